Context: an optimization exercise on an open-source flow, tuned for small area and a short achievable clock period. The choices shown serve that exercise and are no tape-out recipe. In this exercise RTL edits were held to simulation tests only and were not proved equivalent to the original. Runs are listed by start time; runs that overlapped did not see each other's results, and the first one shown may already differ from the original design. Not every run is shown, and edits may drop behaviour that the tests do not exercise. Power figures rest on the tool's default switching activity, not on a simulated workload.

===== config.mk =====
export PLATFORM = sky130hd
export DESIGN_NAME = mem_writeback_buffer
export DESIGN_NICKNAME = mem_writeback_buffer
export VERILOG_FILES = /design/flow/design.v
export SDC_FILE = /design/flow/constraint.sdc
export NUM_CORES = 4
export LEC_CHECK = 0
export CAP_MARGIN = 20
export CORE_MARGIN = 2
export CORE_UTILIZATION = 40
export SLEW_MARGIN = 20

===== constraint.sdc =====
create_clock -name core_clock -period 7.5 [get_ports {clk}]
set_input_delay 1.5000 -clock core_clock [delete_from_list [all_inputs] [get_ports {clk}]]
set_output_delay 1.5000 -clock core_clock [all_outputs]
set_load 0.01 [all_outputs]

===== design.v =====
module mem_writeback_buffer #(
  parameter int ADDR_W = 9,
  parameter int DATA_W = 32,
  parameter int DEPTH  = 8
) (
  input  logic                     clk,
  input  logic                     rst_n,
  input  logic [3:0]               wr_valid,
  input  logic [ADDR_W-1:0]        wr_addr0,
  input  logic [ADDR_W-1:0]        wr_addr1,
  input  logic [ADDR_W-1:0]        wr_addr2,
  input  logic [ADDR_W-1:0]        wr_addr3,
  input  logic [DATA_W-1:0]        wr_data0,
  input  logic [DATA_W-1:0]        wr_data1,
  input  logic [DATA_W-1:0]        wr_data2,
  input  logic [DATA_W-1:0]        wr_data3,
  output logic                     wb_stall,
  input  logic                     mem_ready,
  output logic                     mem_we,
  output logic [ADDR_W-1:0]        mem_addr,
  output logic [DATA_W-1:0]        mem_data,
  input  logic [ADDR_W-1:0]        rd_addr1,
  input  logic [ADDR_W-1:0]        rd_addr2,
  output logic                     fwd_hit1,
  output logic [DATA_W-1:0]        fwd_data1,
  output logic                     fwd_hit2,
  output logic [DATA_W-1:0]        fwd_data2,
  output logic [$clog2(DEPTH):0]   occupancy,
  output logic                     overflow
);
  localparam int ENT_W = ADDR_W + DATA_W;
  logic [2:0] rd_ptr_q, wr_ptr_q;
  logic [3:0] count_q;
  logic       overflow_q;
  logic [7:0][ENT_W-1:0] ent_q;    
  logic [ENT_W-1:0] src [4];
  assign src[0] = {wr_addr0, wr_data0};
  assign src[1] = {wr_addr1, wr_data1};
  assign src[2] = {wr_addr2, wr_data2};
  assign src[3] = {wr_addr3, wr_data3};
  assign wb_stall = count_q[3] | (count_q[2] & |count_q[1:0]);
  logic acc;
  assign acc = ~wb_stall;
  logic [1:0] pos [4];
  assign pos[0] = 2'd0;
  assign pos[1] = {1'b0, wr_valid[0]};
  assign pos[2] = 2'(wr_valid[0] + wr_valid[1]);
  assign pos[3] = 2'(wr_valid[0] + wr_valid[1] + wr_valid[2]);
  logic [2:0] n_enq;
  assign n_enq = acc ? 3'(wr_valid[0] + wr_valid[1] + wr_valid[2] + wr_valid[3]) : 3'd0;
  logic pop;
  assign pop = (count_q != 4'd0) & mem_ready;
  logic [ENT_W-1:0] bank_d [4];
  logic [3:0]       bank_we;
  logic [3:0]       bank_row;
  always_comb begin
    for (int b = 0; b < 4; b++) begin
      logic [1:0] off;
      logic [2:0] slot;
      off  = 2'(b) - wr_ptr_q[1:0];
      slot = wr_ptr_q + 3'(off);
      bank_row[b] = slot[2];
      bank_we[b]  = (n_enq > 3'(off));
      bank_d[b]   = '0;
      for (int s = 0; s < 4; s++)
        if (wr_valid[s] && pos[s] == off) bank_d[b] = bank_d[b] | src[s];
    end
  end
  always_ff @(posedge clk) begin
    for (int b = 0; b < 4; b++)
      for (int r = 0; r < 2; r++)
        if (bank_we[b] && bank_row[b] == r[0]) ent_q[r*4+b] <= bank_d[b];
  end
  always_ff @(posedge clk or negedge rst_n) begin
    if (!rst_n) begin
      rd_ptr_q   <= '0;
      wr_ptr_q   <= '0;
      count_q    <= '0;
      overflow_q <= 1'b0;
    end else begin
      rd_ptr_q   <= rd_ptr_q + 3'(pop);
      wr_ptr_q   <= wr_ptr_q + n_enq;
      count_q    <= count_q + 4'(n_enq) - 4'(pop);
      overflow_q <= overflow_q | (wb_stall & (|wr_valid));
    end
  end
  logic [2:0] age [8];
  logic [7:0] live;
  always_comb
    for (int i = 0; i < 8; i++) begin
      age[i]  = 3'(i) - rd_ptr_q;
      live[i] = {1'b0, age[i]} < count_q;
    end
  always_comb begin
    logic [ENT_W-1:0] h;
    h = '0;
    for (int i = 0; i < 8; i++)
      if (rd_ptr_q == 3'(i) && count_q != 4'd0) h = h | ent_q[i];
    mem_addr = h[ENT_W-1:DATA_W];
    mem_data = h[DATA_W-1:0];
  end
  assign mem_we    = (count_q != 4'd0);
  assign occupancy = count_q;
  assign overflow  = overflow_q;
  logic [7:0][7:0] younger;
  always_comb
    for (int i = 0; i < 8; i++)
      for (int j = 0; j < 8; j++)
        younger[i][j] = age[j] > age[i];
  function automatic logic [DATA_W:0] lookup(input logic [ADDR_W-1:0] a,
                                             input logic [7:0][ENT_W-1:0] e,
                                             input logic [7:0] lv,
                                             input logic [7:0][7:0] yg);
    logic [7:0] m;
    logic [DATA_W-1:0] d;
    d = '0;
    for (int i = 0; i < 8; i++) m[i] = lv[i] && (e[i][ENT_W-1:DATA_W] == a);
    for (int i = 0; i < 8; i++)
      if (m[i] && !(|(m & yg[i]))) d = d | e[i][DATA_W-1:0];
    lookup = {(|m), d};
  endfunction
  assign {fwd_hit1, fwd_data1} = lookup(rd_addr1, ent_q, live, younger);
  assign {fwd_hit2, fwd_data2} = lookup(rd_addr2, ent_q, live, younger);
endmodule

===== run.sh =====
#!/bin/bash
# synth_recipe.tcl (not shown) runs the flow's synth.tcl, then flattens the netlist and writes it again
# the make line also repeats each setting of config.mk as NAME=value (left out here)
make -C /OpenROAD-flow-scripts/flow DESIGN_CONFIG=/design/flow/config.mk WORK_HOME=/design/flow/orfs CLKGATE_MAP_FILE= SYNTH_SCRIPT=/design/flow/synth_recipe.tcl finish

==> results of run 1 <==
through the flow:
stage	cells	instance area [um2]	total power [mW]
2_1_floorplan	2280	23630	8.734
3_3_place_gp	3293	28170	12.68
3_5_place_dp	3293	28170	12.73
4_1_cts	3369	29580	14.84
5_1_grt	3372	29590	15.66
6_report	3375	29590	15.17
power by group:
group | switching, mW | internal (mW)
clock | 0.845 | 1.26
sequential | 1.16 | 3.81
combinational | 5.41 | 2.68
total | 7.42 | 7.75
layout by cell type, fill, tap and decap left out, drive strengths merged, types with 10 or more instances in the layout:
cell type | synthesis | layout
ha | 69 | 69
xor2 | 73 | 73
edfxtp | 328 | 328
a32o | 17 | 17
a22oi | 287 | 287
o21ai | 10 | 10
nand2 | 200 | 200
nand3b | 21 | 21
inv | 50 | 51
a222oi | 63 | 63
and3 | 45 | 45
clkinv | 0 | 19
clkdlybuf4s50 | 0 | 302
a21oi | 66 | 66
nand3 | 167 | 167
a21o | 18 | 18
o32ai | 16 | 16
nand4 | 81 | 81
a22o | 109 | 109
clkbuf | 148 | 49
a221o | 85 | 85
nor4 | 14 | 14
dfrtp | 11 | 11
nor4b | 15 | 15
a2111oi | 18 | 18
nor3 | 28 | 28
buf | 58 | 144
a221oi | 31 | 31
nor2 | 48 | 48
xnor2 | 93 | 93
and2 | 21 | 21
logic make-up after synthesis:
kind of cell | after synthesis | synth area share
compound gates | 768 | 0.2719
simple gates | 678 | 0.1492
flops | 339 | 0.4284
buf+inv | 256 | 0.04812
xor+xnor | 166 | 0.06247
fa+ha+maj | 73 | 0.03992
sequential cells by signal, summed over array words and instances (netlist names):
name        cells
count_q         4
ent_q         328
overflow_q      1
rd_ptr_q        3
wr_ptr_q        3
worst min-delay path by stage:
stage	cells past startpoint	end	start	slack, ns
finish	1	overflow_q	overflow_q	0.49
global route	1	overflow_q	overflow_q	0.51
CTS	1	overflow_q	overflow_q	0.49
detailed placement	1	overflow_q	overflow_q	0.47
global placement	1	overflow_q	overflow_q	0.46
floorplan	1	overflow_q	overflow_q	0.51
layout make-up:
type | instances | area [um2] | share of cell area
multi-input combinational | 1685 | 12610 | 0.4261
clock inverter | 27 | 312.8 | 0.01057
clock buffer | 49 | 1099 | 0.03712
inverter | 50 | 187.7 | 0.006342
antenna | 6 | 15.01 | 0.0005073
sequential | 339 | 10120 | 0.3421
timing repair buffer | 446 | 4279 | 0.1446
tap | 773 | 967.2 | 0.03268
worst reg2reg max path, stage by stage (launching register included):
cell     delay, ns
dfrtp_1       0.39
inv_1         0.33
nor2_1        0.10
nor2_1        0.76
nand2_1       0.53
inv_1         0.34
ha_1          0.30
nand2_1       0.07
o21ai_0       0.27
a21oi_4       0.83
buf_4         0.44
layer usage:
layer	track usage	routed length [um]	up-vias
met5	0	27	-
met4	0.1786	6056	4
met3	0.1136	17610	461
met2	0.5871	52780	2339
met1	0.5523	48460	11998
li1	-	-	9877
==> notes.md, run 1 <==
status=no timing/DRC/antenna violations; mean post-synth cell area=10.37 um2; R2R Path Start=count_q[2]; first-pass GRT wire length=175700 um; deepest clock path buffer count=3; core area=58690 um2; die span in y=247.1 um; Netlist Area Pre-Place=roughly 24000 um2; Post-Syn Instances=2280; CTS root buf=clkbuf_16; pre-CTS setup slack=0.4499 ns; H-tree Lvls=2; period utilisation layout=0.9632; DRC Markers=0; Worst-path clk slew=0.06 ns; crit-path leading delay family=simple AND/OR/NAND/NOR gates; initial antenna violation count=5; Slew Viols, Final=0; fmax=138.4 MHz; Reg2Reg Depth=10; Worst-Margin Slew=1.120 ns; CP max-delay cell=clkdlybuf4s50_1; die width=247.1 um; Sink Count=339; post-CTS sizing=0; pwr/cell area=512.4 nW/um2; DR WL/cell=37.02 um; Synth-to-Final Area Change=25.22%; placement row count=89; share of cells above drive strength 1=0.1090; vias in the first global route=around 24000; top post-synthesis cells by area=edfxtp_1, a22oi_1, a22o_1, ha_1, a221o_1; internal reg-to-reg setup slack=between 2 and 3 ns; Synth Warn #=5; number of port buffers=302; area of the die=slightly above 60000 um2; boundary pin count=between 300 and 400; Worst VDD drop=545.5 uV; crit path from=rd_addr2[4]; GRT overflow=0; slew margin rel.=0.2534; synthesized net count=2542; cell taking the most area after synthesis=edfxtp_1; final core occ=0.5043; Critical Path Fanout Max=11; dominant synthesized flop cell=edfxtp_1; total number of vias=24679; register bit total from synthesis=about 340; initial core utilization=0.4027; CP Cell Sequence=clkdlybuf4s50_1 > xor2_1 > nor4_1 > and3_1 > nand2_1 > a2111oi_4 > and2_1 > a22oi_1 > nand4_1 > clkdlybuf4s50_1; total negative slack=0 ns; Distinct cells, synth=77; Detailed Route WL=between 100000 and 150000 um; CP Data Arrival Time=approximately 5.7 ns; pin count of the biggest net entering global routing=42; Leak Pwr=about 11 nW; top-area cell type share of the netlist area=0.4168; Post-synth EDFFs=328; WS Path Type=primary input to output port; Async SR Flop Fraction=0.03245; startpoint types=primary input; most numerous cell in the Yosys netlist=edfxtp_1; hold buffers post-CTS=0; Fin Hold WS=0.4941 ns; Max Cap Viol=0; most frequent CP cell=clkdlybuf4s50_1; RSZ-0062 raised after global routing=no; fin worst setup slack=between 0.2 and 0.3 ns; Initial DRC Count=4780; clock network latency to the later pin of the worst-skew pair=0.60 ns; Final Skew=0.02209 ns; Synth top cells by count=edfxtp_1, a22oi_1, nand2_1, nand3_1, clkbuf_1; Seq/Total Area, Yosys=0.4284; Post-CTS Setup Bufs=0; capturing point of the worst reg2reg path=ent_q[208]; CP Buf/Inv Count=2; Data required, critical path=6.00 ns; CP Capture Type=output port; final number of setup-violating endpoints=0; CTS tree=built; DPL Wire Length=83060 um; gpl congestion=a little under 1; Num CTS Buffers=42; endpoints failing hold=0; Final min period=7.224 ns; nets=2826; Max stage delay on crit path=0.77 ns; HP Class=flip-flop to flip-flop; fillers=5171; gr usage total=0.4021; post-route ant nets=0; crit path to=fwd_data2[13]; Stages on worst setup path=10; DR vias/cell=7.312; drt pass-1 iters=10
==> inputs of run 2 (changes only) <==
--- a/design.v
+++ b/design.v
@@ -35,3 +35,3 @@
   logic [7:0][ENT_W-1:0] ent_q;    
-  logic [ENT_W-1:0] src [4];
+  logic [3:0][ENT_W-1:0] src;
   assign src[0] = {wr_addr0, wr_data0};
@@ -40,28 +40,70 @@
   assign src[3] = {wr_addr3, wr_data3};
-  assign wb_stall = count_q[3] | (count_q[2] & |count_q[1:0]);
-  logic acc;
+  logic [3:0] v;
+  assign v = wr_valid;
+  logic nonempty;
+  assign nonempty = |count_q;
+  assign wb_stall = count_q[3] | (count_q[2] & (count_q[1] | count_q[0]));
+  logic acc, pop;
   assign acc = ~wb_stall;
-  logic [1:0] pos [4];
-  assign pos[0] = 2'd0;
-  assign pos[1] = {1'b0, wr_valid[0]};
-  assign pos[2] = 2'(wr_valid[0] + wr_valid[1]);
-  assign pos[3] = 2'(wr_valid[0] + wr_valid[1] + wr_valid[2]);
-  logic [2:0] n_enq;
-  assign n_enq = acc ? 3'(wr_valid[0] + wr_valid[1] + wr_valid[2] + wr_valid[3]) : 3'd0;
-  logic pop;
-  assign pop = (count_q != 4'd0) & mem_ready;
-  logic [ENT_W-1:0] bank_d [4];
-  logic [3:0]       bank_we;
-  logic [3:0]       bank_row;
+  assign pop = nonempty & mem_ready;
+  logic [7:0] rd_oh;
+  logic [3:0] wp_oh;
+  always_comb begin
+    for (int k = 0; k < 8; k++) rd_oh[k] = (rd_ptr_q == 3'(k));
+    for (int k = 0; k < 4; k++) wp_oh[k] = (wr_ptr_q[1:0] == 2'(k));
+  end
+  logic [7:0] cnt_gt;
+  always_comb
+    case (count_q)
+      4'd0:    cnt_gt = 8'b0000_0000;
+      4'd1:    cnt_gt = 8'b0000_0001;
+      4'd2:    cnt_gt = 8'b0000_0011;
+      4'd3:    cnt_gt = 8'b0000_0111;
+      4'd4:    cnt_gt = 8'b0000_1111;
+      4'd5:    cnt_gt = 8'b0001_1111;
+      4'd6:    cnt_gt = 8'b0011_1111;
+      4'd7:    cnt_gt = 8'b0111_1111;
+      default: cnt_gt = 8'b1111_1111;
+    endcase
+  logic [3:0][3:0] pos_oh;
+  always_comb begin
+    pos_oh[0] = 4'b0001;
+    pos_oh[1] = v[0] ? 4'b0010 : 4'b0001;
+    case (v[1:0])
+      2'b00:          pos_oh[2] = 4'b0001;
+      2'b01, 2'b10:   pos_oh[2] = 4'b0010;
+      default:        pos_oh[2] = 4'b0100;
+    endcase
+    case (v[2:0])
+      3'b000:                         pos_oh[3] = 4'b0001;
+      3'b001, 3'b010, 3'b100:         pos_oh[3] = 4'b0010;
+      3'b011, 3'b101, 3'b110:         pos_oh[3] = 4'b0100;
+      default:                        pos_oh[3] = 4'b1000;
+    endcase
+  end
+  logic [3:0] nv_ge;
+  assign nv_ge[0] = |v;
+  assign nv_ge[1] = (v[0] & (v[1] | v[2] | v[3])) | (v[1] & (v[2] | v[3])) | (v[2] & v[3]);
+  assign nv_ge[2] = (v[0] & v[1] & (v[2] | v[3])) | (v[2] & v[3] & (v[0] | v[1]));
+  assign nv_ge[3] = &v;
+  logic [3:0][ENT_W-1:0] bank_d;
+  logic [3:0]            bank_we;
+  logic [3:0]            bank_row;
   always_comb begin
     for (int b = 0; b < 4; b++) begin
-      logic [1:0] off;
-      logic [2:0] slot;
-      off  = 2'(b) - wr_ptr_q[1:0];
-      slot = wr_ptr_q + 3'(off);
-      bank_row[b] = slot[2];
-      bank_we[b]  = (n_enq > 3'(off));
+      bank_we[b]  = 1'b0;
+      bank_row[b] = 1'b0;
       bank_d[b]   = '0;
-      for (int s = 0; s < 4; s++)
-        if (wr_valid[s] && pos[s] == off) bank_d[b] = bank_d[b] | src[s];
+      for (int k = 0; k < 4; k++) begin
+        if (wp_oh[(b - k) & 3]) begin
+          bank_we[b]  = acc & nv_ge[k];
+          bank_row[b] = wr_ptr_q[2] ^ (((b - k) & 3) + k > 3);
+        end
+      end
+      for (int s = 0; s < 4; s++) begin
+        logic sel;
+        sel = 1'b0;
+        for (int k = 0; k < 4; k++) sel = sel | (wp_oh[(b - k) & 3] & pos_oh[s][k]);
+        if (v[s] & sel) bank_d[b] = bank_d[b] | src[s];
+      end
     end
@@ -69,5 +111,16 @@
   always_ff @(posedge clk) begin
-    for (int b = 0; b < 4; b++)
-      for (int r = 0; r < 2; r++)
-        if (bank_we[b] && bank_row[b] == r[0]) ent_q[r*4+b] <= bank_d[b];
+    for (int b = 0; b < 4; b++) begin
+      if (bank_we[b] & ~bank_row[b]) ent_q[b]     <= bank_d[b];
+      if (bank_we[b] &  bank_row[b]) ent_q[b + 4] <= bank_d[b];
+    end
+  end
+  logic [2:0] n_enq;
+  always_comb begin
+    n_enq = 3'd0;
+    if (acc) begin
+      if (nv_ge[3])      n_enq = 3'd4;
+      else if (nv_ge[2]) n_enq = 3'd3;
+      else if (nv_ge[1]) n_enq = 3'd2;
+      else if (nv_ge[0]) n_enq = 3'd1;
+    end
   end
@@ -83,11 +136,17 @@
       count_q    <= count_q + 4'(n_enq) - 4'(pop);
-      overflow_q <= overflow_q | (wb_stall & (|wr_valid));
+      overflow_q <= overflow_q | (wb_stall & (|v));
     end
   end
-  logic [2:0] age [8];
-  logic [7:0] live;
+  logic [7:0]      live;
+  logic [7:0][7:0] younger;
   always_comb
     for (int i = 0; i < 8; i++) begin
-      age[i]  = 3'(i) - rd_ptr_q;
-      live[i] = {1'b0, age[i]} < count_q;
+      live[i] = 1'b0;
+      for (int k = 0; k < 8; k++)
+        live[i] = live[i] | (rd_oh[k] & cnt_gt[(i - k) & 7]);
+      for (int j = 0; j < 8; j++) begin
+        younger[i][j] = 1'b0;
+        for (int k = 0; k < 8; k++)
+          if (((j - k) & 7) > ((i - k) & 7)) younger[i][j] = younger[i][j] | rd_oh[k];
+      end
     end
@@ -97,3 +156,3 @@
     for (int i = 0; i < 8; i++)
-      if (rd_ptr_q == 3'(i) && count_q != 4'd0) h = h | ent_q[i];
+      if (rd_oh[i] & nonempty) h = h | ent_q[i];
     mem_addr = h[ENT_W-1:DATA_W];
@@ -101,10 +160,5 @@
   end
-  assign mem_we    = (count_q != 4'd0);
+  assign mem_we    = nonempty;
   assign occupancy = count_q;
   assign overflow  = overflow_q;
-  logic [7:0][7:0] younger;
-  always_comb
-    for (int i = 0; i < 8; i++)
-      for (int j = 0; j < 8; j++)
-        younger[i][j] = age[j] > age[i];
   function automatic logic [DATA_W:0] lookup(input logic [ADDR_W-1:0] a,
@@ -116,5 +170,5 @@
     d = '0;
-    for (int i = 0; i < 8; i++) m[i] = lv[i] && (e[i][ENT_W-1:DATA_W] == a);
+    for (int i = 0; i < 8; i++) m[i] = lv[i] & (e[i][ENT_W-1:DATA_W] == a);
     for (int i = 0; i < 8; i++)
-      if (m[i] && !(|(m & yg[i]))) d = d | e[i][DATA_W-1:0];
+      if (m[i] & ~(|(m & yg[i]))) d = d | e[i][DATA_W-1:0];
     lookup = {(|m), d};
==> flow/run.sh (new file) <==
#!/bin/bash
set -o pipefail
export BUFFER_PORTS_ARGS="-buffer_cell sky130_fd_sc_hd__buf_1"
bash standard.sh > standard.log 2>&1
==> standard.sh (new file) <==
#!/bin/bash
# synth_recipe.tcl (not shown) runs the flow's synth.tcl, then flattens the netlist and writes it again
# the make line also repeats each setting of config.mk as NAME=value (left out here)
make -C /OpenROAD-flow-scripts/flow DESIGN_CONFIG=/design/flow/config.mk WORK_HOME=/design/flow/orfs CLKGATE_MAP_FILE= SYNTH_SCRIPT=/design/flow/synth_recipe.tcl "${@:-finish}"
removed: run.sh
==> notes.md, run 2 <==
placement row count=87; die width=roughly 240 um; Initial DRC Count=5912; DPL Wire Length=77550 um; top post-synthesis cells by area=edfxtp_1, a222oi_1, nand2_1, a22oi_1, xor2_1; total net switching power=5.834 mW; Hold Crit Start=overflow_q; Reg power frac=0.354; final number of setup-violating endpoints=0; status=no timing/DRC/antenna violations; CTS root buf=clkbuf_16; Top reg by flops=ent_q; Pint=5.909 mW; register area=10120 um2; DR vias/cell=7.556; cell taking the most area after synthesis=edfxtp_1; fin worst setup slack=about 0.38 ns; first-pass GRT wire length=170600 um; Pwr Total=approximately 12 mW; Reg2Reg Depth=9; gr usage total=0.3956; most frequent cells in the layout=nand2_1, edfxtp_1, buf_1, a222oi_1, a22oi_1; crit-path leading delay family=simple AND/OR/NAND/NOR gates; total negative slack=0 ns; Synth-to-Final Area Change=15.82%; Worst-Margin Slew=1.213 ns; fillers=5356; multi-input logic area=12080 um2; GRT overflow=0; commonest non-fill, non-tap cell in the layout=nand2_1; Final Skew=0.02460 ns; gpl congestion=roughly 0.99; boundary pin count=303; crit path from=rd_addr1[8]; post-route ant nets=0; DP Area=25200 um2; Max Cap Viol=0; register bit total from synthesis=339; core area=56500 um2; Placed Cells=3251; Synth Warn #=1; crit path to=fwd_data1[27]; Max stage delay on crit path=0.66 ns; pwr/cell area=443.0 nW/um2; Stages on worst setup path=13; RSZ-0062 raised after global routing=no; clock network latency to the later pin of the worst-skew pair=0.59 ns; clock network power share=0.162; pre-CTS setup slack=0.7043 ns; most numerous cell in the Yosys netlist=nand2_1; share of cells above drive strength 1=0.08938; WS Path Type=primary input to output port; CTS tree=built; mean post-synth cell area=9.894 um2; DR WL/cell=approximately 37 um; initial core utilization=0.4051; final core occ=0.4692; CP Capture Type=output port; Comb pwr share=0.484; Num CTS Buffers=38; DRC Markers=0; endpoints failing hold=0; CP Buf/Inv Count=4; top flop regs=ent_q (328), count_q (4); CP max-delay cell=nor4_1; total number of vias=25221; Synth top cells by count=nand2_1, edfxtp_1, a222oi_1, a22oi_1, clkbuf_1; top-area cell type share of the netlist area=0.4304; startpoint types=primary input; R2R Path Start=count_q[1]; Detailed Route WL=122800 um; Post-Syn Instances=2313; dominant synthesized flop cell=edfxtp_1; die span in y=243.2 um; Distinct cells, synth=96; capturing point of the worst reg2reg path=ent_q[143]; Async SR Flop Fraction=0.03245; HP Class=flip-flop to flip-flop; Fin Hold WS=0.4612 ns; hold buffers post-CTS=0; Post-CTS Setup Bufs=0; slew margin rel.=0.1830; Final min period=7.116 ns; internal reg-to-reg setup slack=3.00 ns; nets=2744; Final Cell Area=between 20000 and 30000 um2; CP Data Arrival Time=5.62 ns; synthesized net count=approximately 2500; final std cells w/o fill=3338; Sink Count=339; pin count of the biggest net entering global routing=43; Worst-path clk slew=0.06 ns; Worst VDD drop=256.3 uV; Seq/Total Area, Yosys=0.4424; number of port buffers=302; post-CTS sizing=0; Slew Viols, Final=0; area of the die=59140 um2; vias in the first global route=24122; number of flip-flops in the largest register=328; Sw Share=0.4968; deepest clock path buffer count=3; Netlist Area Pre-Place=~23000 um2; initial antenna violation count=20; period utilisation layout=0.9489; CP Cell Sequence=buf_1 > buf_4 > xor2_1 > nor4_1 > nand4_1 > nor2_1 > a211o_1 > nand3_1 > o2111a_1 > buf_4 > a222oi_1 > nand4_1 > buf_1; fmax=between 100 and 150 MHz; H-tree Lvls=2; Leak Pwr=9.182 nW; Data required, critical path=6.00 ns; Post-synth EDFFs=328; drt pass-1 iters=14; Critical Path Fanout Max=20
## run 2: cell types whose count changed after synthesis, moves of 26 or more
cell and change:
a221o_1 -71, a221oi_1 +33, a222oi_1 +136, a22o_1 -99, a22oi_1 -89, clkbuf_1 +26
ha_1 -52, nand2_1 +235, nand3_1 -109, xnor2_1 -26
## run 2: worst min path at each step
stage                  endpoint  cells after the start
floorplan           rd_ptr_q[0]                      1
global placement     overflow_q                      1
detailed placement   overflow_q                      1
CTS                  overflow_q                      1
global route         overflow_q                      1
finish               overflow_q                      1
## run 2: per-layer routing
layer | global-route usage | wire [um] | vias up
met4 | 0.2292 | 8367 | 2
met2 | 0.5794 | 51680 | 2726
met1 | 0.5094 | 43460 | 11926
met5 | 0 | 7 | -
li1 | - | - | 9892
met3 | 0.1308 | 19300 | 675
## run 2: cell families after synthesis
family,synth area share
buf+inv,0.04489
compound gates,0.2623
flops,0.4424
xor+xnor,0.05970
simple gates,0.1764
mux,0.002351
fa+ha+maj,0.01197
## run 2: final cells by class
cell class | instances | area share
antenna | 20 | 0.001888
clock buffer | 46 | 0.03781
clock inverter | 20 | 0.008402
inverter | 30 | 0.004248
multi-input combinational | 1726 | 0.4557
sequential | 339 | 0.3820
tap | 756 | 0.03569
timing repair buffer | 401 | 0.07434
## run 2: power by group through the flow
stage	logic (mW)	clock network, mW	registers [mW]
2_1_floorplan	3.08	0	3.80
3_3_place_gp	5.30	0	4.12
3_5_place_dp	5.36	0	4.13
4_1_cts	5.37	1.90	4.10
5_1_grt	5.82	1.97	4.20
6_report	5.68	1.90	4.16
==> inputs of run 3 (changes only) <==
--- a/config.mk
+++ b/config.mk
@@ -10,2 +10,5 @@
 export CORE_UTILIZATION = 40
+export CTS_BUF_LIST = sky130_fd_sc_hd__clkbuf_4 sky130_fd_sc_hd__clkbuf_8
+export CTS_CLUSTER_SIZE = 24
+export SETUP_SLACK_MARGIN = 1.5
 export SLEW_MARGIN = 20
==> notes.md, run 3 <==
XOR/XNOR Fraction of Synth Area=0.05970; register bit total from synthesis=339; WS Path Type=primary input to output port; Comb pwr share=0.489; crit-path leading delay family=simple AND/OR/NAND/NOR gates; Sw Share=0.5029; CP Buf/Inv Count=5; CP max-delay cell=or3_4; Worst-Margin Slew=1.279 ns; Final min period=6.166 ns; Num CTS Buffers=58; dominant synthesized flop cell=edfxtp_1; DP Area=between 20000 and 30000 um2; period utilisation layout=0.8221; Fin Hold WS=just under 0.5 ns; CTS tree=built; H-tree Lvls=2; Worst-path clk slew=approximately 0.07 ns; CTS root buf=clkbuf_8; RSZ-0062 raised after global routing=yes; Max Cap Viol=0; slew margin rel.=0.1386; pin count of the biggest net entering global routing=43; DPL Wire Length=77660 um; top-area cell type share of the netlist area=0.4304; drt pass-1 iters=14; main combinational cell family by area after synthesis=compound AO/OA/AOI/OAI gates; most numerous cell in the Yosys netlist=nand2_1; top flop regs=ent_q (328), count_q (4); initial antenna violation count=26; total number of vias=roughly 26000; Max stage delay on crit path=0.44 ns; Leak Pwr=between 10 and 15 nW; DR vias/cell=approximately 7.5; DR WL/cell=36.48 um; share of cells above drive strength 1=0.1939; placement row count=between 80 and 90; Initial DRC Count=5901; total negative slack=0 ns; most frequent cells in the layout=nand2_1, edfxtp_1, buf_1, a222oi_1, a22oi_1; Reg power frac=0.355; final number of setup-violating endpoints=0; Final Skew=0.05238 ns; Synth-to-Final Area Change=24.37%; DRC Markers=0; clock network latency to the later pin of the worst-skew pair=0.73 ns; endpoints failing hold=0; fraction of synthesized area in multiplexers=0.002351; status=no timing/DRC/antenna violations; post-synthesis adder-cell area fraction=0.01197; vias in the first global route=24699; Top reg by flops=ent_q; post-route ant nets=0; Sink Count=between 300 and 400; synthesized net count=2521; Slew Viols, Final=0; R2R Path Start=count_q[1]; boundary pin count=303; Pint=approximately 6.0 mW; commonest non-fill, non-tap cell in the layout=nand2_1; die width=roughly 240 um; area of the die=59140 um2; clock network power share=0.156; Async SR Flop Fraction=0.03245; CP Data Arrival Time=4.67 ns; Netlist Area Pre-Place=22890 um2; fmax=162.2 MHz; Seq/Total Area, Yosys=0.4424; crit path from=rd_addr2[7]; cell taking the most area after synthesis=edfxtp_1; Simple-Gate Fraction of Synth Area=0.1764; Final Cell Area=28460 um2; first-pass GRT wire length=173900 um; deepest clock path buffer count=3; initial core utilization=0.4051; Hold Crit Start=overflow_q; gpl congestion=0.9951; mean post-synth cell area=~10 um2; post-synthesis compound-gate area fraction=0.2623; final std cells w/o fill=about 3500; Distinct cells, synth=96; Post-Syn Instances=approximately 2300; fillers=5170; Synth Warn #=1; pwr/cell area=422.2 nW/um2; Placed Cells=3262; Worst VDD drop=approximately 250 uV; Data required, critical path=6.00 ns; Post-synth EDFFs=328; number of flip-flops in the largest register=328; CP Cell Sequence=buf_12 > buf_8 > buf_4 > xnor2_1 > nand4_1 > or3_4 > or2_4 > o211a_1 > and4b_2 > buf_12 > a221o_1 > a221o_1 > a211o_1 > buf_2; GRT overflow=0; Synth top cells by count=nand2_1, edfxtp_1, a222oi_1, a22oi_1, clkbuf_1; nets=2857; HP Class=flip-flop to flip-flop; top post-synthesis cells by area=edfxtp_1, a222oi_1, nand2_1, a22oi_1, xor2_1; total net switching power=6.043 mW; die span in y=243.2 um; Critical Path Fanout Max=7; core area=56500 um2; startpoint types=primary input; CP Capture Type=output port; Detailed Route WL=126600 um; gr usage total=0.4030; number of port buffers=302
## run 3: cell families after synthesis
logic type | after synthesis
buf+inv | 248
flops | 339
mux | 5
fa+ha+maj | 21
compound gates | 709
xor+xnor | 156
simple gates | 835
## run 3: layer usage
layer	global-route usage	share of wire	vias up
met5	0	0.00046	-
met4	0.2562	0.070	8
met3	0.1366	0.16	719
met2	0.5803	0.41	2708
met1	0.5163	0.35	12316
li1	-	-	10140
## run 3: metrics by stage
| stage | utilization | setup WS (ns) | power [mW] |
|---|---|---|---|
| after floorplan | - | 1.051 | 6.875 |
| after global placement | 0.4474 | 0.6775 | 9.467 |
| after detailed placement | 0.4479 | 0.7186 | 9.503 |
| after CTS | 0.4838 | 1.392 | 11.50 |
| after global routing | 0.5037 | 1.246 | 12.26 |
| final | 0.5038 | 1.334 | 12.02 |
## run 3: worst paths after layout
| check | to | cells past startpoint | slack [ns] |
|---|---|---|---|
| min in group asynchronous | rd_ptr_q[1] | 1 | 0.97 |
| worst max register to register | ent_q[142] | 9 | 3.61 |
| worst min-delay path | overflow_q | 1 | 0.49 |
| max in group asynchronous | rd_ptr_q[0] | 1 | 5.73 |
| worst max-delay path | fwd_data2[2] | 14 | 1.33 |
| worst min register to register | overflow_q | 1 | 0.49 |
## run 3: cell type report
type	instances	area, um2	share of cell area
tap	756	945.9	0.03323
inverter	30	116.4	0.004088
antenna	23	57.56	0.002022
clock inverter	37	377.9	0.01328
multi-input combinational	1727	12720	0.4467
sequential	339	10140	0.3564
timing repair buffer	493	3248	0.1141
clock buffer	66	858.3	0.03016
## run 3: worst reg2reg max path: stages, from the launching register on
cell,delay [ns]
dfrtp_4,0.59
o21ai_1,0.27
and2_2,0.37
inv_1,0.17
or2_2,0.44
nor2_1,0.13
a21oi_1,0.07
and2_1,0.28
a211oi_4,0.82
buf_12,0.37
## run 3: repair_timing
action	in CTS	in global routing
hold buffers	0	0
resized for setup	122	166
setup endpoints to repair	81	81
setup buffers	40	33
pin swaps	38	80
cloned	3	7
## run 3: power groups by stage
stage / logic, mW / registers [mW] / clock network (mW)
after floorplan: 3.08 / 3.79 / 0
after global placement: 5.28 / 4.19 / 0
after detailed placement: 5.32 / 4.19 / 0
after CTS: 5.46 / 4.17 / 1.87
after global routing: 6.01 / 4.31 / 1.94
final: 5.87 / 4.27 / 1.88
==> inputs of run 4 (changes only) <==
==> flow/run.sh (replaced) <==
#!/bin/bash
set -o pipefail
export BUFFER_PORTS_ARGS="-buffer_cell sky130_fd_sc_hd__buf_1"
export CTS_ARGS="-sink_clustering_enable -repair_clock_nets -dont_use_dummy_load -buf_list sky130_fd_sc_hd__clkbuf_8"
bash standard.sh > standard.log 2>&1
--- a/config.mk
+++ b/config.mk
@@ -10,5 +10,4 @@
 export CORE_UTILIZATION = 40
-export CTS_BUF_LIST = sky130_fd_sc_hd__clkbuf_4 sky130_fd_sc_hd__clkbuf_8
-export CTS_CLUSTER_SIZE = 24
-export SETUP_SLACK_MARGIN = 1.5
+export PLACE_DENSITY = 0.45
+export SETUP_SLACK_MARGIN = 2.5
 export SLEW_MARGIN = 20
==> notes.md, run 4 <==
status=no timing/DRC/antenna violations; main combinational cell family by area after synthesis=compound AO/OA/AOI/OAI gates; top-area cell type share of the netlist area=0.4304; pin count of the biggest net entering global routing=43; Max stage delay on crit path=0.55 ns; clock network latency to the later pin of the worst-skew pair=about 0.72 ns; most numerous cell in the Yosys netlist=nand2_1; Seq/Total Area, Yosys=0.4424; DPL Wire Length=77550 um; dominant synthesized flop cell=edfxtp_1; initial core utilization=0.4051; Final Skew=0.1039 ns; boundary pin count=303; total negative slack=0 ns; final number of setup-violating endpoints=0; cell taking the most area after synthesis=edfxtp_1; CP Capture Type=output port; Async SR Flop Fraction=0.03245; Post-synth EDFFs=around 330; period utilisation layout=0.7953; Sink Count=339; DR vias/cell=7.406; Worst-Margin Slew=1.410 ns; Simple-Gate Fraction of Synth Area=0.1764; Worst VDD drop=423.5 uV; CTS root buf=clkbuf_8; gr busiest metal=met2; met3 GRT Util=0.1578; core area=56500 um2; slew margin rel.=0.05893; Post-Syn Instances=2313; CP Cell Sequence=buf_6 > buf_8 > xnor2_2 > nand3_1 > or4_4 > a211o_1 > o211ai_1 > buf_4 > and4b_2 > buf_12 > a221o_1 > a221o_1 > a211o_1 > buf_2; Synth Warn #=1; Distinct cells, synth=96; first-pass GRT wire length=185300 um; placement row count=between 80 and 90; Top reg by flops=ent_q; CTS tree=built; Max Cap Viol=0; register bit total from synthesis=339; fmax=167.6 MHz; HP Class=flip-flop to flip-flop; Pwr Total=around 12 mW; endpoints failing hold=0; GRT overflow=0; nets=2990; deepest clock path buffer count=3; gr usage total=0.4367; number of flip-flops in the largest register=328; crit-path leading delay family=compound AO/OA/AOI/OAI gates; WS Path Type=primary input to output port; grt met1 use=0.5857; die width=243.2 um; Leak Pwr=around 11 nW; synthesized net count=2521; pwr/cell area=402.7 nW/um2; fraction of synthesized area in multiplexers=0.002351; Slew Viols, Final=0; DRC Markers=0; Detailed Route WL=135700 um; Worst-path clk slew=approximately 0.040 ns; Synth top cells by count=nand2_1, edfxtp_1, a222oi_1, a22oi_1, clkbuf_1; CP Buf/Inv Count=5; most frequent cells in the layout=nand2_1, edfxtp_1, buf_1, a222oi_1, a22oi_1; DP Area=25380 um2; Fin Hold WS=0.4649 ns; Final Cell Area=about 31000 um2; CP Data Arrival Time=4.47 ns; top post-synthesis cells by area=edfxtp_1, a222oi_1, nand2_1, a22oi_1, xor2_1; Num CTS Buffers=61; drt pass-1 iters=16; initial antenna violation count=18; startpoint types=primary input; post-synthesis adder-cell area fraction=0.01197; XOR/XNOR Fraction of Synth Area=0.05970; H-tree Lvls=2; M2 GR Usage=0.6174; area of the die=59140 um2; gpl congestion=0.9691; die span in y=roughly 240 um; CP max-delay cell=or4_4; Final min period=about 6 ns; total number of vias=26305; top flop regs=ent_q (328), count_q (4); post-synthesis compound-gate area fraction=0.2623; vias in the first global route=24848; DR WL/cell=38.20 um; RSZ-0062 raised after global routing=yes; Critical Path Fanout Max=7; final core occ=0.5447; commonest non-fill, non-tap cell in the layout=nand2_1; fillers=~5000; Initial DRC Count=6004; number of port buffers=302; Synth-to-Final Area Change=34.47%; Data required, critical path=around 6.0 ns; share of cells above drive strength 1=0.2651; Netlist Area Pre-Place=22890 um2; post-route ant nets=0; mean post-synth cell area=9.894 um2
[run 4: logic make-up after synthesis]
kind of cell             count (synthesis)
adder cells (fa/ha/maj)                 21
AND/OR/NAND/NOR                        835
multiplexers                             5
XOR/XNOR                               156
AO/OA/AOI/OAI                          709
buffers and inverters                  248
flip-flops                             339
[run 4: worst register-to-register path: stages, from the launching register on]
cell and delay (ns):
dfrtp_4 0.52, buf_6 0.15, buf_4 0.14, o21ai_2 0.08
and2_4 0.27, inv_1 0.12, or2_2 0.43, nor2_1 0.12
a21oi_1 0.07, and2_1 0.29, a211oi_4 0.51, buf_4 0.72
[run 4: cell type report]
type / instances / area [um2] / share of cell area
inverters: 30 / 125.1 / 0.004066
well taps: 756 / 945.9 / 0.03074
multi-input cells: 1730 / 13500 / 0.4386
flip-flops and latches: 339 / 10140 / 0.3296
clock buffers: 61 / 839.6 / 0.02728
repair buffers: 620 / 5182 / 0.1684
diodes: 16 / 40.04 / 0.001301
[run 4: metrics by stage]
step / setup WS (ns) / std cells
after floorplan: 2.130 / 2313
after global placement: 0.8251 / 3228
after detailed placement: 0.8147 / 3232
after CTS: 1.599 / 3457
after global routing: 1.457 / 3539
final: 1.535 / 3552
[run 4: per-layer routing]
metal  wire length [um]  up-vias
li1                   -    10349
met1              50640    12714
met2              56160     2671
met3              21570      561
met4               7154       10
met5                146        -
[run 4: what timing repair did]
item                       in CTS  in global routing
hold endpoints to repair        0                  0
hold buffers                    0                  0
cloned                         21                  3
setup endpoints to repair     107                101
pin swaps                     128                118
setup buffers                 143                 73
gates resized for setup       341                160
[run 4: report_power, final]
group	internal [mW]	switching, mW	leakage (nW)
combinational	2.15	4.56	7.67
sequential	3.32	0.911	3.19
clock	0.707	0.737	0.439
[run 4: path summary, 6_finish.rpt]
check	startpoint	endpoint	slack (ns)	cells past startpoint
setup / recovery	rd_addr2[8]	fwd_data2[2]	1.53	14
min in group asynchronous	rst_n	count_q[1]	0.96	1
max in group asynchronous	rst_n	rd_ptr_q[2]	5.84	1
hold / removal	overflow_q	overflow_q	0.46	1
setup reg to reg	count_q[2]	ent_q[131]	3.62	11
hold reg to reg	overflow_q	overflow_q	0.46	1
==> inputs of run 5 (changes only) <==
--- a/config.mk
+++ b/config.mk
@@ -11,3 +11,3 @@
 export PLACE_DENSITY = 0.45
-export SETUP_SLACK_MARGIN = 2.5
+export SETUP_SLACK_MARGIN = 1.0
 export SLEW_MARGIN = 20
==> notes.md, run 5 <==
CP Cell Sequence=nor2_1 > o22ai_1 > a2111oi_4 > a21oi_2 > buf_4 > a211o_1 > nand3_1 > o2111a_2 > buf_4 > a222oi_1 > nand4_1 > buf_1; Worst-path clk slew=roughly 0.05 ns; Top reg by flops=ent_q; Reg2Reg Depth=9; mean post-synth cell area=9.894 um2; multi-input logic area=12150 um2; Worst VDD drop=around 460 uV; cell taking the most area after synthesis=edfxtp_1; CP Data Arrival Time=~5 ns; DR vias/cell=7.466; fmax=154.5 MHz; vias in the first global route=23889; Final Cell Area=26170 um2; Data required, critical path=6.00 ns; die width=243.2 um; initial core utilization=0.4051; Comb pwr share=0.504; most frequent cells in the layout=nand2_1, edfxtp_1, buf_1, a222oi_1, a22oi_1; register area=10130 um2; Final min period=6.472 ns; Sw Share=0.5093; Seq/Total Area, Yosys=0.4424; WL met2=51520 um; top post-synthesis cells by area=edfxtp_1, a222oi_1, nand2_1, a22oi_1, xor2_1; CTS root buf=clkbuf_8; commonest non-fill, non-tap cell in the layout=nand2_1; Leak Pwr=9.066 nW; Pint=5.517 mW; Max Used Layer=met5; internal reg-to-reg setup slack=3.16 ns; most numerous cell in the Yosys netlist=nand2_1; gpl congestion=0.9772; boundary pin count=303; Metal-1 WL=between 40000 and 50000 um; Slew Viols, Final=0; Hold Crit Start=overflow_q; GRT overflow=0; register bit total from synthesis=339; total number of vias=about 25000; initial antenna violation count=13; Critical Path Fanout Max=23; Initial DRC Count=5376; clock network latency to the later pin of the worst-skew pair=0.70 ns; post-route ant nets=0; Post-Syn Instances=2313; endpoints failing hold=0; HP Class=flip-flop to flip-flop; Synth-to-Final Area Change=14.33%; DRC Markers=0; fillers=5414; Final Skew=0.09617 ns; Async SR Flop Fraction=0.03245; pin count of the biggest net entering global routing=43; capturing point of the worst reg2reg path=ent_q[211]; Num CTS Buffers=60; H-tree Lvls=2; Post-synth EDFFs=328; clock network power share=0.125; Hold Path Depth=1; slew margin rel.=0.1889; Detailed Route WL=roughly 120000 um; status=no timing/DRC/antenna violations; CP Capture Type=output port; dominant synthesized flop cell=edfxtp_1; gr usage total=0.4050; period utilisation layout=0.8629; top flop regs=ent_q (328), count_q (4); Synth top cells by count=nand2_1, edfxtp_1, a222oi_1, a22oi_1, clkbuf_1; die span in y=243.2 um; number of flip-flops in the largest register=328; Worst-Margin Slew=1.214 ns; R2R Path Start=count_q[1]; nets=approximately 2800; DP Area=25160 um2; startpoint types=flip-flop; deepest clock path buffer count=3; area of the die=between 50000 and 60000 um2; DPL Wire Length=79280 um; core area=56500 um2; WS Path Type=flip-flop to output port; share of cells above drive strength 1=0.1030; Netlist Area Pre-Place=about 23000 um2; total net switching power=between 5 and 6 mW; hold buffers post-CTS=0; Reg power frac=0.370; Sink Count=about 340; final number of setup-violating endpoints=0; Synth Warn #=1; placement row count=87; CP max-delay cell=o2111a_2; top-area cell type share of the netlist area=0.4304; first-pass GRT wire length=173300 um; drt pass-1 iters=13; RSZ-0062 raised after global routing=yes; pwr/cell area=429.7 nW/um2; Max stage delay on crit path=around 0.85 ns; hold path endpoint=overflow_q; most frequent CP cell=buf_4; total negative slack=0 ns; number of port buffers=302; routed wl met3=approximately 18000 um; Distinct cells, synth=96; Max Cap Viol=0; synthesized net count=roughly 2500; DR WL/cell=roughly 38 um; CTS tree=built
-- run 5: cell count changes in the layout (fill, tap and decap cells not counted), sizes merged --
cell / delta
nor2: -3
clkinvlp: -2
inv: +2
diode: -7
o2111a: -1
buf: -218
clkbuf: -4
-- run 5: worst max path at each step --
stage / start / end / slack [ns] / cells past startpoint
after global placement: rd_addr1[8] / fwd_data1[2] / 0.73 / 12
after floorplan: wr_valid[0] / ent_q[123] / 1.05 / 9
after CTS: rd_addr2[0] / fwd_data2[28] / 0.99 / 12
after global routing: count_q[3] / fwd_data1[20] / 0.98 / 12
final: count_q[3] / fwd_data1[17] / 1.03 / 12
after detailed placement: rd_addr2[2] / fwd_data2[28] / 0.70 / 12
-- run 5: logic make-up after synthesis --
family | after synthesis | share of synthesized area
fa+ha+maj | 21 | 0.01197
mux | 5 | 0.002351
flops | 339 | 0.4424
simple gates | 835 | 0.1764
xor+xnor | 156 | 0.05970
buf+inv | 248 | 0.04489
compound gates | 709 | 0.2623
-- run 5: cell type report --
type / count / share of cell area
diodes: 9 / 0.0008607
clock buffers: 60 / 0.03156
inverters: 30 / 0.004304
multi-input cells: 1726 / 0.4644
flip-flops and latches: 339 / 0.3870
well taps: 756 / 0.03615
repair buffers: 399 / 0.07579
-- run 5: metrics by stage --
| step | setup WS (ns) | hold slack, ns | utilization | total power, mW | std cells |
|---|---|---|---|---|---|
| CTS | 0.9932 | 0.4579 | 0.4610 | 10.93 | 3305 |
| global route | 0.9795 | 0.4657 | 0.4630 | 11.59 | 3315 |
| finish | 1.028 | 0.4571 | 0.4632 | 11.24 | 3319 |
| detailed placement | 0.7015 | 0.4467 | 0.4454 | 9.510 | 3244 |
| global placement | 0.7278 | 0.4352 | 0.4454 | 9.523 | 3244 |
| floorplan | 1.051 | 0.4732 | - | 6.878 | 2313 |
-- run 5: metal layers --
metal / up-vias / GRT usage
met5: - / 0.01797
met4: 10 / 0.1750
met3: 510 / 0.1410
met2: 2305 / 0.5797
met1: 12082 / 0.5501
li1: 9874 / -
-- run 5: what timing repair did --
item / in CTS / in global routing
endpoints found under the hold margin: 0 / 0
endpoints found under the setup margin: 64 / 63
resized for setup: 17 / 21
cloned: 0 / 0
setup buffers: 1 / 5
pin swaps: 1 / 3
-- run 5: worst max-delay path: cells and delay by family (launching register included) --
family                 cells  cell delay, ns
AO/OA/AOI/OAI              6            2.30
buffers and inverters      3            0.68
flip-flops                 1            0.60
AND/OR/NAND/NOR            3            0.77
-- run 5: power groups by stage --
stage / Sequential, mW / Combinational, mW / Clock [mW]
finish: 4.17 / 5.67 / 1.41
global route: 4.23 / 5.87 / 1.49
CTS: 4.12 / 5.40 / 1.42
detailed placement: 4.14 / 5.37 / 0
global placement: 4.16 / 5.36 / 0
floorplan: 3.80 / 3.08 / 0
==> inputs of run 6 (changes only) <==
--- a/design.v
+++ b/design.v
@@ -34,2 +34,3 @@
   logic       overflow_q;
+  logic [7:0] live_q;      
   logic [7:0][ENT_W-1:0] ent_q;    
@@ -54,15 +55,2 @@
   end
-  logic [7:0] cnt_gt;
-  always_comb
-    case (count_q)
-      4'd0:    cnt_gt = 8'b0000_0000;
-      4'd1:    cnt_gt = 8'b0000_0001;
-      4'd2:    cnt_gt = 8'b0000_0011;
-      4'd3:    cnt_gt = 8'b0000_0111;
-      4'd4:    cnt_gt = 8'b0000_1111;
-      4'd5:    cnt_gt = 8'b0001_1111;
-      4'd6:    cnt_gt = 8'b0011_1111;
-      4'd7:    cnt_gt = 8'b0111_1111;
-      default: cnt_gt = 8'b1111_1111;
-    endcase
   logic [3:0][3:0] pos_oh;
@@ -102,7 +90,11 @@
       end
-      for (int s = 0; s < 4; s++) begin
-        logic sel;
-        sel = 1'b0;
-        for (int k = 0; k < 4; k++) sel = sel | (wp_oh[(b - k) & 3] & pos_oh[s][k]);
-        if (v[s] & sel) bank_d[b] = bank_d[b] | src[s];
+      begin
+        logic [3:0] xs;
+        for (int s = 0; s < 4; s++) begin
+          xs[s] = 1'b0;
+          for (int k = 0; k < 4; k++) xs[s] = xs[s] | (wp_oh[(b - k) & 3] & pos_oh[s][k]);
+          xs[s] = xs[s] & v[s];
+        end
+        bank_d[b] = (({ENT_W{xs[0]}} & src[0]) | ({ENT_W{xs[1]}} & src[1]))
+                  | (({ENT_W{xs[2]}} & src[2]) | ({ENT_W{xs[3]}} & src[3]));
       end
@@ -110,8 +102,11 @@
   end
-  always_ff @(posedge clk) begin
+  logic [7:0] slot_we;
+  always_comb
     for (int b = 0; b < 4; b++) begin
-      if (bank_we[b] & ~bank_row[b]) ent_q[b]     <= bank_d[b];
-      if (bank_we[b] &  bank_row[b]) ent_q[b + 4] <= bank_d[b];
+      slot_we[b]     = bank_we[b] & ~bank_row[b];
+      slot_we[b + 4] = bank_we[b] &  bank_row[b];
     end
-  end
+  always_ff @(posedge clk)
+    for (int i = 0; i < 8; i++)
+      if (slot_we[i]) ent_q[i] <= bank_d[i[1:0]];
   logic [2:0] n_enq;
@@ -132,3 +127,5 @@
       overflow_q <= 1'b0;
+      live_q     <= '0;
     end else begin
+      live_q     <= (live_q & ~(rd_oh & {8{pop}})) | slot_we;
       rd_ptr_q   <= rd_ptr_q + 3'(pop);
@@ -139,23 +136,22 @@
   end
-  logic [7:0]      live;
+  logic [7:0]      older;
   logic [7:0][7:0] younger;
-  always_comb
-    for (int i = 0; i < 8; i++) begin
-      live[i] = 1'b0;
-      for (int k = 0; k < 8; k++)
-        live[i] = live[i] | (rd_oh[k] & cnt_gt[(i - k) & 7]);
-      for (int j = 0; j < 8; j++) begin
-        younger[i][j] = 1'b0;
-        for (int k = 0; k < 8; k++)
-          if (((j - k) & 7) > ((i - k) & 7)) younger[i][j] = younger[i][j] | rd_oh[k];
-      end
-    end
   always_comb begin
-    logic [ENT_W-1:0] h;
-    h = '0;
+    for (int i = 0; i < 8; i++) older[i] = (wr_ptr_q <= 3'(i));
     for (int i = 0; i < 8; i++)
-      if (rd_oh[i] & nonempty) h = h | ent_q[i];
-    mem_addr = h[ENT_W-1:DATA_W];
-    mem_data = h[DATA_W-1:0];
+      for (int j = 0; j < 8; j++)
+        if (j > i) younger[i][j] = live_q[j] & ~(older[j] & ~older[i]);
+        else if (j < i) younger[i][j] = live_q[j] & older[i] & ~older[j];
+        else younger[i][j] = 1'b0;
   end
+  function automatic logic [ENT_W-1:0] aor8(input logic [7:0] s,
+                                            input logic [7:0][ENT_W-1:0] w);
+    logic [7:0][ENT_W-1:0] t;
+    for (int i = 0; i < 8; i++) t[i] = {ENT_W{s[i]}} & w[i];
+    aor8 = (t[0] | t[1] | t[2]) | (t[3] | t[4] | t[5]) | (t[6] | t[7]);
+  endfunction
+  logic [ENT_W-1:0] head;
+  assign head     = aor8(rd_oh & {8{nonempty}}, ent_q);
+  assign mem_addr = head[ENT_W-1:DATA_W];
+  assign mem_data = head[DATA_W-1:0];
   assign mem_we    = nonempty;
@@ -167,12 +163,19 @@
                                              input logic [7:0][7:0] yg);
-    logic [7:0] m;
-    logic [DATA_W-1:0] d;
-    d = '0;
-    for (int i = 0; i < 8; i++) m[i] = lv[i] & (e[i][ENT_W-1:DATA_W] == a);
-    for (int i = 0; i < 8; i++)
-      if (m[i] & ~(|(m & yg[i]))) d = d | e[i][DATA_W-1:0];
-    lookup = {(|m), d};
+    logic [7:0] m, sel;
+    logic [ADDR_W-1:0] x;
+    logic [7:0][7:0] c;
+    logic [ENT_W-1:0] r;
+    for (int i = 0; i < 8; i++) begin
+      x    = e[i][ENT_W-1:DATA_W] ^ a;
+      m[i] = lv[i] & ~(x[0] | x[1] | x[2]) & ~(x[3] | x[4] | x[5]) & ~(x[6] | x[7] | x[8]);
+    end
+    for (int i = 0; i < 8; i++) begin
+      c[i] = m & yg[i];
+      sel[i] = m[i] & ~((c[i][0] | c[i][1] | c[i][2]) | (c[i][3] | c[i][4] | c[i][5]) | (c[i][6] | c[i][7]));
+    end
+    r = aor8(sel, e);
+    lookup = {((m[0] | m[1] | m[2]) | (m[3] | m[4] | m[5]) | (m[6] | m[7])), r[DATA_W-1:0]};
   endfunction
-  assign {fwd_hit1, fwd_data1} = lookup(rd_addr1, ent_q, live, younger);
-  assign {fwd_hit2, fwd_data2} = lookup(rd_addr2, ent_q, live, younger);
+  assign {fwd_hit1, fwd_data1} = lookup(rd_addr1, ent_q, live_q, younger);
+  assign {fwd_hit2, fwd_data2} = lookup(rd_addr2, ent_q, live_q, younger);
 endmodule
==> flow/run.sh (replaced) <==
#!/bin/bash
# The standard layout (standard.sh) with these changes:
#  - synthesis maps logic with flow/map.abc (see flow/synth_wrap.tcl);
#  - port buffers are the smallest plain buffer (buf_1) rather than the delay
#    buffer OpenROAD would pick; timing repair may still resize them;
#  - the clock tree uses clkbuf_8 with larger sink clusters and no dummy loads.
# Each tool's output goes to the ORFS logs under orfs/logs; make's own output
# goes to standard.log here.
set -euo pipefail
HERE=$(cd "$(dirname "$0")" && pwd)
WORK=$(pwd)
export MY_ABC_SCRIPT=$HERE/map.abc
export FLOW_SYNTH_TCL=$WORK/synth_recipe.tcl
export BUFFER_PORTS_ARGS="-buffer_cell sky130_fd_sc_hd__buf_1"
export CTS_ARGS="-sink_clustering_enable -repair_clock_nets -dont_use_dummy_load -buf_list sky130_fd_sc_hd__clkbuf_8 -sink_clustering_size 12 -sink_clustering_max_diameter 60"
sed "s|SYNTH_SCRIPT=[^ ]*|SYNTH_SCRIPT=$HERE/synth_wrap.tcl|" standard.sh > my_standard.sh
grep -q "SYNTH_SCRIPT=$HERE/synth_wrap.tcl" my_standard.sh
bash my_standard.sh > standard.log 2>&1
==> flow/map.abc (new file) <==
&get -n
&nf -a
&put
==> flow/synth_wrap.tcl (new file) <==
# The standard flow's synthesis script, with ABC's cell mapping run from flow/map.abc
# (area-oriented &nf on the design as written, with no restructuring) instead of
# ORFS's speed script. Registers are untouched:
# abc runs without -dff, so every flip-flop keeps its name and cell type.
proc abc {args} {
  set i [lsearch $args -script]
  lset args [expr {$i + 1}] $::env(MY_ABC_SCRIPT)
  yosys abc {*}$args
}
source $::env(FLOW_SYNTH_TCL)
--- a/config.mk
+++ b/config.mk
@@ -10,4 +10,3 @@
 export CORE_UTILIZATION = 40
-export PLACE_DENSITY = 0.45
-export SETUP_SLACK_MARGIN = 1.0
+export SETUP_SLACK_MARGIN = 2.0
 export SLEW_MARGIN = 20
==> notes.md, run 6 <==
drt pass-1 iters=13; Slew Viols, Final=0; first-pass GRT wire length=about 140000 um; initial core utilization=0.4022; R2R Path Start=count_q[1]; Post-synth EDFFs=328; DPL Wire Length=a little under 60000 um; HP Class=flip-flop to flip-flop; Detailed Route WL=101200 um; Final Cell Area=24810 um2; dominant synthesized flop cell=edfxtp_1; Final Skew=0.08717 ns; WS Path Type=primary input to output port; synthesized net count=between 1500 and 2000; final number of setup-violating endpoints=0; Critical Path Fanout Max=20; RSZ-0062 raised after global routing=yes; fillers=4665; core area=a little over 50000 um2; capturing point of the worst reg2reg path=ent_q[41]; pin count of the biggest net entering global routing=43; Leak Pwr=8.125 nW; top-area cell type share of the netlist area=0.4793; Top reg by flops=ent_q; Worst VDD drop=311.6 uV; period utilisation layout=0.7338; hold path endpoint=overflow_q; Async SR Flop Fraction=0.05476; DP Area=23340 um2; Synth Warn #=1; crit-path leading delay family=simple AND/OR/NAND/NOR gates; commonest non-fill, non-tap cell in the layout=edfxtp_1; post-route ant nets=0; Final min period=5.503 ns; total negative slack=0 ns; Netlist Area Pre-Place=around 20000 um2; pwr/cell area=379.8 nW/um2; most frequent cells in the layout=edfxtp_1, buf_1, a222oi_1, a22o_1, a221o_1; gpl congestion=between 0.9 and 1; Distinct cells, synth=45; Max stage delay on crit path=0.43 ns; fmax=181.7 MHz; cell taking the most area after synthesis=edfxtp_1; Num CTS Buffers=38; Post-Syn Instances=roughly 1600; CTS root buf=clkbuf_8; die width=approximately 230 um; die span in y=230.7 um; register bit total from synthesis=347; Worst-Margin Slew=1.029 ns; Hold Path Depth=1; Synth top cells by count=edfxtp_1, a222oi_1, a221o_1, a22o_1, nand3_1; top flop regs=ent_q (328), live_q (8), count_q (4); gr usage total=0.3633; Data required, critical path=6.00 ns; H-tree Lvls=2; CP Buf/Inv Count=4; Worst-path clk slew=0.06 ns; Synth-to-Final Area Change=20.72%; CP Cell Sequence=buf_4 > xor2_1 > nor3_2 > nand4_1 > buf_6 > o22a_1 > and4_4 > buf_8 > a222oi_1 > nand3_1 > buf_1; total number of vias=roughly 22000; Initial DRC Count=4927; number of port buffers=302; CP max-delay cell=a222oi_1; endpoints failing hold=0; clock network latency to the later pin of the worst-skew pair=approximately 0.67 ns; DR WL/cell=approximately 37 um; GRT overflow=0; Max Cap Viol=0; mean post-synth cell area=around 13 um2; number of flip-flops in the largest register=about 330; CP Data Arrival Time=approximately 4.0 ns; deepest clock path buffer count=3; DR vias/cell=7.786; initial antenna violation count=18; Hold Crit Start=overflow_q; internal reg-to-reg setup slack=3.45 ns; placement row count=83; status=no timing/DRC/antenna violations; startpoint types=primary input; vias in the first global route=20790; Reg2Reg Depth=8; most numerous cell in the Yosys netlist=edfxtp_1; share of cells above drive strength 1=0.1185; slew margin rel.=0.3142; Seq/Total Area, Yosys=0.5024; area of the die=53210 um2; CTS tree=built; CP Capture Type=output port; DRC Markers=0; top post-synthesis cells by area=edfxtp_1, a222oi_1, a221o_1, a22o_1, xnor2_1; nets=2274; Sink Count=347; boundary pin count=303
## run 6: changes by cell type after synthesis, moves of 39 or more
cell      previous run  this run
xor2_1              92        38
a22oi_1            198       113
nand2_1            435        23
a22o_1              10       164
nand3_1             58       136
a21oi_1             49        10
clkbuf_1           174         0
a221o_1             14       164
xnor2_1             64       114
nand4_1             83        18
a221oi_1            53         0
## run 6: report_power, final
group          switching [mW]  internal [mW]
registers               0.672           3.14
clock network           0.658          0.451
logic                    3.06           1.45
total                    4.39           5.03
## run 6: layout make-up
cell class,instances,area (um2),share of cell area
Multi-Input combinational cell,1248,10580,0.4263
Sequential cell,347,10330,0.4162
Tap cell,680,850.8,0.03429
Timing Repair Buffer,414,2406,0.09698
Clock buffer,38,523.0,0.02108
Inverter,21,78.83,0.003177
Antenna cell,19,47.55,0.001916
## run 6: kinds of logic (layout without fill, tap and decap cells)
group	after synthesis	after routing	share of synthesized area
AND/OR/NAND/NOR	323	323	0.08280
multiplexers	5	5	0.004932
XOR/XNOR	152	152	0.06478
buffers and inverters	21	473	0.003836
other	0	19	0
AO/OA/AOI/OAI	753	753	0.3314
adder cells (fa/ha/maj)	15	15	0.009863
flip-flops	347	347	0.5024
## run 6: how the worst max path moves through the flow
stage / startpoint / endpoint / slack (ns) / cells after the start
floorplan: wr_valid[0] / ent_q[41] / 2.41 / 6
global placement: rd_addr1[7] / fwd_data1[10] / 0.74 / 10
detailed placement: rd_addr1[7] / fwd_data1[13] / 0.84 / 10
CTS: rd_addr1[7] / fwd_data1[10] / 2.00 / 11
global route: rd_addr1[6] / fwd_data1[18] / 1.97 / 11
finish: rd_addr1[6] / fwd_data1[13] / 2.00 / 11
## run 6: metrics by stage
| stage | instances | power, mW | worst slack (ns) | util | hold slack (ns) |
|---|---|---|---|---|---|
| finish | 2767 | 9.424 | 1.997 | 0.4856 | 0.4610 |
| global route | 2758 | 9.707 | 1.966 | 0.4851 | 0.4951 |
| CTS | 2723 | 9.218 | 2.002 | 0.4777 | 0.4634 |
| detailed placement | 2660 | 8.110 | 0.8439 | 0.4568 | 0.4504 |
| global placement | 2660 | 8.030 | 0.7422 | 0.4564 | 0.4461 |
| floorplan | 1616 | 6.071 | 2.413 | - | 0.4932 |
## run 6: routing by layer
layer / GRT usage / wire length, um / vias to the layer above
met1: 0.4494 / 34680 / 10433
met3: 0.09573 / 14770 / 499
met4: 0.2248 / 6750 / 6
met5: 0 / 38 / -
met2: 0.5677 / 44930 / 2095
li1: - / - / 8511
## run 6: timing repair
item | 4_1_cts | 5_1_grt
pin swaps | 30 | 40
gates cloned | 2 | 2
setup endpoints to repair | 64 | 64
hold buffers | 0 | 0
setup buffers | 23 | 23
resized for setup | 83 | 46
==> inputs of run 7 (changes only) <==
--- a/config.mk
+++ b/config.mk
@@ -9,3 +9,3 @@
 export CORE_MARGIN = 2
-export CORE_UTILIZATION = 40
+export CORE_UTILIZATION = 55
 export SETUP_SLACK_MARGIN = 2.0
==> notes.md, run 7 <==
Fin Hold WS=~0.47 ns; core area=36700 um2; Top reg by flops=ent_q; gr usage total=0.4606; final std cells w/o fill=2509; Reg power frac=0.403; Detailed Route WL=around 92000 um; Netlist Area Pre-Place=20550 um2; Distinct cells, synth=45; top-area cell type share of the netlist area=0.4793; CP Data Arrival Time=4.02 ns; cell taking the most area after synthesis=edfxtp_1; slew margin rel.=0.2101; WL met2=about 39000 um; gpl congestion=0.9945; startpoint types=primary input; fmax=181.1 MHz; dominant synthesized flop cell=edfxtp_1; nets=2236; Sink Count=347; Synth-to-Final Area Change=16.09%; final core occ=0.6501; Synth Warn #=1; GRT overflow=0; capturing point of the worst reg2reg path=ent_q[231]; CP Capture Type=output port; Max Used Layer=met5; R2R Path Start=count_q[1]; synthesized net count=1820; first-pass GRT wire length=130600 um; most frequent cells in the layout=edfxtp_1, buf_1, a222oi_1, a22o_1, a221o_1; commonest non-fill, non-tap cell in the layout=edfxtp_1; Async SR Flop Fraction=0.05476; CTS tree=built; Seq/Total Area, Yosys=0.5024; Post-Syn Instances=1616; endpoints failing hold=0; DRC Markers=0; number of flip-flops in the largest register=328; internal reg-to-reg setup slack=around 3.3 ns; top flop regs=ent_q (328), live_q (8), count_q (4); total net switching power=between 4 and 5 mW; Worst-Margin Slew=1.185 ns; Max Cap Viol=0; Worst-path clk slew=0.06 ns; share of cells above drive strength 1=0.09113; post-route ant nets=0; RSZ-0062 raised after global routing=yes; period utilisation layout=0.7362; initial core utilization=0.5600; Worst VDD drop=256.6 uV; HP Class=flip-flop to flip-flop; mean post-synth cell area=12.72 um2; total negative slack=0 ns; Pint=slightly above 5 mW; pwr/cell area=388.9 nW/um2; clock network power share=0.114; Post-synth EDFFs=approximately 330; DR vias/cell=8.468; boundary pin count=303; Hold Crit Start=overflow_q; routed wl met3=16460 um; DR WL/cell=36.65 um; H-tree Lvls=2; status=no timing/DRC/antenna violations; number of port buffers=302; Metal-1 WL=between 30000 and 40000 um; final number of setup-violating endpoints=0; Leak Pwr=between 7 and 8 nW; placement row count=70; Hold Path Depth=1; initial antenna violation count=15; WS Path Type=primary input to output port; total number of vias=around 21000; drt pass-1 iters=12; Data required, critical path=roughly 6.0 ns; Critical Path Fanout Max=32; Comb pwr share=0.483; Sw Share=0.4583; register bit total from synthesis=347; DPL Wire Length=52590 um; clock network latency to the later pin of the worst-skew pair=0.60 ns; Synth top cells by count=edfxtp_1, a222oi_1, a221o_1, a22o_1, nand3_1; vias in the first global route=20509; hold path endpoint=overflow_q; Num CTS Buffers=36; pin count of the biggest net entering global routing=43; top post-synthesis cells by area=edfxtp_1, a222oi_1, a221o_1, a22o_1, xnor2_1; Pwr Total=9.277 mW; deepest clock path buffer count=3; Reg2Reg Depth=8; die width=197.3 um; area of the die=38930 um2; Final min period=~5.5 ns; Slew Viols, Final=0; Final Skew=0.05415 ns; die span in y=197.3 um; CTS root buf=clkbuf_8; Initial DRC Count=4473; Placed Cells=between 2000 and 2500; most numerous cell in the Yosys netlist=edfxtp_1
## run 7: cell counts after synthesis
No cell type changed its count.
## run 7: routing by layer
metal  vias to the layer above  track usage
li1                       8411            -
met1                     10052       0.5912
met2                      2217       0.6824
met3                       551       0.1627
met4                        14       0.2537
met5                         -            0
## run 7: cell families after synthesis
kind of cell    count (synthesis)  share of synthesized area
compound gates                753                     0.3314
flops                         347                     0.5024
simple gates                  323                    0.08280
xor+xnor                      152                    0.06478
buf+inv                        21                   0.003836
fa+ha+maj                      15                   0.009863
mux                             5                   0.004932
## run 7: critical path, stage by stage
cell      delay (ns)
buf_2           0.18
xor2_1          0.19
nor3_2          0.32
nand4_1         0.13
buf_4           0.23
o22a_1          0.16
and4_1          0.16
buf_4           0.32
a222oi_1        0.40
nand3_1         0.23
buf_1           0.18
## run 7: layout make-up
type | count | area [um2]
inverters | 21 | 78.83
well taps | 468 | 585.6
multi-input cells | 1248 | 10490
repair buffers | 378 | 1853
flip-flops and latches | 347 | 10320
diodes | 11 | 27.53
clock buffers | 36 | 495.5
fillers | 2950 | 12840
## run 7: worst max-delay path by stage
stage	endpoint	start	cells after the start
2_1_floorplan	ent_q[41]	wr_valid[0]	6
3_3_place_gp	fwd_data2[20]	rd_addr2[8]	11
3_5_place_dp	fwd_data1[19]	rd_addr1[8]	10
4_1_cts	fwd_data1[30]	rd_addr1[8]	11
5_1_grt	fwd_data1[19]	rd_addr1[6]	12
6_report	fwd_data2[1]	rd_addr2[7]	11
## run 7: power groups by stage
stage | Sequential [mW] | Combinational, mW | Clock, mW
4_1_cts | 3.70 | 4.26 | 1.05
3_5_place_dp | 3.74 | 4.24 | 0
3_3_place_gp | 3.71 | 4.18 | 0
5_1_grt | 3.78 | 4.64 | 1.11
2_1_floorplan | 3.61 | 2.46 | 0
6_report | 3.74 | 4.48 | 1.06
## run 7: metrics by stage
step                      worst slack (ns)  area (um2)
final                                1.978       23860
after global routing                 1.994       23840
after CTS                            1.988       23700
after detailed placement             1.365       23120
after global placement               1.427       23120
after floorplan                      2.413       20590
## run 7: what timing repair did
| item | CTS | global route |
|---|---|---|
| endpoints found under the setup margin | 64 | 61 |
| setup buffers | 3 | 4 |
| pin swaps | 1 | 15 |
| hold buffers | 0 | 0 |
| resized for setup | 30 | 25 |
==> inputs of run 8 (changes only) <==
--- a/design.v
+++ b/design.v
@@ -34,3 +34,3 @@
   logic       overflow_q;
-  logic [7:0] live_q;      
+  logic [7:0] vis_q;
   logic [7:0][ENT_W-1:0] ent_q;    
@@ -79,2 +79,3 @@
   logic [3:0]            bank_row;
+  logic [3:0][3:0]       xs;         
   always_comb begin
@@ -90,14 +91,36 @@
       end
-      begin
-        logic [3:0] xs;
-        for (int s = 0; s < 4; s++) begin
-          xs[s] = 1'b0;
-          for (int k = 0; k < 4; k++) xs[s] = xs[s] | (wp_oh[(b - k) & 3] & pos_oh[s][k]);
-          xs[s] = xs[s] & v[s];
-        end
-        bank_d[b] = (({ENT_W{xs[0]}} & src[0]) | ({ENT_W{xs[1]}} & src[1]))
-                  | (({ENT_W{xs[2]}} & src[2]) | ({ENT_W{xs[3]}} & src[3]));
+      for (int s = 0; s < 4; s++) begin
+        xs[b][s] = 1'b0;
+        for (int k = 0; k < 4; k++) xs[b][s] = xs[b][s] | (wp_oh[(b - k) & 3] & pos_oh[s][k]);
+        xs[b][s] = xs[b][s] & v[s];
       end
+      bank_d[b] = (({ENT_W{xs[b][0]}} & src[0]) | ({ENT_W{xs[b][1]}} & src[1]))
+                | (({ENT_W{xs[b][2]}} & src[2]) | ({ENT_W{xs[b][3]}} & src[3]));
     end
   end
+  logic [3:0] src_sup;
+  always_comb
+    for (int s = 0; s < 4; s++) begin
+      src_sup[s] = 1'b0;
+      for (int t = s + 1; t < 4; t++)
+        src_sup[s] = src_sup[s] | (v[t] & (src[t][ENT_W-1:DATA_W] == src[s][ENT_W-1:DATA_W]));
+    end
+  logic [3:0]             prev_row;
+  logic [3:0][ADDR_W-1:0] prev_addr;
+  logic [3:0]             kill;
+  always_comb
+    for (int b = 0; b < 4; b++) begin
+      prev_row[b]  = (2'(b) < wr_ptr_q[1:0]) ? wr_ptr_q[2] : ~wr_ptr_q[2];
+      prev_addr[b] = prev_row[b] ? ent_q[b + 4][ENT_W-1:DATA_W] : ent_q[b][ENT_W-1:DATA_W];
+      kill[b] = 1'b0;
+      for (int s = 0; s < 4; s++)
+        kill[b] = kill[b] | (v[s] & (src[s][ENT_W-1:DATA_W] == prev_addr[b]));
+      kill[b] = kill[b] & acc;
+    end
+  logic [3:0] bank_vis;
+  always_comb
+    for (int b = 0; b < 4; b++) begin
+      bank_vis[b] = 1'b0;
+      for (int s = 0; s < 4; s++) bank_vis[b] = bank_vis[b] | (xs[b][s] & ~src_sup[s]);
+    end
   logic [7:0] slot_we;
@@ -127,5 +150,9 @@
       overflow_q <= 1'b0;
-      live_q     <= '0;
+      vis_q      <= '0;
     end else begin
-      live_q     <= (live_q & ~(rd_oh & {8{pop}})) | slot_we;
+      for (int b = 0; b < 4; b++)
+        for (int r = 0; r < 2; r++)
+          vis_q[r*4 + b] <= slot_we[r*4 + b] ? bank_vis[b]
+                          : vis_q[r*4 + b] & ~(pop & rd_oh[r*4 + b])
+                            & ~(kill[b] & (prev_row[b] == r[0]));
       rd_ptr_q   <= rd_ptr_q + 3'(pop);
@@ -135,12 +162,2 @@
     end
-  end
-  logic [7:0]      older;
-  logic [7:0][7:0] younger;
-  always_comb begin
-    for (int i = 0; i < 8; i++) older[i] = (wr_ptr_q <= 3'(i));
-    for (int i = 0; i < 8; i++)
-      for (int j = 0; j < 8; j++)
-        if (j > i) younger[i][j] = live_q[j] & ~(older[j] & ~older[i]);
-        else if (j < i) younger[i][j] = live_q[j] & older[i] & ~older[j];
-        else younger[i][j] = 1'b0;
   end
@@ -161,21 +178,19 @@
                                              input logic [7:0][ENT_W-1:0] e,
-                                             input logic [7:0] lv,
-                                             input logic [7:0][7:0] yg);
-    logic [7:0] m, sel;
-    logic [ADDR_W-1:0] x;
-    logic [7:0][7:0] c;
+                                             input logic [7:0] vs);
+    logic [7:0] m;
+    logic [ADDR_W-1:0] q;
+    logic [2:0] g;
     logic [ENT_W-1:0] r;
     for (int i = 0; i < 8; i++) begin
-      x    = e[i][ENT_W-1:DATA_W] ^ a;
-      m[i] = lv[i] & ~(x[0] | x[1] | x[2]) & ~(x[3] | x[4] | x[5]) & ~(x[6] | x[7] | x[8]);
+      q    = ~(e[i][ENT_W-1:DATA_W] ^ a);
+      g[0] = q[0] & q[1] & q[2];
+      g[1] = q[3] & q[4] & q[5];
+      g[2] = q[6] & q[7] & q[8];
+      m[i] = (g[0] & g[1]) & (g[2] & vs[i]);
     end
-    for (int i = 0; i < 8; i++) begin
-      c[i] = m & yg[i];
-      sel[i] = m[i] & ~((c[i][0] | c[i][1] | c[i][2]) | (c[i][3] | c[i][4] | c[i][5]) | (c[i][6] | c[i][7]));
-    end
-    r = aor8(sel, e);
+    r = aor8(m, e);
     lookup = {((m[0] | m[1] | m[2]) | (m[3] | m[4] | m[5]) | (m[6] | m[7])), r[DATA_W-1:0]};
   endfunction
-  assign {fwd_hit1, fwd_data1} = lookup(rd_addr1, ent_q, live_q, younger);
-  assign {fwd_hit2, fwd_data2} = lookup(rd_addr2, ent_q, live_q, younger);
+  assign {fwd_hit1, fwd_data1} = lookup(rd_addr1, ent_q, vis_q);
+  assign {fwd_hit2, fwd_data2} = lookup(rd_addr2, ent_q, vis_q);
 endmodule
--- a/config.mk
+++ b/config.mk
@@ -10,3 +10,3 @@
 export CORE_UTILIZATION = 55
-export SETUP_SLACK_MARGIN = 2.0
+export SETUP_SLACK_MARGIN = 2.5
 export SLEW_MARGIN = 20
==> notes.md, run 8 <==
status=no timing/DRC/antenna violations; Critical Path Fanout Max=33; Slew Viols, Final=0; CP Data Arrival Time=3.53 ns; Worst VDD drop=532.2 uV; Leak Pwr=roughly 8.6 nW; gpl congestion=just over 1; initial core utilization=0.5597; most numerous cell in the Yosys netlist=edfxtp_1; Initial DRC Count=5297; Top reg by flops=ent_q; Sink Count=~350; Netlist Area Pre-Place=~22000 um2; CTS tree=built; Data required, critical path=6.00 ns; total negative slack=0 ns; placement row count=73; top flop regs=ent_q (328), vis_q (8), count_q (4); gr usage total=0.4917; most frequent cells in the layout=edfxtp_1, xnor2_1, buf_1, a222oi_1; DPL Wire Length=62360 um; CP Capture Type=output port; Async SR Flop Fraction=0.05476; clock network latency to the later pin of the worst-skew pair=0.64 ns; DR WL/cell=37.58 um; nets=~2500; top-area cell type share of the netlist area=0.4409; drt pass-1 iters=17; capturing point of the worst reg2reg path=vis_q[0]; slew margin rel.=0.2150; area of the die=42250 um2; fmax=198.8 MHz; Hold Crit Start=overflow_q; share of cells above drive strength 1=0.1014; Synth-to-Final Area Change=17.28%; Post-Syn Instances=between 1500 and 2000; dominant synthesized flop cell=edfxtp_1; hold buffers post-CTS=0; die width=205.5 um; Num CTS Buffers=39; Reg2Reg Depth=10; WS Path Type=primary input to output port; register bit total from synthesis=347; Detailed Route WL=approximately 110000 um; DR vias/cell=8.326; post-route ant nets=0; top post-synthesis cells by area=edfxtp_1, xnor2_1, a222oi_1, a221o_1, a22o_1; die span in y=205.5 um; boundary pin count=roughly 300; Pwr Total=10.54 mW; Final Skew=0.04308 ns; GRT overflow=0; Seq/Total Area, Yosys=0.4622; CTS root buf=clkbuf_8; pwr/cell area=402.1 nW/um2; total number of vias=23297; Final min period=roughly 5 ns; H-tree Lvls=2; internal reg-to-reg setup slack=2.83 ns; mean post-synth cell area=12.36 um2; hold path endpoint=overflow_q; number of flip-flops in the largest register=roughly 330; initial antenna violation count=12; vias in the first global route=22872; core area=around 40000 um2; R2R Path Start=wr_ptr_q[1]; Hold Path Depth=1; pin count of the biggest net entering global routing=44; final number of setup-violating endpoints=0; Worst-Margin Slew=1.178 ns; synthesized net count=2015; Post-synth EDFFs=328; deepest clock path buffer count=3; DRC Markers=0; HP Class=flip-flop to flip-flop; Distinct cells, synth=37; Max Cap Viol=0; period utilisation layout=0.6706; Worst-path clk slew=0.07 ns; Synth top cells by count=edfxtp_1, xnor2_1, a222oi_1, a221o_1, a22o_1; cell taking the most area after synthesis=edfxtp_1; endpoints failing hold=0; number of port buffers=302; commonest non-fill, non-tap cell in the layout=edfxtp_1; startpoint types=primary input; Synth Warn #=1; first-pass GRT wire length=149800 um; RSZ-0062 raised after global routing=yes
==> run 8: cell count changes in the layout (fill, tap and decap cells not counted), moves of 14 or more <==
cell      previous run  this run
xnor2_1            114       298
mux2i_1              0        45
nor4_1               0        40
buf_4               59        83
nand4_1             18        40
nor2_1              27         7
nor3_4               1        21
and3_1              18         0
a222oi_1           234       218
xor2_1              38        52
==> run 8: metal layers <==
layer  GRT usage  wire length (um)  vias up
li1            -                 -     9082
met1      0.5885             33180    11010
met2      0.7370             44980     2510
met3      0.1722             17580      689
met4      0.3543              9345        6
met5           0                57        -
==> run 8: kinds of logic (layout without fill, tap and decap cells) <==
kind of cell / Yosys count / after routing / synth area share
mux: 50 / 50 / 0.02470
other cells: 0 / 15 / 0
simple gates: 318 / 322 / 0.07595
flops: 347 / 347 / 0.4622
compound gates: 698 / 698 / 0.2847
xor+xnor: 350 / 350 / 0.1372
fa+ha+maj: 18 / 18 / 0.01075
buf+inv: 27 / 473 / 0.004537
==> run 8: layout make-up <==
type	instances	area, um2
inverters	27	105.1
multi-input cells	1438	12410
fillers	3121	13710
clock buffers	39	536.8
well taps	525	656.9
flip-flops and latches	347	10320
diodes	15	37.54
repair buffers	407	2127
==> run 8: what timing repair did <==
item	4_1_cts	5_1_grt
setup buffers	37	4
cloned	4	0
pin swaps	16	4
resized for setup	24	19
endpoints found under the setup margin	66	105
==> run 8: report_power, final <==
part | switching [mW] | total (mW) | leakage (nW) | internal, mW
Clock | 0.671 | 1.13 | 0.281 | 0.463
Combinational | 3.66 | 5.59 | 5.07 | 1.94
Sequential | 0.640 | 3.81 | 3.28 | 3.17
==> run 8: worst max path at each step <==
stage / slack [ns] / end / cells after the start / start
after CTS: 2.52 / fwd_data2[29] / 9 / rd_addr2[6]
after global routing: 2.48 / fwd_data1[3] / 8 / rd_addr1[7]
final: 2.47 / fwd_data1[3] / 8 / rd_addr1[0]
after floorplan: 2.22 / vis_q[4] / 7 / wr_valid[0]
after global placement: 1.49 / fwd_data2[23] / 8 / rd_addr2[6]
after detailed placement: 1.67 / fwd_data2[10] / 8 / rd_addr2[6]
==> run 8: critical path: stages <==
cell and delay, ns:
buf_2 0.22, xnor2_1 0.17, nand3_2 0.26, nor3_4 0.20, buf_6 0.41, a222oi_1 0.18, nand3_1 0.37, buf_1 0.20
==> run 8: stage by stage <==
stage | hold slack [ns] | util | worst slack, ns | area (um2) | cells
after global routing | 0.5006 | 0.6557 | 2.480 | 26170 | 2787
after detailed placement | 0.4632 | 0.6277 | 1.669 | 25050 | 2699
after CTS | 0.4787 | 0.6530 | 2.519 | 26060 | 2779
after floorplan | 0.4932 | - | 2.220 | 22440 | 1808
after global placement | 0.4612 | 0.6247 | 1.494 | 24930 | 2690
final | 0.4726 | 0.6564 | 2.471 | 26200 | 2798
==> inputs of run 9 (changes only) <==
--- a/config.mk
+++ b/config.mk
@@ -10,3 +10,3 @@
 export CORE_UTILIZATION = 55
-export SETUP_SLACK_MARGIN = 2.5
+export SETUP_SLACK_MARGIN = 3.0
 export SLEW_MARGIN = 20
==> notes.md, run 9 <==
status=no timing/DRC/antenna violations; crit-path leading delay family=buffers and inverters; share of cells above drive strength 1=0.1629; Netlist Area Pre-Place=22340 um2; commonest non-fill, non-tap cell in the layout=edfxtp_1; mean post-synth cell area=12.36 um2; Synth top cells by count=edfxtp_1, xnor2_1, a222oi_1, a221o_1, a22o_1; HP Class=flip-flop to flip-flop; gpl congestion=between 0.9 and 1; endpoints failing hold=0; Post-Syn Instances=1808; Worst VDD drop=~410 uV; Fin Hold WS=0.4806 ns; number of flip-flops in the largest register=~330; core area=39910 um2; Critical Path Fanout Max=8; Sink Count=347; WS Path Type=primary input to output port; top flop regs=ent_q (328), vis_q (8), count_q (4); die width=205.5 um; top post-synthesis cells by area=edfxtp_1, xnor2_1, a222oi_1, a221o_1, a22o_1; pwr/cell area=384.4 nW/um2; CTS tree=built; clock network latency to the later pin of the worst-skew pair=0.64 ns; Slew Viols, Final=0; CTS root buf=clkbuf_8; hold buffers post-CTS=0; Synth-to-Final Area Change=24.68%; Worst-Margin Slew=around 1.0 ns; synthesized net count=2015; Post-synth EDFFs=328; RSZ-0062 raised after global routing=yes; CP Cell Sequence=buf_12 > buf_8 > xnor2_2 > nand4_1 > nor3_4 > buf_6 > buf_4 > buf_16 > a222oi_1 > nand3_1 > buf_2; DR WL/cell=39.45 um; fmax=between 200 and 250 MHz; top-area cell type share of the netlist area=0.4409; period utilisation layout=0.6333; GRT overflow=0; register bit total from synthesis=around 350; DRC Markers=0; post-route ant nets=0; CP Capture Type=output port; total number of vias=23881; Num CTS Buffers=38; Max stage delay on crit path=0.33 ns; Initial DRC Count=5701; cell taking the most area after synthesis=edfxtp_1; fillers=2905; placement row count=73; nets=~2500; DR vias/cell=8.465; Distinct cells, synth=37; most frequent cells in the layout=edfxtp_1, xnor2_1, buf_1, a222oi_1; CP Data Arrival Time=3.25 ns; dominant synthesized flop cell=edfxtp_1; pre-CTS setup slack=1.912 ns; drt pass-1 iters=20; final number of setup-violating endpoints=0; Final Skew=0.05283 ns; CP max-delay cell=a222oi_1; slew margin rel.=0.3123; DPL Wire Length=slightly above 60000 um; Worst-path clk slew=0.06 ns; first-pass GRT wire length=approximately 150000 um; most numerous cell in the Yosys netlist=edfxtp_1; Top reg by flops=ent_q; CP Buf/Inv Count=6; Leak Pwr=approximately 9.5 nW; total negative slack=0 ns; vias in the first global route=22859; deepest clock path buffer count=3; Seq/Total Area, Yosys=0.4622; pin count of the biggest net entering global routing=43; Data required, critical path=6.00 ns; initial core utilization=0.5597; die span in y=205.5 um; fin worst setup slack=2.750 ns; Max Cap Viol=0; H-tree Lvls=2; Detailed Route WL=111300 um; Async SR Flop Fraction=0.05476; initial antenna violation count=11; startpoint types=primary input; area of the die=~42000 um2; gr usage total=0.5061; Final min period=4.750 ns; Synth Warn #=1; boundary pin count=303; number of port buffers=around 300
[run 9: cell counts after synthesis]
No cell type changed its count.
[run 9: repair_timing]
| action | in CTS | in global routing |
|---|---|---|
| gates cloned | 23 | 9 |
| setup buffers | 38 | 9 |
| setup endpoints to repair | 444 | 298 |
| pin swaps | 113 | 72 |
| resized for setup | 240 | 63 |
[run 9: logic make-up (layout without fill, tap and decap cells)]
kind of cell	after synthesis	in the layout	synth area share
buffers and inverters	27	501	0.004537
multiplexers	50	50	0.02470
AO/OA/AOI/OAI	698	698	0.2847
adder cells (fa/ha/maj)	18	18	0.01075
other	0	13	0
flip-flops	347	347	0.4622
XOR/XNOR	350	350	0.1372
AND/OR/NAND/NOR	318	319	0.07595
[run 9: path summary, 6_finish.rpt]
kind	startpoint	end	slack [ns]	depth (start not counted)
worst max-delay path	rd_addr1[8]	fwd_data1[25]	2.75	11
worst min-delay path	overflow_q	overflow_q	0.48	1
worst max register to register	wr_ptr_q[0]	vis_q[0]	3.14	10
worst min register to register	overflow_q	overflow_q	0.48	1
max in group asynchronous	rst_n	wr_ptr_q[1]	6.25	1
min in group asynchronous	rst_n	rd_ptr_q[1]	0.86	1
[run 9: layout make-up]
cell class / instances / area [um2] / share of cell area
Inverter: 27 / 103.9 / 0.003729
Clock buffer: 38 / 523.0 / 0.01878
Antenna cell: 13 / 32.53 / 0.001168
Timing Repair Buffer: 436 / 3487 / 0.1252
Sequential cell: 347 / 10330 / 0.3707
Tap cell: 525 / 656.9 / 0.02358
Multi-Input combinational cell: 1435 / 12720 / 0.4568
[run 9: per-layer routing]
metal	routed length, um	global-route usage
met1	34870	0.6122
met2	46550	0.7452
met3	19790	0.1850
met4	10040	0.3651
met5	44	0
[run 9: per-stage QoR]
stage               utilization  cell area [um2]  power, mW  cells
floorplan                     -            22570      6.941   1808
global placement         0.6248            24940      8.995   2690
detailed placement       0.6252            24950      9.096   2691
CTS                      0.6826            27250      10.30   2790
global route             0.6971            27820      10.94   2809
finish                   0.6978            27850      10.71   2821
[run 9: report_power, final]
part | switching (mW) | internal (mW)
logic | 3.67 | 2.05
clock network | 0.664 | 0.452
registers | 0.708 | 3.16
[run 9: worst reg2reg max path, cell delays in order (launching register included)]
cell	delay (ns)
dfrtp_1	0.61
or2_0	0.41
clkinv_1	0.31
ha_2	0.70
mux2i_1	0.61
xnor2_1	0.13
nor4_1	0.57
nand4_1	0.19
a41o_1	0.37
o221ai_1	0.21
mux2i_1	0.12
==> inputs of run 10 (changes only) <==
--- a/config.mk
+++ b/config.mk
@@ -9,4 +9,4 @@
 export CORE_MARGIN = 2
-export CORE_UTILIZATION = 55
-export SETUP_SLACK_MARGIN = 3.0
+export CORE_UTILIZATION = 45
+export SETUP_SLACK_MARGIN = 2.5
 export SLEW_MARGIN = 20
==> notes.md, run 10 <==
H-tree Lvls=2; CTS tree=built; Worst-path clk slew=~0.060 ns; RSZ-0062 raised after global routing=yes; DRC Markers=0; area of the die=51440 um2; DR WL/cell=36.78 um; Top reg by flops=ent_q; WL met2=about 47000 um; Worst-Margin Slew=roughly 1.3 ns; CP Capture Type=output port; Async SR Flop Fraction=0.05476; Leak Pwr=8.470 nW; top post-synthesis cells by area=edfxtp_1, xnor2_1, a222oi_1, a221o_1, a22o_1; register bit total from synthesis=347; CP Data Arrival Time=3.47 ns; die span in y=226.8 um; fmax=approximately 200 MHz; Synth-to-Final Area Change=16.85%; Seq/Total Area, Yosys=0.4622; initial core utilization=0.4564; fraction of synthesized area in multiplexers=0.02470; status=no timing/DRC/antenna violations; deepest clock path buffer count=3; number of port buffers=302; dominant synthesized flop cell=edfxtp_1; Max Used Layer=met5; Post-Syn Instances=roughly 1800; Metal-1 WL=37550 um; boundary pin count=303; gr usage total=0.4049; GRT overflow=0; most numerous cell in the Yosys netlist=edfxtp_1; routed wl met3=15370 um; Critical Path Fanout Max=33; gpl congestion=0.9863; DPL Wire Length=64700 um; top flop regs=ent_q (328), vis_q (8), count_q (4); Final Cell Area=26100 um2; post-synthesis adder-cell area fraction=0.01075; XOR/XNOR Fraction of Synth Area=0.1372; Netlist Area Pre-Place=22340 um2; slew margin rel.=0.1538; mean post-synth cell area=12.36 um2; final core occ=0.5333; startpoint types=primary input; clock network latency to the later pin of the worst-skew pair=0.65 ns; endpoints failing hold=0; nets=about 2400; total number of vias=~23000; Hold Crit Start=overflow_q; core area=48950 um2; CTS root buf=clkbuf_8; Synth top cells by count=edfxtp_1, xnor2_1, a222oi_1, a221o_1, a22o_1; synthesized net count=~2000; number of flip-flops in the largest register=328; HP Class=flip-flop to flip-flop; pwr/cell area=slightly above 400 nW/um2; share of cells above drive strength 1=0.08937; Synth Warn #=1; Slew Viols, Final=0; DR vias/cell=7.748; Fin Hold WS=0.4617 ns; die width=226.8 um; initial antenna violation count=13; Data required, critical path=6.00 ns; vias in the first global route=22075; Num CTS Buffers=40; main combinational cell family by area after synthesis=compound AO/OA/AOI/OAI gates; Sink Count=347; commonest non-fill, non-tap cell in the layout=edfxtp_1; Initial DRC Count=4544; Max Cap Viol=0; Distinct cells, synth=37; post-synthesis compound-gate area fraction=0.2847; Final Skew=0.07914 ns; R2R Path Start=wr_ptr_q[1]; Final min period=between 4 and 5 ns; first-pass GRT wire length=around 150000 um; placement row count=81; hold buffers post-CTS=0; Post-synth EDFFs=roughly 330; Simple-Gate Fraction of Synth Area=0.07595; DP Area=25180 um2; period utilisation layout=0.6633; crit path from=rd_addr2[1]; WS Path Type=primary input to output port; pin count of the biggest net entering global routing=43; final number of setup-violating endpoints=0; total negative slack=0 ns; post-route ant nets=0; Detailed Route WL=107200 um; Worst VDD drop=254.7 uV; Pwr Total=around 11 mW; most frequent cells in the layout=edfxtp_1, xnor2_1, buf_1, a222oi_1; cell taking the most area after synthesis=edfxtp_1; top-area cell type share of the netlist area=0.4409; drt pass-1 iters=15
-- run 10: cell counts after synthesis --
No cell type changed its count.
-- run 10: layout make-up --
type	instances	area, um2
diodes	13	32.53
clock buffers	40	550.5
fillers	4353	22850
inverters	27	108.9
multi-input cells	1435	12310
flip-flops and latches	347	10320
well taps	664	830.8
repair buffers	389	1946
-- run 10: metrics by stage --
step           setup slack, ns  std cells
3_5_place_dp             1.820       2836
6_report                 2.525       2915
3_3_place_gp             1.801       2835
4_1_cts                  2.424       2889
2_1_floorplan            2.220       1808
5_1_grt                  2.500       2905
-- run 10: logic make-up (layout without fill, tap and decap cells) --
kind of cell	after synthesis	count (layout)
AOI/OAI and AO/OA	698	698
xor gates and xnor gates	350	350
DFF	347	347
and+or+nand+nor	318	319
muxes	50	50
buffers and inverters	27	456
adders and majority gates	18	18
other	0	13
-- run 10: layer usage --
metal,vias to the layer above,track usage
li1,9035,-
met1,10876,0.5120
met2,2118,0.6245
met3,541,0.1070
met4,14,0.2368
met5,-,0.003910
-- run 10: report_power, final --
| group | leakage [nW] | internal, mW | switching, mW |
|---|---|---|---|
| sequential | 3.28 | 3.16 | 0.621 |
| clock | 0.288 | 0.473 | 0.665 |
| combinational | 4.90 | 2.00 | 3.73 |
| total | 8.47 | 5.63 | 5.02 |
-- run 10: what timing repair did --
action,4_1_cts,5_1_grt
gates cloned,0,1
setup buffers,13,12
pin swaps,5,2
setup endpoints to repair,74,207
gates resized for setup,29,6
-- run 10: worst max-delay path, stage by stage --
cell and delay, ns:
buf_2 0.25, xnor2_1 0.15, nand3_1 0.31, nor3_4 0.23
buf_6 0.43, a22oi_1 0.16, nand3_1 0.22, buf_1 0.19
-- run 10: final timing paths --
check | end | cells after the start | slack, ns
setup / recovery | fwd_data2[20] | 8 | 2.53
hold / removal | overflow_q | 1 | 0.46
setup reg to reg | vis_q[0] | 10 | 2.85
hold reg to reg | overflow_q | 1 | 0.46
max in group asynchronous | vis_q[5] | 2 | 6.38
min in group asynchronous | vis_q[7] | 2 | 0.85
==> inputs of run 11 (changes only) <==
--- a/config.mk
+++ b/config.mk
@@ -9,4 +9,4 @@
 export CORE_MARGIN = 2
-export CORE_UTILIZATION = 45
-export SETUP_SLACK_MARGIN = 2.5
+export CORE_UTILIZATION = 50
+export SETUP_SLACK_MARGIN = 2.75
 export SLEW_MARGIN = 20
==> notes.md, run 11 <==
register bit total from synthesis=347; number of flip-flops in the largest register=328; gpl congestion=0.9725; Data required, critical path=6.00 ns; gr busiest metal=met2; fin worst setup slack=2.766 ns; DR vias/cell=8.050; Netlist Area Pre-Place=22340 um2; CTS root buf=clkbuf_8; top post-synthesis cells by area=edfxtp_1, xnor2_1, a222oi_1, a221o_1, a22o_1; top flop regs=ent_q (328), vis_q (8), count_q (4); Num CTS Buffers=39; pin count of the biggest net entering global routing=43; final number of setup-violating endpoints=0; total negative slack=0 ns; cell taking the most area after synthesis=edfxtp_1; H-tree Lvls=2; M2 GR Usage=0.6635; synthesized net count=2015; WS Path Type=primary input to output port; met3 GRT Util=0.1099; DR WL/cell=37.00 um; die width=215.4 um; placement row count=slightly below 80; fmax=211.2 MHz; CTS tree=built; Async SR Flop Fraction=0.05476; period utilisation layout=0.6312; area of the die=46390 um2; clock network latency to the later pin of the worst-skew pair=0.64 ns; post-route ant nets=0; Synth top cells by count=edfxtp_1, xnor2_1, a222oi_1, a221o_1, a22o_1; Reg2Reg Depth=10; nets=roughly 2400; CP max-delay cell=nor3_4; startpoint types=primary input; vias in the first global route=between 20000 and 25000; Worst VDD drop=434.2 uV; Leak Pwr=8.546 nW; hold buffers post-CTS=0; Slew Viols, Final=0; Synth Warn #=1; most numerous cell in the Yosys netlist=edfxtp_1; commonest non-fill, non-tap cell in the layout=edfxtp_1; mean post-synth cell area=12.36 um2; Max Cap Viol=0; CP Cell Sequence=buf_2 > xnor2_1 > nand3_1 > nor3_4 > buf_4 > clkbuf_16 > a222oi_1 > nand3_1 > buf_1; number of port buffers=between 300 and 400; boundary pin count=about 300; GRT overflow=0; pre-CTS setup slack=1.812 ns; Placed Cells=2761; Final min period=4.734 ns; final std cells w/o fill=roughly 2800; status=no timing/DRC/antenna violations; Detailed Route WL=105000 um; Final Skew=about 0.082 ns; slew margin rel.=0.2786; Synth-to-Final Area Change=17.34%; endpoints failing hold=0; Post-synth EDFFs=328; initial antenna violation count=14; share of cells above drive strength 1=0.09298; total number of vias=22853; HP Class=flip-flop to flip-flop; core area=44120 um2; pwr/cell area=401.9 nW/um2; deepest clock path buffer count=3; dominant synthesized flop cell=edfxtp_1; Critical Path Fanout Max=16; Initial DRC Count=5003; Max stage delay on crit path=0.28 ns; CP Data Arrival Time=3.23 ns; Worst-Margin Slew=about 1.1 ns; die span in y=215.4 um; DPL Wire Length=62670 um; Seq/Total Area, Yosys=0.4622; Hold Path Depth=1; Sink Count=347; CP Capture Type=output port; top-area cell type share of the netlist area=0.4409; fillers=3766; DRC Markers=0; Worst-path clk slew=0.07 ns; most frequent cells in the layout=edfxtp_1, xnor2_1, buf_1, a222oi_1; Post-Syn Instances=1808; first-pass GRT wire length=147400 um; grt met1 use=0.5530; Top reg by flops=ent_q; Distinct cells, synth=37; drt pass-1 iters=15; most frequent CP cell=nand3_1; initial core utilization=0.5063; gr usage total=0.4330; RSZ-0062 raised after global routing=no
==> run 11: cell types whose count changed in the layout (fill, tap and decap cells not counted), sizes merged <==
| cell | before | now |
|---|---|---|
| nor2 | 25 | 24 |
| buf | 388 | 377 |
| diode | 13 | 10 |
| clkbuf | 41 | 52 |
==> run 11: layout make-up <==
cell class                      count  area (um2)  area share
Antenna cell                       10       25.02   0.0009546
Clock buffer                       39       536.8     0.02048
Inverter                           27       108.9    0.004153
Multi-Input combinational cell   1434       12320      0.4701
Sequential cell                   347       10320      0.3939
Tap cell                          592       740.7     0.02826
Timing Repair Buffer              390        2153     0.08214
==> run 11: routing by layer <==
metal,share of wire,up-vias
met2,0.44,2312
met3,0.15,487
met4,0.067,10
met5,0.00070,-
met1,0.34,11021
li1,-,9023
==> run 11: path summary, 6_finish.rpt <==
path | to | from | slack, ns
worst max-delay path | fwd_data2[27] | rd_addr2[2] | 2.77
worst min-delay path | overflow_q | overflow_q | 0.47
worst max register to register | vis_q[0] | wr_ptr_q[1] | 2.96
worst min register to register | overflow_q | overflow_q | 0.47
max in group asynchronous | vis_q[3] | rst_n | 6.35
min in group asynchronous | overflow_q | rst_n | 0.86
==> run 11: report_power, final <==
part	leakage, nW	total, mW	internal, mW	switching (mW)
sequential	3.28	3.81	3.16	0.643
clock	0.280	1.13	0.462	0.667
combinational	4.99	5.60	1.96	3.64
==> run 11: cell families after synthesis <==
logic type | synth area share
compound gates | 0.2847
xor+xnor | 0.1372
flops | 0.4622
simple gates | 0.07595
mux | 0.02470
buf+inv | 0.004537
fa+ha+maj | 0.01075
==> run 11: worst max-delay path, delay by kind of cell <==
| kind | cells | cell delay (ns) |
|---|---|---|
| buf+inv | 4 | 0.88 |
| simple gates | 3 | 0.58 |
| xor+xnor | 1 | 0.16 |
| compound gates | 1 | 0.10 |
==> run 11: through the flow <==
stage	power (mW)	hold WS, ns	cell area (um2)	util
after floorplan	6.922	0.4932	22450	-
after global placement	9.069	0.4698	25030	0.5672
after detailed placement	9.165	0.4600	25090	0.5686
after CTS	10.26	0.4772	25860	0.5860
after global routing	10.85	0.4861	26200	0.5937
final	10.54	0.4671	26210	0.5941
==> run 11: timing repair <==
item	in CTS	in global routing
pin swaps	8	18
endpoints found under the setup margin	138	341
setup buffers	15	11
resized for setup	36	65
gates cloned	0	3
==> inputs of run 12 (changes only) <==
--- a/config.mk
+++ b/config.mk
@@ -10,3 +10,3 @@
 export CORE_UTILIZATION = 50
-export SETUP_SLACK_MARGIN = 2.75
+export SETUP_SLACK_MARGIN = 3.0
 export SLEW_MARGIN = 20
==> notes.md, run 12 <==
status=no timing/DRC/antenna violations; gpl congestion=between 0.9 and 1; drt pass-1 iters=15; number of flip-flops in the largest register=328; endpoints failing hold=0; vias in the first global route=22737; CP Data Arrival Time=3.20 ns; HP Class=flip-flop to flip-flop; GRT overflow=0; top-area cell type share of the netlist area=0.4409; nets=2489; top flop regs=ent_q (328), vis_q (8), count_q (4); gr usage total=0.4670; fillers=approximately 3600; clock network latency to the later pin of the worst-skew pair=0.67 ns; most frequent cells in the layout=edfxtp_1, xnor2_1, buf_1, a222oi_1; total negative slack=0 ns; Critical Path Fanout Max=8; CTS root buf=clkbuf_8; hold path endpoint=overflow_q; Seq/Total Area, Yosys=0.4622; initial core utilization=0.5063; Distinct cells, synth=37; H-tree Lvls=2; share of cells above drive strength 1=0.1575; dominant synthesized flop cell=edfxtp_1; Max Cap Viol=0; most numerous cell in the Yosys netlist=edfxtp_1; cell taking the most area after synthesis=edfxtp_1; WL met2=49440 um; Hold Path Depth=1; Slew Viols, Final=0; Reg2Reg Depth=10; initial antenna violation count=6; capturing point of the worst reg2reg path=vis_q[2]; die width=215.4 um; multi-input logic area=12710 um2; Top reg by flops=ent_q; Async SR Flop Fraction=0.05476; internal reg-to-reg setup slack=between 3 and 4 ns; area of the die=46390 um2; Final Cell Area=27970 um2; DP Area=25070 um2; Hold Crit Start=overflow_q; Max Used Layer=met4; Data required, critical path=6.00 ns; top post-synthesis cells by area=edfxtp_1, xnor2_1, a222oi_1, a221o_1, a22o_1; final number of setup-violating endpoints=0; Num CTS Buffers=40; core area=44120 um2; register bit total from synthesis=~350; boundary pin count=303; Leak Pwr=9.489 nW; Post-Syn Instances=1808; deepest clock path buffer count=3; Netlist Area Pre-Place=approximately 22000 um2; Detailed Route WL=115000 um; CTS tree=built; CP Capture Type=output port; register area=10330 um2; startpoint types=primary input; slew margin rel.=0.2712; routed wl met3=approximately 19000 um; number of port buffers=about 300; mean post-synth cell area=~12 um2; commonest non-fill, non-tap cell in the layout=edfxtp_1; die span in y=between 200 and 250 um; Synth Warn #=1; RSZ-0062 raised after global routing=yes; Synth-to-Final Area Change=25.19%; period utilisation layout=0.6262; R2R Path Start=wr_ptr_q[0]; WS Path Type=primary input to output port; DR WL/cell=39.95 um; Final Skew=0.1014 ns; Metal-1 WL=~38000 um; first-pass GRT wire length=157200 um; Worst VDD drop=389.0 uV; total number of vias=23545; Synth top cells by count=edfxtp_1, xnor2_1, a222oi_1, a221o_1, a22o_1; Final min period=4.696 ns; synthesized net count=2015; pin count of the biggest net entering global routing=43; DR vias/cell=roughly 8.2; fmax=212.9 MHz; DRC Markers=0; placement row count=77; Initial DRC Count=5228; post-route ant nets=0; Post-synth EDFFs=roughly 330; Worst-Margin Slew=approximately 1.1 ns; pwr/cell area=approximately 380 nW/um2; DPL Wire Length=61460 um; Worst-path clk slew=0.05 ns; Sink Count=347
==> run 12: worst max-delay path by stage <==
stage / cells after the start / slack, ns / endpoint / startpoint
after global placement: 8 / 1.76 / fwd_data2[5] / rd_addr2[7]
after detailed placement: 8 / 1.98 / fwd_data2[7] / rd_addr2[7]
after floorplan: 6 / 2.97 / ent_q[205] / wr_valid[0]
final: 9 / 2.80 / fwd_data1[5] / rd_addr1[1]
after CTS: 9 / 2.84 / fwd_data2[7] / rd_addr2[8]
after global routing: 10 / 2.81 / fwd_data1[29] / rd_addr1[6]
==> run 12: power by group <==
group	total (mW)	internal [mW]	switching [mW]
logic	5.77	2.05	3.72
clock network	1.15	0.474	0.672
registers	3.84	3.16	0.678
==> run 12: metrics by stage <==
step / setup slack, ns / total power, mW / util / std cells / hold slack [ns]
global route: 2.810 / 11.05 / 0.6336 / 2875 / 0.4851
global placement: 1.764 / 9.073 / 0.5675 / 2756 / 0.4637
floorplan: 2.968 / 6.941 / - / 1808 / 0.4932
detailed placement: 1.979 / 9.151 / 0.5682 / 2758 / 0.4711
finish: 2.804 / 10.76 / 0.6338 / 2880 / 0.4818
CTS: 2.838 / 10.38 / 0.6141 / 2845 / 0.4843
==> run 12: cell families after synthesis <==
group	share of synthesized area
simple gates	0.07595
compound gates	0.2847
buf+inv	0.004537
mux	0.02470
xor+xnor	0.1372
fa+ha+maj	0.01075
flops	0.4622
==> run 12: repair_timing <==
item	in CTS	in global routing
pin swaps	56	76
gates resized for setup	198	100
hold buffers	0	0
setup buffers	28	10
cloned	19	16
setup endpoints to repair	446	430
==> run 12: routing by layer <==
metal  GRT usage  vias to the layer above
li1            -                     9122
met1      0.5804                    11330
met2      0.7103                     2499
met3      0.1521                      594
met4      0.2821                        0
met5           0                        -
==> run 12: critical path, stage by stage <==
cell	delay (ns)
buf_4	0.17
xnor2_1	0.22
nand3_2	0.23
nor3_4	0.23
buf_6	0.18
clkbuf_16	0.20
a222oi_1	0.10
nand3_1	0.18
buf_1	0.18
==> run 12: final cells by class <==
class	instances	area share
antenna	8	0.0007158
timing repair buffer	430	0.1256
tap	592	0.02648
sequential	347	0.3692
multi-input combinational	1436	0.4546
clock buffer	40	0.01968
inverter	27	0.003713
==> inputs of run 13 (changes only) <==
--- a/config.mk
+++ b/config.mk
@@ -9,4 +9,4 @@
 export CORE_MARGIN = 2
-export CORE_UTILIZATION = 50
-export SETUP_SLACK_MARGIN = 3.0
+export CORE_UTILIZATION = 45
+export SETUP_SLACK_MARGIN = 2.75
 export SLEW_MARGIN = 20
==> notes.md, run 13 <==
status=no timing/DRC/antenna violations; register bit total from synthesis=347; Worst-path clk slew=0.05 ns; DR WL/cell=about 37 um; Simple-Gate Fraction of Synth Area=0.07595; synthesized net count=2015; placement row count=81; Netlist Area Pre-Place=between 20000 and 25000 um2; Hold Crit Start=overflow_q; Synth top cells by count=edfxtp_1, xnor2_1, a222oi_1, a221o_1, a22o_1; Synth-to-Final Area Change=19.89%; total negative slack=0 ns; main combinational cell family by area after synthesis=compound AO/OA/AOI/OAI gates; HP Class=flip-flop to flip-flop; CP Data Arrival Time=3.29 ns; Placed Cells=~2800; gpl congestion=0.9919; nets=roughly 2500; DP Area=25250 um2; clock network latency to the later pin of the worst-skew pair=0.66 ns; gr usage total=0.4048; Hold Path Depth=1; Sink Count=347; pin count of the biggest net entering global routing=43; hold path endpoint=overflow_q; deepest clock path buffer count=3; post-synthesis compound-gate area fraction=0.2847; fmax=208.6 MHz; RSZ-0062 raised after global routing=yes; Num CTS Buffers=41; startpoint types=primary input; drt pass-1 iters=13; Synth Warn #=1; number of flip-flops in the largest register=between 300 and 400; slew margin rel.=0.1657; final std cells w/o fill=2934; Worst VDD drop=297.0 uV; Pwr Total=around 11 mW; final core occ=0.5471; commonest non-fill, non-tap cell in the layout=edfxtp_1; endpoints failing hold=0; first-pass GRT wire length=148400 um; vias in the first global route=21689; Leak Pwr=8.826 nW; Top reg by flops=ent_q; Async SR Flop Fraction=0.05476; top-area cell type share of the netlist area=0.4409; Final Cell Area=~27000 um2; DRC Markers=0; CP Cell Sequence=buf_1 > buf_6 > xnor2_1 > nand4_1 > nor3_4 > buf_4 > buf_12 > a22oi_1 > nand3_1 > buf_1; GRT overflow=0; cell taking the most area after synthesis=edfxtp_1; number of port buffers=302; internal reg-to-reg setup slack=2.95 ns; Worst-Margin Slew=1.249 ns; H-tree Lvls=2; Final Skew=0.09078 ns; period utilisation layout=0.6393; Seq/Total Area, Yosys=0.4622; Post-Syn Instances=1808; Max Cap Viol=0; Distinct cells, synth=37; Initial DRC Count=5266; R2R Path Start=wr_ptr_q[1]; CP max-delay cell=nand4_1; most frequent cells in the layout=edfxtp_1, xnor2_1, buf_1, a222oi_1; top post-synthesis cells by area=edfxtp_1, xnor2_1, a222oi_1, a221o_1, a22o_1; CTS tree=built; Reg2Reg Depth=10; CP Buf/Inv Count=5; dominant synthesized flop cell=edfxtp_1; CTS root buf=clkbuf_8; DPL Wire Length=66360 um; Data required, critical path=roughly 6 ns; pre-CTS setup slack=about 2 ns; Fin Hold WS=0.4574 ns; pwr/cell area=~400 nW/um2; fraction of synthesized area in multiplexers=0.02470; Post-synth EDFFs=328; post-synthesis adder-cell area fraction=0.01075; initial antenna violation count=11; DR vias/cell=roughly 7.8; XOR/XNOR Fraction of Synth Area=0.1372; die width=226.8 um; top flop regs=ent_q (328), vis_q (8), count_q (4); Final min period=about 4.8 ns; CP Capture Type=output port; WS Path Type=primary input to output port; Critical Path Fanout Max=9; mean post-synth cell area=12.36 um2; share of cells above drive strength 1=0.1118; fin worst setup slack=2.705 ns; Max stage delay on crit path=approximately 0.29 ns; crit-path leading delay family=buffers and inverters; core area=48950 um2; area of the die=51440 um2; post-route ant nets=0; die span in y=226.8 um; boundary pin count=303; initial core utilization=0.4564; capturing point of the worst reg2reg path=vis_q[4]; Detailed Route WL=109800 um; most frequent CP cell=buf_1; total number of vias=22920; Slew Viols, Final=0; final number of setup-violating endpoints=0; most numerous cell in the Yosys netlist=edfxtp_1
## run 13: cell families (layout without fill, tap and decap cells)
family                   count (synthesis)  count (layout)
AO/OA/AOI/OAI                          698             698
XOR/XNOR                               350             350
flip-flops                             347             347
AND/OR/NAND/NOR                        318             319
multiplexers                            50              50
buffers and inverters                   27             480
adder cells (fa/ha/maj)                 18              18
other                                    0               8
## run 13: routing by layer
metal  up-vias  global-route usage  wire length [um]
met2      2178              0.6185             47700
li1       9081                   -                 -
met4        10              0.2167              6311
met3       465              0.1195             17140
met1     11186              0.5174             38620
met5         -                   0                60
## run 13: worst max-delay path by stage
stage                 from       endpoint  slack (ns)  depth (start not counted)
2_1_floorplan  wr_valid[0]       vis_q[4]        2.22                          7
3_3_place_gp   rd_addr1[8]  fwd_data1[12]        1.61                          8
3_5_place_dp   rd_addr2[2]  fwd_data2[23]        1.95                          8
4_1_cts        wr_valid[1]     ent_q[118]        2.69                          9
5_1_grt        rd_addr2[7]  fwd_data2[31]        2.65                         10
6_report       rd_addr2[7]  fwd_data2[11]        2.71                         10
## run 13: what timing repair did
| action | CTS | global route |
|---|---|---|
| hold buffers | 0 | 0 |
| gates resized for setup | 65 | 79 |
| pin swaps | 11 | 31 |
| hold endpoints to repair | 0 | 0 |
| setup endpoints to repair | 90 | 367 |
| setup buffers | 8 | 23 |
| cloned | 2 | 8 |
## run 13: final cells by class
type / instances / area, um2
Sequential cell: 347 / 10320
Timing Repair Buffer: 412 / 2560
Inverter: 27 / 108.9
Multi-Input combinational cell: 1435 / 12370
Fill cell: 4247 / 22170
Antenna cell: 8 / 20.02
Clock buffer: 41 / 564.3
Tap cell: 664 / 830.8
## run 13: worst register-to-register path, cell delays in order (launching register included)
cell and delay, ns:
dfrtp_1 0.74, or2_0 0.40, clkinv_1 0.28, ha_1 0.89
mux2i_1 0.78, xnor2_1 0.13, nor4_1 0.45, nand4_1 0.14
a41o_1 0.36, o221ai_1 0.19, mux2i_1 0.09
## run 13: power by group
group / leakage [nW] / switching, mW / total (mW) / internal (mW)
Combinational: 5.25 / 3.69 / 5.66 / 1.97
Sequential: 3.28 / 0.661 / 3.82 / 3.16
Clock: 0.295 / 0.672 / 1.16 / 0.484
Total: 8.83 / 5.02 / 10.6 / 5.62
==> inputs of run 14 (changes only) <==
--- a/config.mk
+++ b/config.mk
@@ -9,4 +9,4 @@
 export CORE_MARGIN = 2
-export CORE_UTILIZATION = 45
-export SETUP_SLACK_MARGIN = 2.75
+export CORE_UTILIZATION = 50
+export SETUP_SLACK_MARGIN = 2.6
 export SLEW_MARGIN = 20
==> notes.md, run 14 <==
status=no timing/DRC/antenna violations; CTS root buf=clkbuf_8; Pint=5.623 mW; XOR/XNOR Fraction of Synth Area=0.1372; WL met2=46360 um; Seq/Total Area, Yosys=0.4622; gr usage total=0.4460; drt pass-1 iters=12; DR vias/cell=8.038; placement row count=77; hold buffers post-CTS=0; Worst VDD drop=310.3 uV; top-area cell type share of the netlist area=0.4409; fmax=204.0 MHz; deepest clock path buffer count=3; mean post-synth cell area=12.36 um2; total negative slack=0 ns; total number of vias=around 23000; share of cells above drive strength 1=0.09180; GRT overflow=0; most numerous cell in the Yosys netlist=edfxtp_1; total net switching power=5.049 mW; Top reg by flops=ent_q; Distinct cells, synth=37; main combinational cell family by area after synthesis=compound AO/OA/AOI/OAI gates; Sink Count=347; Synth-to-Final Area Change=16.67%; top flop regs=ent_q (328), vis_q (8), count_q (4); commonest non-fill, non-tap cell in the layout=edfxtp_1; fraction of synthesized area in multiplexers=0.02470; register bit total from synthesis=about 350; RSZ-0062 raised after global routing=no; final std cells w/o fill=2854; Async SR Flop Fraction=0.05476; vias in the first global route=around 22000; post-synthesis compound-gate area fraction=0.2847; WS Path Type=flip-flop to output port; pre-CTS setup slack=1.746 ns; Metal-1 WL=about 38000 um; fin worst setup slack=2.598 ns; Placed Cells=2768; Final Skew=0.1071 ns; synthesized net count=approximately 2000; number of port buffers=302; nets=2453; most frequent cells in the layout=edfxtp_1, xnor2_1, buf_1, a222oi_1; Reg power frac=0.357; Sw Share=0.4731; Synth Warn #=1; Netlist Area Pre-Place=22340 um2; startpoint types=flip-flop; Leak Pwr=8.502 nW; area of the die=between 40000 and 50000 um2; clock network power share=0.106; fillers=about 3800; boundary pin count=roughly 300; DR WL/cell=37.65 um; Initial DRC Count=roughly 5300; pwr/cell area=about 410 nW/um2; clock network latency to the later pin of the worst-skew pair=~0.64 ns; H-tree Lvls=2; final core occ=0.5907; top post-synthesis cells by area=edfxtp_1, xnor2_1, a222oi_1, a221o_1, a22o_1; first-pass GRT wire length=150300 um; post-synthesis adder-cell area fraction=0.01075; die span in y=215.4 um; initial antenna violation count=18; CP Capture Type=output port; Simple-Gate Fraction of Synth Area=0.07595; CP Data Arrival Time=3.40 ns; gpl congestion=~0.99; final number of setup-violating endpoints=0; HP Class=flip-flop to flip-flop; Data required, critical path=6.00 ns; Num CTS Buffers=39; DRC Markers=0; Critical Path Fanout Max=22; CTS tree=built; post-route ant nets=0; Final Cell Area=26060 um2; routed wl met3=16310 um; Worst-path clk slew=0.07 ns; Slew Viols, Final=0; Synth top cells by count=edfxtp_1, xnor2_1, a222oi_1, a221o_1, a22o_1; Detailed Route WL=107400 um; period utilisation layout=0.6537; cell taking the most area after synthesis=edfxtp_1; DP Area=25110 um2; Max Used Layer=met5; Final min period=4.903 ns; Comb pwr share=0.537; pin count of the biggest net entering global routing=44; Max Cap Viol=0; slew margin rel.=0.1490; number of flip-flops in the largest register=328; Post-synth EDFFs=328; die width=215.4 um; DPL Wire Length=64400 um; Post-Syn Instances=1808; Worst-Margin Slew=1.271 ns; core area=44120 um2; dominant synthesized flop cell=edfxtp_1; initial core utilization=0.5063; endpoints failing hold=0
[run 14: cell types whose count changed in the layout (fill, tap and decap cells not counted), moves of 10 or more]
cell / delta
buf_1: +18
buf_12: -11
buf_6: -11
clkbuf_2: -12
diode_2: +10
[run 14: timing repair]
action / in CTS / in global routing
gates cloned: 2 / 1
endpoints found under the setup margin: 105 / 187
setup buffers: 17 / 9
resized for setup: 28 / 6
pin swaps: 9 / 1
[run 14: routing by layer]
metal | vias up | global-route usage
li1 | 9045 | -
met1 | 11039 | 0.5865
met2 | 2323 | 0.6634
met3 | 531 | 0.1216
met4 | 2 | 0.2602
met5 | - | 0
[run 14: layout make-up]
type / count / area, um2 / share of cell area
repair buffers: 394 / 1981 / 0.07599
diodes: 18 / 45.04 / 0.001728
clock buffers: 39 / 536.8 / 0.02059
well taps: 592 / 740.7 / 0.02842
inverters: 27 / 105.1 / 0.004032
multi-input cells: 1437 / 12330 / 0.4731
flip-flops and latches: 347 / 10320 / 0.3961
[run 14: cells by family after synthesis]
family	Yosys count
compound gates	698
mux	50
xor+xnor	350
fa+ha+maj	18
flops	347
simple gates	318
buf+inv	27
[run 14: final timing paths]
path | start | slack, ns | end | depth (start not counted)
setup / recovery | rd_ptr_q[2] | 2.60 | mem_data[22] | 6
hold / removal | overflow_q | 0.47 | overflow_q | 1
setup reg to reg | wr_ptr_q[1] | 2.92 | vis_q[0] | 10
hold reg to reg | overflow_q | 0.47 | overflow_q | 1
max in group asynchronous | rst_n | 6.33 | vis_q[3] | 2
min in group asynchronous | rst_n | 0.84 | vis_q[4] | 2
[run 14: power groups by stage]
stage                     combinational, mW  clock (mW)  sequential, mW
after floorplan                        3.31           0            3.62
after global routing                   5.92        1.19            3.85
after global placement                 5.30           0            3.80
after detailed placement               5.36           0            3.81
after CTS                              5.42        1.13            3.77
final                                  5.73        1.14            3.81
[run 14: through the flow]
step	power (mW)	hold WS [ns]
finish	10.67	0.4734
global route	10.97	0.4989
CTS	10.32	0.4814
detailed placement	9.173	0.4674
global placement	9.095	0.4686
floorplan	6.922	0.4932
[run 14: worst max-delay path: stages, from the launching register on]
cell and delay (ns):
dfrtp_1 0.50, or3b_1 0.47, nor2_4 0.73, buf_4 0.51, a222oi_1 0.18, nand3_1 0.22
buf_1 0.19
==> inputs of run 15 (changes only) <==
--- a/config.mk
+++ b/config.mk
@@ -10,3 +10,3 @@
 export CORE_UTILIZATION = 50
-export SETUP_SLACK_MARGIN = 2.6
+export SETUP_SLACK_MARGIN = 2.85
 export SLEW_MARGIN = 20
==> notes.md, run 15 <==
status=no timing/DRC/antenna violations; most numerous cell in the Yosys netlist=edfxtp_1; boundary pin count=303; top-area cell type share of the netlist area=0.4409; clock network latency to the later pin of the worst-skew pair=0.64 ns; CP Data Arrival Time=3.26 ns; first-pass GRT wire length=151800 um; DR vias/cell=between 8 and 9; Leak Pwr=9.329 nW; Data required, critical path=6.00 ns; Distinct cells, synth=37; initial antenna violation count=8; top flop regs=ent_q (328), vis_q (8), count_q (4); number of port buffers=302; hold buffers post-CTS=0; mean post-synth cell area=12.36 um2; post-route ant nets=0; final std cells w/o fill=approximately 2900; core area=roughly 44000 um2; nets=about 2500; commonest non-fill, non-tap cell in the layout=edfxtp_1; pwr/cell area=around 390 nW/um2; deepest clock path buffer count=3; Detailed Route WL=109300 um; Final min period=4.762 ns; share of cells above drive strength 1=0.1616; die width=215.4 um; Synth Warn #=1; Async SR Flop Fraction=0.05476; GRT overflow=0; total number of vias=between 20000 and 25000; gpl congestion=1.006; H-tree Lvls=2; synthesized net count=2015; gr usage total=0.4488; Worst-Margin Slew=about 1.1 ns; total negative slack=0 ns; Final Skew=0.04448 ns; area of the die=approximately 46000 um2; vias in the first global route=between 20000 and 25000; Post-Syn Instances=1808; cell taking the most area after synthesis=edfxtp_1; pin count of the biggest net entering global routing=44; Critical Path Fanout Max=8; startpoint types=primary input; initial core utilization=0.5063; Initial DRC Count=between 5000 and 6000; die span in y=215.4 um; Final Cell Area=27540 um2; Seq/Total Area, Yosys=0.4622; DR WL/cell=37.96 um; DRC Markers=0; Num CTS Buffers=38; Pwr Total=10.66 mW; register bit total from synthesis=347; Slew Viols, Final=0; CTS root buf=clkbuf_8; Placed Cells=2775; HP Class=flip-flop to flip-flop; CP Capture Type=output port; CTS tree=built; Max Cap Viol=0; final number of setup-violating endpoints=0; Worst VDD drop=387.4 uV; Synth-to-Final Area Change=23.27%; Top reg by flops=ent_q; endpoints failing hold=0; DP Area=25260 um2; RSZ-0062 raised after global routing=yes; period utilisation layout=0.6349; fmax=210.0 MHz; slew margin rel.=0.2359; number of flip-flops in the largest register=328; dominant synthesized flop cell=edfxtp_1; placement row count=77; WS Path Type=primary input to output port; Post-synth EDFFs=328; top post-synthesis cells by area=edfxtp_1, xnor2_1, a222oi_1, a221o_1, a22o_1; Synth top cells by count=edfxtp_1, xnor2_1, a222oi_1, a221o_1, a22o_1; drt pass-1 iters=13; Sink Count=347; most frequent cells in the layout=edfxtp_1, xnor2_1, buf_1, a222oi_1; Worst-path clk slew=0.05 ns; DPL Wire Length=65160 um; Netlist Area Pre-Place=approximately 22000 um2
==> run 15: cell counts after synthesis <==
Identical to the previous run, type by type.
==> run 15: logic make-up after synthesis <==
family,count (synthesis),synth area share
mux,50,0.02470
flops,347,0.4622
xor+xnor,350,0.1372
buf+inv,27,0.004537
compound gates,698,0.2847
fa+ha+maj,18,0.01075
simple gates,318,0.07595
==> run 15: worst max-delay path: stages <==
cell and delay [ns]:
buf_12 0.13, xnor2_4 0.16, nand4_1 0.37, nor3_4 0.25
buf_6 0.18, buf_12 0.14, buf_16 0.16, a22oi_1 0.11
nand3_1 0.11, buf_2 0.14
==> run 15: layer usage <==
| layer | up-vias | wire, um | GRT usage |
|---|---|---|---|
| met5 | - | 68 | 0 |
| met4 | 6 | 9061 | 0.3080 |
| met3 | 581 | 15860 | 0.1328 |
| met2 | 2368 | 47840 | 0.6866 |
| met1 | 11292 | 36490 | 0.5484 |
| li1 | 9124 | - | - |
==> run 15: final timing paths <==
path,cells past startpoint,end,startpoint,slack (ns)
setup / recovery,10,fwd_data2[23],rd_addr2[6],2.74
hold / removal,1,overflow_q,overflow_q,0.48
setup reg to reg,10,vis_q[0],wr_ptr_q[1],3.15
hold reg to reg,1,overflow_q,overflow_q,0.48
max in group asynchronous,2,wr_ptr_q[0],rst_n,6.42
min in group asynchronous,2,vis_q[1],rst_n,0.85
==> run 15: power by group <==
| part | internal, mW | switching, mW |
|---|---|---|
| logic | 2.02 | 3.69 |
| clock network | 0.451 | 0.658 |
| registers | 3.16 | 0.669 |
| total | 5.64 | 5.02 |
==> run 15: timing repair <==
action,CTS,global route
pin swaps,31,59
hold endpoints to repair,0,0
setup endpoints to repair,414,269
gates cloned,10,10
gates resized for setup,134,134
setup buffers,31,11
==> run 15: layout make-up <==
cell class	count	area [um2]
clock buffers	38	523.0
inverters	27	103.9
diodes	5	12.51
multi-input cells	1436	12680
repair buffers	435	3154
well taps	592	740.7
flip-flops and latches	347	10320
fillers	3591	16590
==> run 15: stage by stage <==
stage            util  hold slack [ns]  setup WS, ns
3_3_place_gp   0.5676           0.4652         1.594
4_1_cts        0.6042           0.4862         2.839
5_1_grt        0.6239           0.5126         2.763
3_5_place_dp   0.5725           0.4744         1.832
2_1_floorplan       -           0.4932         2.813
6_report       0.6241           0.4823         2.738

-- port drivers added, routing unchanged --
The flow's constraints put no driver on any port. The routed layouts listed below were extracted and timed again, unchanged, in two steps. Step 1 (the two cells are an assumption about what drives the block):
set clk [get_ports {clk}]
set_driving_cell -lib_cell sky130_fd_sc_hd__clkbuf_16 $clk
set_driving_cell -lib_cell sky130_fd_sc_hd__buf_2 [delete_from_list [all_inputs] $clk]
Step 2 also shifts input and output timing later by t, the mid clock arrival at the registers, as if the neighbouring blocks saw the same clock. Slacks: ideal / step 1 / step 2; pairs: ideal / step 1.
run | t (ns) | setup WS [ns] | latest minus earliest clock arrival (ns) | worst data-port slew with drivers (ns)
run 1 | 0.653 | 0.276 / 0.232 / 0.251 | 0.023 / 0.023 | 0.14
run 2 | 0.637 | 0.384 / 0.344 / 0.344 | 0.028 / 0.028 | 0.12
run 3 | 0.770 | 1.334 / 1.282 / 1.282 | 0.057 / 0.057 | 0.13
run 4 | 0.729 | 1.535 / 1.483 / 1.495 | 0.107 / 0.107 | 0.18
run 5 | 0.710 | 1.028 / 0.966 / 1.063 | 0.108 / 0.108 | 0.14
run 6 | 0.676 | 1.997 / 1.973 / 1.772 | 0.102 / 0.102 | 0.11
run 7 | 0.623 | 1.978 / 1.960 / 1.709 | 0.077 / 0.077 | 0.11
run 8 | 0.655 | 2.471 / 2.448 / 1.939 | 0.074 / 0.074 | 0.14
run 9 | 0.656 | 2.750 / 2.663 / 2.605 | 0.071 / 0.071 | 0.14
run 10 | 0.657 | 2.525 / 2.412 / 1.925 | 0.103 / 0.103 | 0.14
run 11 | 0.668 | 2.766 / 2.649 / 2.291 | 0.096 / 0.097 | 0.14
run 12 | 0.667 | 2.804 / 2.727 / 2.499 | 0.123 / 0.123 | 0.13
run 13 | 0.663 | 2.705 / 2.676 / 2.321 | 0.111 / 0.111 | 0.13
run 14 | 0.650 | 2.597 / 2.541 / 2.063 | 0.116 / 0.116 | 0.16
run 15 | 0.668 | 2.738 / 2.687 / 2.357 | 0.054 / 0.053 | 0.10
After both steps every run listed still meets setup and hold. The setup slack of run 10, which loses most, moves by -0.113 ns with the drivers and by -0.600 ns with both steps.
